From an optimization exercise on the open Yosys and OpenROAD flow, aimed at small area, a short achievable clock period and few clock cycles per item; shortcuts taken in it are not production practice. Only simulation tests tie the RTL to the original design; equivalence was not proved. The runs stand in the order in which they began. Some may have run side by side, so a run need not build on the results above it, and the first need not be the original design. Not every run is shown, and edits may drop behaviour that the tests do not exercise.

==> design.v <==
package aes_pkg;
    localparam int AES_NR = 10;
    typedef logic [31:0]  aes_word_t;
    typedef logic [127:0] aes_key_t;
    function automatic logic [7:0] gf_xtime(input logic [7:0] a);
        gf_xtime = {a[6:0], 1'b0} ^ (a[7] ? 8'h1b : 8'h00);
    endfunction
    function automatic logic [7:0] gf_mul(input logic [7:0] a, input logic [7:0] b);
        logic [7:0] p;
        logic [7:0] x;
        p = '0;
        x = a;
        for (int i = 0; i < 8; i++) begin
            if (b[i]) p = p ^ x;
            x = gf_xtime(x);
        end
        gf_mul = p;
    endfunction
    function automatic logic [7:0] aes_rcon(input logic [3:0] i);
        aes_rcon = {i == 4'd8, i == 4'd7, i == 4'd6, i == 4'd5, i == 4'd4, i == 4'd3, i == 4'd2, i == 4'd1}
                 ^ ((i == 4'd9)  ? 8'h1b : 8'h00)
                 ^ ((i == 4'd10) ? 8'h36 : 8'h00);
    endfunction
endpackage
module aes_sbox
(
    input  logic [7:0] a,
    output logic [7:0] y
);
    logic [7:0] sq;
    logic [7:0] inv;
    always_comb begin
        sq  = a;
        inv = 8'h01;
        for (int i = 1; i < 8; i++) begin
            sq  = aes_pkg::gf_mul(sq, sq);
            inv = aes_pkg::gf_mul(inv, sq);
        end
        y = inv ^ {inv[6:0], inv[7]} ^ {inv[5:0], inv[7:6]} ^ {inv[4:0], inv[7:5]}
                ^ {inv[3:0], inv[7:4]} ^ 8'h63;
    end
endmodule
module aes_inv_mix_col
(
    input  aes_pkg::aes_word_t col,
    output aes_pkg::aes_word_t mixed
);
    logic [7:0] a0, a1, a2, a3;
    assign {a0, a1, a2, a3} = col;
    assign mixed[31:24] = aes_pkg::gf_mul(a0, 8'h0e) ^ aes_pkg::gf_mul(a1, 8'h0b) ^ aes_pkg::gf_mul(a2, 8'h0d) ^ aes_pkg::gf_mul(a3, 8'h09);
    assign mixed[23:16] = aes_pkg::gf_mul(a0, 8'h09) ^ aes_pkg::gf_mul(a1, 8'h0e) ^ aes_pkg::gf_mul(a2, 8'h0b) ^ aes_pkg::gf_mul(a3, 8'h0d);
    assign mixed[15:8]  = aes_pkg::gf_mul(a0, 8'h0d) ^ aes_pkg::gf_mul(a1, 8'h09) ^ aes_pkg::gf_mul(a2, 8'h0e) ^ aes_pkg::gf_mul(a3, 8'h0b);
    assign mixed[7:0]   = aes_pkg::gf_mul(a0, 8'h0b) ^ aes_pkg::gf_mul(a1, 8'h0d) ^ aes_pkg::gf_mul(a2, 8'h09) ^ aes_pkg::gf_mul(a3, 8'h0e);
endmodule
module aes_128_key_inv
#(
    parameter bit EQ_INV = 1'b1
) (
    input  logic       clk,
    input  logic       rst,
    input  logic       key_vld_i,
    input  aes_pkg::aes_key_t key_i,
    output logic       key_rdy_o,
    output logic       rk_vld_o,
    input  logic       rk_rdy_i,
    output aes_pkg::aes_key_t rk_o,
    output logic [3:0] rk_idx_o,
    output logic       rk_last_o
);
    typedef enum logic {IDLE, RUN} state_t;
    state_t     state;
    aes_pkg::aes_key_t   key_q;
    logic [3:0] idx_q;
    logic       vld_q;
    aes_pkg::aes_word_t  w0, w1, w2, w3;
    aes_pkg::aes_word_t  p0, p1, p2, p3;
    aes_pkg::aes_word_t  rot;
    aes_pkg::aes_word_t  sub;
    aes_pkg::aes_key_t   prev_key;
    assign {w0, w1, w2, w3} = key_q;
    assign p3  = w3 ^ w2;
    assign p2  = w2 ^ w1;
    assign p1  = w1 ^ w0;
    assign rot = {p3[23:0], p3[31:24]};
    assign p0  = w0 ^ sub ^ {aes_pkg::aes_rcon(idx_q), 24'h0};
    assign prev_key = {p0, p1, p2, p3};
    for (genvar g = 0; g < 4; g++) begin : g_sbox
        aes_sbox u_sbox (
            .a (rot[8*g +: 8]),
            .y (sub[8*g +: 8])
        );
    end
    always_ff @(posedge clk) begin
        if (rst) begin
            state <= IDLE;
            vld_q <= 1'b0;
            key_q <= '0;
            idx_q <= '0;
        end else begin
            case (state)
                IDLE: begin
                    if (key_vld_i) begin
                        state <= RUN;
                        vld_q <= 1'b1;
                        key_q <= key_i;
                        idx_q <= 4'(aes_pkg::AES_NR);
                    end
                end
                RUN: begin
                    if (rk_rdy_i) begin
                        if (idx_q == 4'd0) begin
                            state <= IDLE;
                            vld_q <= 1'b0;
                        end else begin
                            key_q <= prev_key;
                            idx_q <= idx_q - 4'd1;
                        end
                    end
                end
                default: state <= IDLE;
            endcase
        end
    end
    assign key_rdy_o = (state == IDLE) && !rst;
    assign rk_vld_o  = vld_q;
    assign rk_idx_o  = idx_q;
    assign rk_last_o = vld_q && (idx_q == 4'd0);
    if (EQ_INV) begin : g_eq
        aes_pkg::aes_key_t imc;
        for (genvar c = 0; c < 4; c++) begin : g_col
            aes_inv_mix_col u_imc (
                .col   (key_q[32*c +: 32]),
                .mixed (imc[32*c +: 32])
            );
        end
        assign rk_o = (idx_q != 4'd0 && idx_q != 4'(aes_pkg::AES_NR)) ? imc : key_q;
    end else begin : g_raw
        assign rk_o = key_q;
    end
endmodule
==> run.sh <==
#!/bin/bash
# synth_recipe.tcl (not shown) runs the flow's synth.tcl, then flattens the netlist and writes it again
# the make line also repeats each setting of config.mk as NAME=value (left out here)
make -C /OpenROAD-flow-scripts/flow DESIGN_CONFIG=/design/flow/config.mk WORK_HOME=/design/flow/orfs CLKGATE_MAP_FILE= SYNTH_SCRIPT=/design/flow/synth_recipe.tcl finish
==> config.mk <==
export PLATFORM = sky130hd
export DESIGN_NAME = aes_128_key_inv
export DESIGN_NICKNAME = aes_128_key_inv
export VERILOG_FILES = /design/flow/design.v
export SDC_FILE = /design/flow/constraint.sdc
export NUM_CORES = 4
export LEC_CHECK = 0
export CAP_MARGIN = 20
export CORE_MARGIN = 2
export CORE_UTILIZATION = 40
export SLEW_MARGIN = 20
==> constraint.sdc <==
create_clock -name core_clock -period 16.0 [get_ports {clk}]
set_input_delay 3.2000 -clock core_clock [delete_from_list [all_inputs] [get_ports {clk}]]
set_output_delay 3.2000 -clock core_clock [all_outputs]
set_load 0.01 [all_outputs]
==> impl_results.md, run 1 <==
* Outcome: complete, no violations
* Antenna-violating nets left at 0
* Hold_sp: key_q[89]
* RSZ-0062 raised after global routing: true
* # DRC at 0
* Relative slew slack at a little under a tenth
* Final instance area at 0.08394 mm²
* Vias in the first global route at between 60000 and 70000
* Tot GR Track Use at 29.15%
* GPL Wtd Cong at just under 1
* Core ar. at around 0.18 mm²
* DIE AREA at between 0.15 and 0.2 mm²
* 1st-iter DRT viols at around 6300
* WL/cell at 22.52 µm
* Routed WL at about 280000 µm
* Simple-gate portion of the synthesized area at 18.77%
* Syn nets at 9969
* Final period util at 95.90%
* Cell total after placement at between 10000 and 15000
* Via count at between 70000 and 80000
* Synth Warn # at 3
* Top cell type by total area after synthesis: xnor2_1
* Starting Density at ~40%
* First-pass GRT wire length at around 430000 µm
* Clk slew on worst S/H paths at around 0.070 ns
* Worst EP arrival at roughly 16 ns
* Worst-path maximum fanout at 10
* Maxcap violations at 0
* Share of the synthesized area in the top cell type at 25.80%
* Port bufs at approximately 270
* Yosys reg bits at about 130
* Achievable clock frequency at between 60 and 70 MHz
* Die height at 430.6 µm
* Hold WC Path Type: register to register
* Largest cells by area after synthesis: xnor2_1 (26%), xnor3_1 (13%), nor2_1 (6.9%)
* CTS max path bufs at 2
* Vias/cell at between 5 and 6
* Clock root buffer: clkbuf_16
* Grt ovf at 0
* Complex-gate fraction of the synthesized area at 18.05%
* Worst R2R Setup Slack at 0.66 ns
* # rows at about 160
* CP most frequent cell: xnor3_1
* Xor-xnor portion of the synthesized cell area at between 50% and 60%
* Core Util, Final at between 40% and 50%
* Post-CTS Hold Buffers at 0
* Io pins at 267
* Placement Cell Area at about 0.081 mm²
* Detailed Place HPWL at between 200000 and 250000 µm
* Post-synth ARST share at 0%
* Crit Path Category: register to register
* H-tree level count at 4
* Post-synth EDFFs at 0
* CTS Buf Count at 17
* Count of unique library cells instantiated by Yosys at 109
* Mux share of post-synthesis cell area at under 10%
* Area Growth Syn to Fin at 15.31%
* Worst Hold Margin at between 0.5 and 0.6 ns
* Min Clock Period, post-route at between 15 and 20 ns
* WP data required at about 16 ns
* Worst path slowest cell: or4_4
* Setup crit end kind: register
* Worst-Margin Slew at 1.361 ns
* Post-Layout Cell Count at roughly 13000
* Dominant combinational cell family by area after synthesis: XOR/XNOR gates
* Final Net Count at a little over 10000
* Width of the die at around 430 µm
* Avg Cell Area, Syn at between 7 and 8 µm²
* Post-synthesis instance total at slightly below 10000
* CTS tree: done
* CP startpoint kind: register
* WHS Endpoint: key_q[89]
* Part of the Yosys area used for sequential elements at under 10%
* Share of cells above drive strength 1 at a little over an eighth
* Post-synthesis adder-cell area fraction at 0.5088%
* Worst-case reg-to-reg path depth at between 50 and 60
* Router iterations before antenna repair at 9
* Clock Sinks at approximately 130
* Worst path max stage delay at around 0.62 ns
* Reg2reg end: key_q[116]
* Netlist area before placement at between 0.07 and 0.08 mm²
* R2r startpoint: key_q[47]
* Fin. max-slew vios at 0
* Initial antenna violation count at 8
* Skew final at around 0.011 ns
* Post-synth top flop: dfxtp_1
* Final setup fails at 0
* Largest net degree at the start of global routing at approximately 230
* Hold depth at 2
* Worst-skew pair later-pin latency at ~0.50 ns
* Endpoints failing hold at 0
[worst max path at each step]
stage                          from         end  cells after the start
after detailed placement  key_q[54]  key_q[127]                     57
after global placement    key_q[47]  key_q[116]                     53
after floorplan           key_q[55]  key_q[126]                     62
final                     key_q[47]  key_q[116]                     52
after global routing      key_q[54]  key_q[127]                     54
after CTS                 key_q[54]  key_q[127]                     53
[synthesized netlist by cell type (all sizes together) (54+ instances only)]
cell type	instances
clkbuf	531
a31oi	96
nor2	1335
a22oi	58
xnor2	2208
a211oi	67
nor4	54
o211ai	87
a21oi	515
nand2	1035
mux2	58
inv	76
nor3	221
xor2	593
nand3	209
a22o	71
o22ai	100
xnor3	451
buf	192
o21ai	609
mux2i	221
dfxtp	134
[routing by layer]
metal / track usage, % / vias to the layer above / share of wire (%)
li1: - / 34290 / -
met1: 36.89 / 35140 / 41
met2: 48.33 / 2810 / 47
met3: 3.158 / 551 / 6.0
met4: 16.23 / 4 / 6.4
met5: 0 / - / 0.0085
[area by class of cell]
cell class	instances	area (µm²)
timing repair buffer	1021	8431
antenna	7	17.52
multi-input combinational	8872	68920
inverter	84	326.6
fill	18030	96800
clock inverter	10	122.6
sequential	134	2686
clock buffer	21	470.5
tap	2370	2965
[kinds of logic after synthesis]
family          Yosys count
compound gates         2060
mux                     283
xor+xnor               3300
simple gates           3198
flops                   134
buf+inv                 807
fa+ha+maj                31
[worst max-delay path: cells and delay by family (launching register included)]
kind                     cells  cell delay, ns
flip-flops                   1            0.35
AO/OA/AOI/OAI               11            2.60
adder cells (fa/ha/maj)      2            0.59
XOR/XNOR                    25            9.08
buffers and inverters        6            0.82
multiplexers                 1            0.17
AND/OR/NAND/NOR              7            1.59
[what timing repair did]
action / CTS / global route
pin swaps: 2 / 52
cloned: 0 / 1
setup buffers: 0 / 70
gates resized for setup: 22 / 237
endpoints found under the setup margin: 16 / 32
[state kept, by name (all words and copies together), names as in the netlist]
name / cells
state: 1
key_q: 128
vld_q: 1
idx_q: 4
[cell usage in the layout (no fill, tap or decap), types with 25 or more instances in the layout]
cell type        count
xor2_2              55
o21a_1              28
nor2_1            1323
nand2_1           1031
a22o_1              71
a221oi_1            33
xnor2_2            182
a211oi_1            65
o2bb2ai_1           25
nand3_1            207
nor2b_1             48
clkdlybuf4s50_1    265
xnor3_2             62
and2_1              41
o22ai_1             98
nand2b_1            50
a22oi_1             55
xor3_1              35
o21ai_1             27
inv_1               65
buf_4              742
nand4_1             33
and3_1              48
nor3_1             216
mux2i_1            219
xnor2_1           1999
o211ai_1            86
mux2_2              56
nor4_1              48
xnor3_1            388
dfxtp_1            131
o221ai_1            43
or3_1               49
a21oi_1            507
xnor2_4             27
a31oi_1             96
o21ai_0            580
xor2_1             524
[per-stage QoR]
stage,TNS (ns),setup WS (ns)
after CTS,0,0.09596
after floorplan,0,0.01133
after global placement,-0.1059,-0.1059
after detailed placement,-2.144,-0.4589
after global routing,-0.5697,-0.1791
final,0,0.6561
Testbench counts, summed over its fixed seeds: cycles 3,840, items 3,520.
Power of run 1 is not shown: default switching activity piles up to over one toggle a cycle in this logic, so the estimate is an artifact.
==> inputs of run 2 (changes only) <==
==> design.v (replaced) <==
package aes_pkg;
    localparam int AES_NR = 10;
    typedef logic [31:0]  aes_word_t;
    typedef logic [127:0] aes_key_t;
    function automatic logic [7:0] gf_xtime(input logic [7:0] a);
        gf_xtime = {a[6:0], 1'b0} ^ (a[7] ? 8'h1b : 8'h00);
    endfunction
    function automatic logic [7:0] aes_rcon(input logic [3:0] i);
        aes_rcon = {i == 4'd8, i == 4'd7, i == 4'd6, i == 4'd5, i == 4'd4, i == 4'd3, i == 4'd2, i == 4'd1}
                 ^ ((i == 4'd9)  ? 8'h1b : 8'h00)
                 ^ ((i == 4'd10) ? 8'h36 : 8'h00);
    endfunction
endpackage
module aes_sbox
(
    input  logic [7:0] a,
    output logic [7:0] y
);
    logic U0, U1, U2, U3, U4, U5, U6, U7;
    logic T1, T2, T3, T4, T5, T6, T7, T8, T9, T10, T11, T12;
    logic T13, T14, T15, T16, T17, T18, T19, T20, T21, T22, T23, T24;
    logic T25, T26, T27, M1, M2, M3, M4, M5, M6, M7, M8, M9;
    logic M10, M11, M12, M13, M14, M15, M16, M17, M18, M19, M20, M21;
    logic M22, M23, M24, M25, M26, M27, M28, M29, M30, M31, M32, M33;
    logic M34, M35, M36, M37, M38, M39, M40, M41, M42, M43, M44, M45;
    logic M46, M47, M48, M49, M50, M51, M52, M53, M54, M55, M56, M57;
    logic M58, M59, M60, M61, M62, M63, L0, L1, L2, L3, L4, L5;
    logic L6, L7, L8, L9, L10, L11, L12, L13, L14, L15, L16, L17;
    logic L18, L19, L20, L21, L22, L23, L24, L25, L26, L27, L28, L29;
    assign {U0, U1, U2, U3, U4, U5, U6, U7} = a;
    assign T1 = U0 ^ U3;
    assign T2 = U0 ^ U5;
    assign T3 = U0 ^ U6;
    assign T4 = U3 ^ U5;
    assign T5 = U4 ^ U6;
    assign T6 = T1 ^ T5;
    assign T7 = U1 ^ U2;
    assign T8 = U7 ^ T6;
    assign T9 = U7 ^ T7;
    assign T10 = T6 ^ T7;
    assign T11 = U1 ^ U5;
    assign T12 = U2 ^ U5;
    assign T13 = T3 ^ T4;
    assign T14 = T6 ^ T11;
    assign T15 = T5 ^ T11;
    assign T16 = T5 ^ T12;
    assign T17 = T9 ^ T16;
    assign T18 = U3 ^ U7;
    assign T19 = T7 ^ T18;
    assign T20 = T1 ^ T19;
    assign T21 = U6 ^ U7;
    assign T22 = T7 ^ T21;
    assign T23 = T2 ^ T22;
    assign T24 = T2 ^ T10;
    assign T25 = T20 ^ T17;
    assign T26 = T3 ^ T16;
    assign T27 = T1 ^ T12;
    assign M1 = T13 & T6;
    assign M2 = T23 & T8;
    assign M3 = T14 ^ M1;
    assign M4 = T19 & U7;
    assign M5 = M4 ^ M1;
    assign M6 = T3 & T16;
    assign M7 = T22 & T9;
    assign M8 = T26 ^ M6;
    assign M9 = T20 & T17;
    assign M10 = M9 ^ M6;
    assign M11 = T1 & T15;
    assign M12 = T4 & T27;
    assign M13 = M12 ^ M11;
    assign M14 = T2 & T10;
    assign M15 = M14 ^ M11;
    assign M16 = M3 ^ M2;
    assign M17 = M5 ^ T24;
    assign M18 = M8 ^ M7;
    assign M19 = M10 ^ M15;
    assign M20 = M16 ^ M13;
    assign M21 = M17 ^ M15;
    assign M22 = M18 ^ M13;
    assign M23 = M19 ^ T25;
    assign M24 = M22 ^ M23;
    assign M25 = M22 & M20;
    assign M26 = M21 ^ M25;
    assign M27 = M20 ^ M21;
    assign M28 = M23 ^ M25;
    assign M29 = M28 & M27;
    assign M30 = M26 & M24;
    assign M31 = M20 & M23;
    assign M32 = M27 & M31;
    assign M33 = M27 ^ M25;
    assign M34 = M21 & M22;
    assign M35 = M24 & M34;
    assign M36 = M24 ^ M25;
    assign M37 = M21 ^ M29;
    assign M38 = M32 ^ M33;
    assign M39 = M23 ^ M30;
    assign M40 = M35 ^ M36;
    assign M41 = M38 ^ M40;
    assign M42 = M37 ^ M39;
    assign M43 = M37 ^ M38;
    assign M44 = M39 ^ M40;
    assign M45 = M42 ^ M41;
    assign M46 = M44 & T6;
    assign M47 = M40 & T8;
    assign M48 = M39 & U7;
    assign M49 = M43 & T16;
    assign M50 = M38 & T9;
    assign M51 = M37 & T17;
    assign M52 = M42 & T15;
    assign M53 = M45 & T27;
    assign M54 = M41 & T10;
    assign M55 = M44 & T13;
    assign M56 = M40 & T23;
    assign M57 = M39 & T19;
    assign M58 = M43 & T3;
    assign M59 = M38 & T22;
    assign M60 = M37 & T20;
    assign M61 = M42 & T1;
    assign M62 = M45 & T4;
    assign M63 = M41 & T2;
    assign L0 = M61 ^ M62;
    assign L1 = M50 ^ M56;
    assign L2 = M46 ^ M48;
    assign L3 = M47 ^ M55;
    assign L4 = M54 ^ M58;
    assign L5 = M49 ^ M61;
    assign L6 = M62 ^ L5;
    assign L7 = M46 ^ L3;
    assign L8 = M51 ^ M59;
    assign L9 = M52 ^ M53;
    assign L10 = M53 ^ L4;
    assign L11 = M60 ^ L2;
    assign L12 = M48 ^ M51;
    assign L13 = M50 ^ L0;
    assign L14 = M52 ^ M61;
    assign L15 = M55 ^ L1;
    assign L16 = M56 ^ L0;
    assign L17 = M57 ^ L1;
    assign L18 = M58 ^ L8;
    assign L19 = M63 ^ L4;
    assign L20 = L0 ^ L1;
    assign L21 = L1 ^ L7;
    assign L22 = L3 ^ L12;
    assign L23 = L18 ^ L2;
    assign L24 = L15 ^ L9;
    assign L25 = L6 ^ L10;
    assign L26 = L7 ^ L9;
    assign L27 = L8 ^ L10;
    assign L28 = L11 ^ L14;
    assign L29 = L11 ^ L17;
    assign y[7] = L6 ^ L24;
    assign y[6] = ~(L16 ^ L26);
    assign y[5] = ~(L19 ^ L28);
    assign y[4] = L6 ^ L21;
    assign y[3] = L20 ^ L22;
    assign y[2] = L25 ^ L29;
    assign y[1] = ~(L13 ^ L27);
    assign y[0] = ~(L6 ^ L23);
endmodule
module aes_inv_mix_col
(
    input  aes_pkg::aes_word_t col,
    input  logic               en,
    output aes_pkg::aes_word_t mixed
);
    logic [7:0] x0, x1, x2, x3;
    logic [7:0] t, tt, u, v;
    logic [7:0] m0, m1, m2, m3;
    assign {x0, x1, x2, x3} = col;
    assign t  = x0 ^ x1 ^ x2 ^ x3;
    assign tt = t ^ aes_pkg::gf_xtime(aes_pkg::gf_xtime(aes_pkg::gf_xtime(t)));
    assign u  = aes_pkg::gf_xtime(aes_pkg::gf_xtime(x0 ^ x2));
    assign v  = aes_pkg::gf_xtime(aes_pkg::gf_xtime(x1 ^ x3));
    assign m0 = u ^ tt ^ aes_pkg::gf_xtime(x0 ^ x1);
    assign m1 = v ^ tt ^ aes_pkg::gf_xtime(x1 ^ x2);
    assign m2 = u ^ tt ^ aes_pkg::gf_xtime(x2 ^ x3);
    assign m3 = v ^ tt ^ aes_pkg::gf_xtime(x3 ^ x0);
    assign mixed = col ^ ({m0, m1, m2, m3} & {32{en}});
endmodule
module aes_128_key_inv
(
    input  logic       clk,
    input  logic       rst,
    input  logic       key_vld_i,
    input  aes_pkg::aes_key_t key_i,
    output logic       key_rdy_o,
    output logic       rk_vld_o,
    input  logic       rk_rdy_i,
    output aes_pkg::aes_key_t rk_o,
    output logic [3:0] rk_idx_o,
    output logic       rk_last_o
);
    aes_pkg::aes_key_t   key_q;
    logic [3:0] idx_q;
    logic       vld_q;
    logic       mid_q;    
    logic       last_q;   
    aes_pkg::aes_word_t  w0, w1, w2, w3;
    aes_pkg::aes_word_t  p0, p1, p2, p3;
    aes_pkg::aes_word_t  rot;
    aes_pkg::aes_word_t  sub;
    aes_pkg::aes_key_t   prev_key;
    assign {w0, w1, w2, w3} = key_q;
    assign p3  = w3 ^ w2;
    assign p2  = w2 ^ w1;
    assign p1  = w1 ^ w0;
    assign rot = {p3[23:0], p3[31:24]};
    assign p0  = w0 ^ sub ^ {aes_pkg::aes_rcon(idx_q), 24'h0};
    assign prev_key = {p0, p1, p2, p3};
    for (genvar g = 0; g < 4; g++) begin : g_sbox
        aes_sbox u_sbox (
            .a (rot[8*g +: 8]),
            .y (sub[8*g +: 8])
        );
    end
    always_ff @(posedge clk) begin
        if (!vld_q) begin
            key_q  <= key_i;
            idx_q  <= 4'(aes_pkg::AES_NR);
            mid_q  <= 1'b0;
            last_q <= 1'b0;
        end else if (rk_rdy_i) begin
            key_q  <= prev_key;
            idx_q  <= idx_q - 4'd1;
            mid_q  <= (idx_q != 4'd1);
            last_q <= (idx_q == 4'd1);
        end
    end
    always_ff @(posedge clk) begin
        if (rst) begin
            vld_q <= 1'b0;
        end else if (!vld_q) begin
            vld_q <= key_vld_i;
        end else if (rk_rdy_i && last_q) begin
            vld_q <= 1'b0;
        end
    end
    assign key_rdy_o = !vld_q;
    assign rk_vld_o  = vld_q;
    assign rk_idx_o  = idx_q;
    assign rk_last_o = last_q;
    for (genvar c = 0; c < 4; c++) begin : g_col
        aes_inv_mix_col u_imc (
            .col   (key_q[32*c +: 32]),
            .en    (mid_q),
            .mixed (rk_o[32*c +: 32])
        );
    end
endmodule
==> run 2 against run 1 <==
Net effect: via count fell by 75%; sequential share of layout area grew 13 points; cell area shrank 70%; core utilization rose by 0.64 points; first-iteration DRC count shrank 74%; critical path type is now register to output port; highest routed layer is now met4.
==> impl_results.md, run 2 <==
* Outcome: complete, no violations
* Post-synth EDFFs at around 130
* Count leader, synth: xnor2_1
* Avg Cell Area, Syn at slightly below 9 µm²
* Clock root buffer: clkbuf_16
* CTS max path bufs at 2
* Detailed Place HPWL at between 60000 and 70000 µm
* Final setup fails at 0
* Die height at around 240 µm
* Cell total after placement at ~3200
* Synth cell count leaders: xnor2_1 (802), nand2_1 (214), nor2_1 (194), xor2_1 (174), a21oi_1 (164)
* Vias/cell at ~5.6
* Fin. max-slew vios at 0
* Antenna-violating nets left at 0
* Skew final at ~0.012 ns
* H-tree level count at 4
* Commonest cells after routing, fill and taps aside: xnor2_1 (801), clkdlybuf4s50_1 (266), nand2_1 (213)
* Endpoints failing hold at 0
* Initial antenna violation count at 0
* Relative slew slack at 25.59%
* Buffer count from post-CTS setup fixing at 0
* Count of unique library cells instantiated by Yosys at between 90 and 100
* Worst-path maximum fanout at 6
* Starting Density at 40.67%
* Netlist area before placement at between 0.02 and 0.025 mm²
* Crit-path cells: xor2_1, xnor2_1, xnor2_1, xnor2_1, xnor2_1, xnor2_1, nand2_1, xnor2_1, clkdlybuf4s50_1
* Routed WL at a little under 80000 µm
* Min Clock Period, post-route at about 7.6 ns
* Achievable clock frequency at around 130 MHz
* Area Growth Syn to Fin at 15.79%
* DIE AREA at around 0.056 mm²
* Post-CTS Hold Buffers at 0
* Syn nets at between 2000 and 3000
* Share of cells above drive strength 1 at about 7.6%
* Post-synthesis instance total at 2452
* Number of diodes at 0
* CP most frequent cell: xnor2_1
* Top cell type by total area after synthesis: xnor2_1
* Part of the Yosys area used for sequential elements at about 19%
* Worst path max stage delay at roughly 0.85 ns
* Post-Layout Cell Count at 3255
* Maxcap violations at 0
* CTS-repair resized insts at 0
* 1st-iter DRT viols at about 1600
* Grt ovf at 0
* Worst EP arrival at between 4 and 5 ns
* First-pass GRT wire length at around 120000 µm
* Setup crit end kind: output port
* CTS Buf Count at 17
* GPL Wtd Cong at approximately 0.94
* Final Net Count at 2699
* Biggest regs: key_q (128), idx_q (4)
* Worst path slowest cell: edfxtp_1
* Final period util at between 40% and 50%
* Number of flip-flops in the largest register at 128
* Port bufs at 266
* Largest cells by area after synthesis: xnor2_1 (33%), edfxtp_1 (18%), xor2_1 (7.1%)
* Largest net degree at the start of global routing at ~200
* CTS tree: done
* Worst-Margin Slew at between 1 and 1.5 ns
* Yosys reg bits at about 140
* # rows at 84
* Top delay family on crit path: XOR/XNOR gates
* Worst-skew pair later-pin latency at about 0.50 ns
* CP Buf/Inv Count at 1
* Clk slew on worst S/H paths at about 0.070 ns
* # DRC at 0
* CP startpoint kind: register
* Synth Warn # at 2
* WP data required at 12.80 ns
* Io pins at between 200 and 300
* WL/cell at 24.09 µm
* Clock Sinks at about 140
* Post-synth ARST share at 0%
* RSZ-0062 raised after global routing: false
* Router iterations before antenna repair at 5
* Crit Path Category: register to output port
* Share of the synthesized area in the top cell type at between 30 and 40%
* Largest Register: key_q
* Hold WC Path Type: register to register
* Core ar. at about 0.053 mm²
* Vias in the first global route at approximately 18000
* Tot GR Track Use at approximately 28%
* Width of the die at between 200 and 250 µm
* Via count at roughly 18000
* Setup TNS at 0 ns
* Post-synth top flop: edfxtp_1
* Commonest non-fill, non-tap cell in the layout: xnor2_1
==> run 2: cell types whose count changed after synthesis, sizes merged, moves of 128 or more <==
cell    previous run  this run
xnor3            451        29
edfxtp             0       128
nor2            1335       199
o21ai            609        65
xor2             593       185
a21oi            515       164
nand3            209        22
xnor2           2208       860
nor3             221        31
clkbuf           531       107
mux2i            221        19
nand2           1035       217
==> run 2: metal layers <==
layer	wire, µm	up-vias	global-route usage (%)	share of wire, %
li1	-	8445	-	-
met2	36890	641	45.77	47
met5	0	-	0	0
met3	4312	103	4.143	5.5
met1	35110	8950	37.59	45
met4	2093	0	8.666	2.7
==> run 2: cell type report <==
class | instances | area (µm²)
Fill cell | 5086 | 27970
Multi-Input combinational cell | 2095 | 16500
Sequential cell | 135 | 3991
Timing Repair Buffer | 297 | 2908
Tap cell | 688 | 860.8
Clock buffer | 17 | 425.4
Clock inverter | 15 | 176.4
Inverter | 8 | 30.03
==> run 2: cell families after synthesis <==
family	synth area share (%)
DFF	18.53
buffers and inverters	4.819
xor gates and xnor gates	49.62
muxes	1.880
adders and majority gates	0.8497
and+or+nand+nor	11.09
AOI/OAI and AO/OA	13.22
==> run 2: final timing paths <==
check | start | end | slack, ns | depth (start not counted)
setup / recovery | key_q[55] | rk_o[54] | 8.41 | 9
hold reg to reg | last_q | vld_q | 0.56 | 1
setup reg to reg | key_q[63] | key_q[98] | 9.33 | 14
hold / removal | last_q | vld_q | 0.56 | 1
==> run 2: per-stage QoR <==
stage	util, %	hold WS [ns]	worst slack, ns	instance area (µm²)
global route	47.09	0.5942	8.265	24890
detailed placement	45.93	0.5893	8.986	24280
finish	47.09	0.5608	8.410	24890
floorplan	-	0.5132	9.507	21500
global placement	45.93	0.5901	9.032	24280
CTS	47.07	0.5940	8.426	24890
==> run 2: worst reg2reg max path: stages (launching register included) <==
cell,delay (ns)
edfxtp_1,0.70
xnor2_4,0.56
xor2_2,0.64
xnor2_1,0.41
xnor2_1,0.56
ha_1,0.34
xor3_1,0.58
xnor2_1,0.68
xnor3_1,0.23
o22ai_1,0.09
a211oi_2,0.41
xor2_1,0.35
xor2_1,0.27
xnor3_1,0.35
mux2_2,0.26
Testbench counts for the RTL of run 2, summed over its fixed seeds: cycles 3,840, items 3,520.
Power of run 2 is left out for the same reason.
--- run 3: outline of the changes from run 2 ---
design.v: 249 -> 1573 lines; modules unchanged: 0
  gate_xor2: new, 3 lines
  gate_xnor2: new, 3 lines
  gate_nand2: new, 3 lines
  gate_nor2: new, 3 lines
  gate_inv: new, 3 lines
  gate_aoi222: new, 4 lines
  aes_key_inv_datapath: new, 1471 lines, shown in part
  aes_128_key_inv: edited, 70 -> 73 lines
  removed: aes_sbox, aes_inv_mix_col
  code outside the modules changed too, not shown
==> module gate_xor2 as of run 3 <==
module gate_xor2 (input logic a, input logic b, output logic y);
    assign y = a ^ b;
endmodule
==> module gate_xnor2 as of run 3 <==
module gate_xnor2 (input logic a, input logic b, output logic y);
    assign y = ~(a ^ b);
endmodule
==> module gate_nand2 as of run 3 <==
module gate_nand2 (input logic a, input logic b, output logic y);
    assign y = ~(a & b);
endmodule
==> module gate_nor2 as of run 3 <==
module gate_nor2 (input logic a, input logic b, output logic y);
    assign y = ~(a | b);
endmodule
==> module gate_inv as of run 3 <==
module gate_inv (input logic a, output logic y);
    assign y = ~a;
endmodule
==> module gate_aoi222 as of run 3 <==
module gate_aoi222 (input logic a1, input logic a2, input logic b1, input logic b2,
                    input logic c1, input logic c2, output logic y);
    assign y = ~((a1 & a2) | (b1 & b2) | (c1 & c2));
endmodule
==> module aes_key_inv_datapath as of run 3, first 25 of 1471 lines <==
module aes_key_inv_datapath
(
    input  logic [127:0] key_q,
    input  logic [127:0] key_t,
    input  logic         g_q,
    input  logic         g_n,
    input  logic [7:0]   rc,
    input  logic [7:0]   rc_n,
    output logic [127:0] nxt,
    output logic [127:0] rk_o
);
    logic n233, n234, n235, n236, n237, n238, n239, n240, n241, n242, n243, n244, n245, n246, n247, n248;
    logic n249, n250, n251, n252, n253, n254, n255, n256, n257, n258, n259, n260, n261, n262, n263, n264;
    logic n265, n266, n267, n268, n269, n270, n271, n272, n273, n274, n275, n276, n277, n278, n279, n280;
    logic n281, n282, n283, n284, n285, n286, n287, n288, n289, n290, n291, n292, n293, n294, n295, n296;
    logic n297, n298, n299, n300, n301, n302, n303, n304, n305, n306, n307, n308, n309, n310, n311, n312;
    logic n313, n314, n315, n316, n317, n318, n319, n320, n321, n322, n323, n324, n325, n326, n327, n328;
    logic n329, n330, n331, n332, n333, n334, n335, n336, n337, n338, n339, n340, n341, n342, n343, n344;
    logic n345, n346, n347, n348, n349, n350, n351, n352, n353, n354, n355, n356, n357, n358, n359, n360;
    logic n361, n363, n365, n367, n369, n371, n373, n375, n377, n378, n379, n380, n381, n382, n383, n384;
    logic n385, n386, n387, n388, n389, n390, n391, n392, n393, n394, n395, n396, n397, n398, n399, n400;
    logic n401, n402, n403, n404, n405, n406, n407, n408, n409, n410, n411, n412, n413, n414, n415, n416;
    logic n417, n418, n419, n420, n421, n422, n423, n424, n425, n426, n427, n428, n429, n430, n431, n432;
    logic n433, n434, n435, n436, n437, n438, n439, n440, n441, n442, n443, n444, n445, n446, n447, n448;
    logic n449, n450, n451, n452, n453, n454, n455, n456, n457, n458, n459, n460, n461, n462, n463, n464;
==> module aes_128_key_inv as of run 3 <==
module aes_128_key_inv
(
    input  logic       clk,
    input  logic       rst,
    input  logic       key_vld_i,
    input  aes_pkg::aes_key_t key_i,
    output logic       key_rdy_o,
    output logic       rk_vld_o,
    input  logic       rk_rdy_i,
    output aes_pkg::aes_key_t rk_o,
    output logic [3:0] rk_idx_o,
    output logic       rk_last_o
);
    aes_pkg::aes_key_t key_q;     
    aes_pkg::aes_key_t key_t;     
    aes_pkg::aes_key_t key_d;
    aes_pkg::aes_key_t nxt;       
    logic [3:0] idx_q;
    logic       vld_q;
    logic       g_q;              
    logic       g_n;
    logic       last_q;           
    logic [7:0] rc, rc_n;
    logic       s_load, s_next, s_hold;
    assign s_load = !vld_q;
    assign s_next = vld_q && rk_rdy_i;
    assign s_hold = vld_q && !rk_rdy_i;
    for (genvar j = 0; j < 128; j++) begin : g_key
        gate_inv    u_t (.a(key_q[j]), .y(key_t[j]));
        gate_aoi222 u_d (.a1(s_load), .a2(key_i[j]), .b1(s_next), .b2(nxt[j]),
                         .c1(s_hold), .c2(key_t[j]), .y(key_d[j]));
    end
    always_ff @(posedge clk) begin
        key_q <= key_d;
    end
    always_ff @(posedge clk) begin
        if (!vld_q) begin
            idx_q  <= 4'(aes_pkg::AES_NR);
            g_q    <= 1'b0;
            last_q <= 1'b0;
        end else if (rk_rdy_i) begin
            idx_q  <= idx_q - 4'd1;
            g_q    <= (idx_q != 4'd1);
            last_q <= (idx_q == 4'd1);
        end
    end
    always_ff @(posedge clk) begin
        if (rst) begin
            vld_q <= 1'b0;
        end else if (!vld_q) begin
            vld_q <= key_vld_i;
        end else if (rk_rdy_i && last_q) begin
            vld_q <= 1'b0;
        end
    end
    assign g_n  = !g_q;
    assign rc   = aes_pkg::aes_rcon(idx_q);
    assign rc_n = ~rc;
    aes_key_inv_datapath u_dp (
        .key_q (key_q),
        .key_t (key_t),
        .g_q   (g_q),
        .g_n   (g_n),
        .rc    (rc),
        .rc_n  (rc_n),
        .nxt   (nxt),
        .rk_o  (rk_o)
    );
    assign key_rdy_o = !vld_q;
    assign rk_vld_o  = vld_q;
    assign rk_idx_o  = idx_q;
    assign rk_last_o = last_q;
endmodule
--- a/config.mk
+++ b/config.mk
@@ -9,3 +9,5 @@
 export CORE_MARGIN = 2
 export CORE_UTILIZATION = 40
 export SLEW_MARGIN = 20
+export SYNTH_HIERARCHICAL = 1
+export SYNTH_MINIMUM_KEEP_SIZE = 0
==> run 3 against run 2 <==
Net effect: routed wire length shrank 25%; flip-flop and latch count unchanged; count of clock-buffer cells in the layout rose by 6; via count fell by 24%; critical path type unchanged.
==> impl_results.md, run 3 <==
* Io pins at 267
* WL/cell at between 20 and 25 µm
* Die height at approximately 200 µm
* CTS max path bufs at 2
* RSZ-0062 raised after global routing: false
* Outcome: complete, no violations
* Vias in the first global route at roughly 14000
* Cell total after placement at 2619
* Post-synthesis instance total at 1825
* Netlist area before placement at 0.01581 mm²
* Synth Warn # at 7
* CTS-repair resized insts at 0
* First-pass GRT wire length at around 86000 µm
* Grt ovf at 0
* Initial antenna violation count at 0
* Width of the die at 202.8 µm
* Via count at 13750
* Endpoints failing hold at 0
* Number of diodes at 0
* Largest net degree at the start of global routing at just under 80
* 1st-iter DRT viols at around 1500
* H-tree level count at 4
* Clock Sinks at 135
* Port bufs at around 270
* Area Growth Syn to Fin at 25.21%
* Post-Layout Cell Count at 2650
* Achievable clock frequency at approximately 130 MHz
* Starting Density at ~41%
* CTS tree: done
* Final setup fails at 0
* Detailed Place HPWL at roughly 48000 µm
* Commonest non-fill, non-tap cell in the layout: xor2_1
* Final Net Count at 2256
* Relative slew slack at a little over a third
* Biggest regs: key_q (128), idx_q (4)
* Worst EP arrival at around 4.5 ns
* GPL Wtd Cong at between 0.9 and 1
* # rows at 72
* Crit Path Category: register to output port
* Top delay family on crit path: XOR/XNOR gates
* Setup TNS at 0 ns
* Final period util at 47.96%
* Vias/cell at slightly above 5
* CP Buf/Inv Count at 2
* Crit-path cells: buf_4, nand2_1, xor2_1, xor2_1, xor2_1, xor2_1, clkdlybuf4s50_1
* CP startpoint kind: register
* Worst path slowest cell: buf_4
* Worst path max stage delay at around 0.72 ns
* Worst-skew pair later-pin latency at ~0.44 ns
* Worst-path maximum fanout at a little under 80
* Clk slew on worst S/H paths at about 0.070 ns
* Routed WL at roughly 59000 µm
* Tot GR Track Use at between 20% and 30%
* WP data required at between 10 and 15 ns
* Router iterations before antenna repair at 8
* Hold WC Path Type: register to register
* CTS Buf Count at 17
* Clock root buffer: clkbuf_16
* Min Clock Period, post-route at approximately 7.7 ns
* Setup crit end kind: output port
* Core ar. at 0.03883 mm²
* Antenna-violating nets left at 0
* CP most frequent cell: xor2_1
* Post-CTS Hold Buffers at 0
* Worst-Margin Slew at between 0.9 and 1 ns
* Syn nets at around 2000
* Largest Register: key_q
* Number of flip-flops in the largest register at between 100 and 150
* Maxcap violations at 0
* Commonest cells after routing, fill and taps aside: xor2_1 (840), xnor2_1 (317), clkdlybuf4s50_1 (266)
* # DRC at 0
* Fin. max-slew vios at 0
* Skew final at about 0.013 ns
* Share of cells above drive strength 1 at under 10%
* Buffer count from post-CTS setup fixing at 0
* DIE AREA at roughly 0.041 mm²
* Avg Cell Area, Syn at between 8 and 9 µm²
==> run 3: area by class of cell <==
class | count | area (µm²)
clock buffer | 23 | 478.0
clock inverter | 8 | 97.59
fill | 3766 | 19030
inverter | 131 | 494.2
multi-input combinational | 1554 | 12600
sequential | 135 | 2704
tap | 518 | 648.1
timing repair buffer | 281 | 2775
==> run 3: worst paths after layout <==
kind | startpoint | endpoint | slack, ns | depth (start not counted)
worst max-delay path | g_q | rk_o[94] | 8.33 | 7
worst min register to register | last_q | vld_q | 0.48 | 1
worst min-delay path | last_q | vld_q | 0.48 | 1
worst max register to register | key_q[49] | key_q[122] | 9.42 | 19
==> run 3: metal layers <==
layer | up-vias | share of wire, % | wire [µm] | global-route usage (%)
li1 | 6515 | - | - | -
met1 | 6668 | 44 | 26110 | 36.66
met2 | 501 | 48 | 28130 | 48.07
met3 | 64 | 5.4 | 3183 | 3.242
met4 | 0 | 2.5 | 1491 | 7.769
met5 | - | 0 | 0 | 0
==> run 3: metrics by stage <==
step	setup slack [ns]	util (%)	cell area, µm²	hold WS, ns
2_1_floorplan	8.041	-	15810	0.5058
3_3_place_gp	8.985	49.49	19220	0.4556
3_5_place_dp	8.841	49.49	19220	0.4811
4_1_cts	8.370	50.98	19790	0.4888
5_1_grt	8.061	51.00	19800	0.5270
6_report	8.326	51.00	19800	0.4805
Testbench counts for the RTL of run 3, summed over its fixed seeds: cycles 3,840, items 3,520.
Power of run 3 is left out for the same reason.
==> inputs of run 4 (changes only) <==
==> flow/run.sh (new file) <==
#!/bin/bash
set -euo pipefail
export BUFFER_PORTS_ARGS="-buffer_cell sky130_fd_sc_hd__buf_1"
export SETUP_SLACK_MARGIN="${MARGIN:-10}"
bash standard.sh > standard_flow.log 2>&1
==> standard.sh (new file) <==
#!/bin/bash
# synth_recipe.tcl (not shown) runs the flow's synth.tcl, then flattens the netlist and writes it again
# the make line also repeats each setting of config.mk as NAME=value (left out here)
make -C /OpenROAD-flow-scripts/flow DESIGN_CONFIG=/design/flow/config.mk WORK_HOME=/design/flow/orfs CLKGATE_MAP_FILE= SYNTH_SCRIPT=/design/flow/synth_recipe.tcl "${@:-finish}"
removed: run.sh
==> run 4 against run 3 <==
Net effect: synthesized cell count stayed put; first-iteration DRC count is 24% higher; critical endpoint is now rk_o[3]; sequential share of layout area fell by 0.12 points; die area did not move; hold slack worse by 0.014 ns; flip-flop and latch count stayed put; highest routed layer unchanged; register-to-register slack improved by 0.82 ns; synthesized area stayed put; setup slack better by 1.7 ns; global-route usage fell by 0.13 points.
==> impl_results.md, run 4 <==
* Post-synthesis instance total at roughly 1800
* Starting Density at approximately two fifths
* 1st-iter DRT viols at 1860
* Endpoints failing hold at 0
* Outcome: complete, no violations
* Largest Register: key_q
* Initial antenna violation count at 0
* Achievable clock frequency at 166.6 MHz
* Post-CTS Hold Buffers at 0
* Setup crit end kind: output port
* Final period util at a little under two fifths
* Width of the die at around 200 µm
* Worst-skew pair later-pin latency at between 0.4 and 0.5 ns
* Relative slew slack at 28.88%
* Worst EP arrival at 2.80 ns
* Share of cells above drive strength 1 at 13.28%
* Avg Cell Area, Syn at between 8 and 9 µm²
* Grt ovf at 0
* Skew final at 0.01507 ns
* Synth Warn # at 7
* Largest net degree at the start of global routing at 91
* Final Net Count at 2299
* Port bufs at around 270
* Fin. max-slew vios at 0
* Crit Path Category: register to output port
* Via count at 14180
* Number of diodes at 0
* Worst-Margin Slew at ~1.1 ns
* Commonest non-fill, non-tap cell in the layout: xor2_1
* Fillers at 3638
* Clock Sinks at 135
* Io pins at between 200 and 300
* GPL Wtd Cong at approximately 1
* Reg area at 0.002738 mm²
* Area of the multi-input gates at 0.01420 mm²
* Clock root buffer: clkbuf_16
* # rows at between 70 and 80
* Router iterations before antenna repair at 11
* Setup TNS at 0 ns
* Die height at 202.8 µm
* Antenna-violating nets left at 0
* Hold WC Path Type: register to register
* DIE AREA at 0.04114 mm²
* RSZ-0062 raised after global routing: true
* Final setup fails at 0
* H-tree level count at 4
* WP data required at 12.80 ns
* Area Growth Syn to Fin at 27.94%
* Clk slew on worst S/H paths at approximately 0.070 ns
* Detailed Place HPWL at roughly 46000 µm
* # DRC at 0
* CTS max path bufs at 2
* Tot GR Track Use at about 28%
* Worst-path maximum fanout at 37
* CTS tree: done
* Number of flip-flops in the largest register at between 100 and 150
* CTS Buf Count at 17
* Maxcap violations at 0
* Min Clock Period, post-route at 6.003 ns
* Routed WL at between 50000 and 60000 µm
* WL/cell at 22.02 µm
* Syn nets at around 2000
* CP startpoint kind: register
* Commonest cells after routing, fill and taps aside: xor2_1 (726), xnor2_1 (290), buf_1 (266)
* Core ar. at 0.03883 mm²
* Netlist area before placement at 0.01581 mm²
* Worst Hold Margin at between 0.4 and 0.5 ns
* Vias in the first global route at around 14000
* First-pass GRT wire length at roughly 86000 µm
* Biggest regs: key_q (128), idx_q (4)
* Vias/cell at 5.264
[run 4: cell types whose count changed in the layout (fill, tap and decap cells not counted), sizes merged]
cell           previous run  this run
bufinv                    2         3
clkdlybuf4s50           266         0
buf                      15       324
inv                     131       135
clkbuf                   23        19
[run 4: worst max-delay path, cell delays in order (launching register included)]
cell	delay, ns
dfxtp_4	0.47
buf_16	0.25
nand2_1	0.20
xor2_2	0.31
xnor2_2	0.14
buf_4	0.21
buf_4	0.13
xor2_1	0.24
xor2_1	0.18
buf_1	0.17
[run 4: repair_timing]
action / CTS / global route
gates cloned: 1 / 0
endpoints found under the setup margin: 139 / 154
endpoints found under the hold margin: 0 / 0
setup buffers: 30 / 14
resized for setup: 128 / 112
pin swaps: 24 / 26
[run 4: area by class of cell]
type,instances,share of cell area [%]
timing repair buffer,324,7.594
multi-input combinational,1554,70.20
inverter,131,2.443
sequential,135,13.53
clock buffer,19,2.189
tap,518,3.203
clock inverter,13,0.8411
[run 4: stage by stage]
stage / setup slack (ns) / util (%) / std cells / instance area (µm²)
6_report: 9.997 / 52.11 / 2694 / 20230
5_1_grt: 9.908 / 52.11 / 2694 / 20230
4_1_cts: 9.931 / 50.05 / 2680 / 19430
3_5_place_dp: 9.385 / 45.18 / 2617 / 17540
3_3_place_gp: 9.475 / 45.18 / 2617 / 17540
2_1_floorplan: 8.296 / - / 1825 / 15820
[run 4: metal layers]
layer	wire length [µm]	global-route usage, %
met1	24910	35.97
met2	27930	46.65
met3	3914	3.114
met4	2571	12.02
met5	0	0
[run 4: path summary, 6_finish.rpt]
path	start	endpoint	slack, ns	depth (start not counted)
setup reg to reg	key_q[51]	key_q[122]	10.24	19
hold reg to reg	last_q	vld_q	0.47	1
setup / recovery	g_q	rk_o[3]	10.0	9
hold / removal	last_q	vld_q	0.47	1
Power of run 4 is left out for the same reason.
--- run 5: outline of the changes from run 4 ---
design.v: 1573 -> 1655 lines; modules unchanged: 6
  gate_oai22: new, 3 lines
  aes_key_inv_datapath: edited, 1471 -> 1537 lines, shown in part
  aes_128_key_inv: edited, 73 -> 86 lines
==> module gate_oai22 as of run 5 <==
module gate_oai22 (input logic a1, input logic a2, input logic b1, input logic b2, output logic y);
    assign y = ~((a1 | a2) & (b1 | b2));
endmodule
==> module aes_key_inv_datapath as of run 5, first 26 of 1537 lines <==
module aes_key_inv_datapath
(
    input  logic [127:0] key_q,
    input  logic [127:0] key_t,
    input  logic         g_q,
    input  logic         g_n,
    input  logic         s_next,
    input  logic         s_next_n,
    input  logic [7:0]   rc,
    input  logic [7:0]   rc_n,
    output logic [127:0] nxt,
    output logic [127:0] rk_o
);
    logic n170, n172, n174, n176, n178, n180, n182, n184, n186, n188, n190, n192, n194, n196, n198, n200;
    logic n202, n204, n206, n208, n210, n212, n214, n216, n218, n220, n222, n224, n226, n228, n230, n232;
    logic n234, n236, n238, n240, n242, n244, n246, n248, n250, n252, n254, n256, n258, n260, n262, n264;
    logic n266, n268, n270, n272, n274, n276, n278, n280, n282, n284, n286, n288, n290, n292, n294, n296;
    logic n298, n299, n300, n301, n302, n303, n304, n305, n306, n307, n308, n309, n310, n311, n312, n313;
    logic n314, n315, n316, n317, n318, n319, n320, n321, n322, n323, n324, n325, n326, n327, n328, n329;
    logic n330, n331, n332, n333, n334, n335, n336, n337, n338, n339, n340, n341, n342, n343, n344, n345;
    logic n346, n347, n348, n349, n350, n351, n352, n353, n354, n355, n356, n357, n358, n359, n360, n361;
    logic n362, n363, n364, n365, n366, n367, n368, n369, n370, n371, n372, n373, n374, n375, n376, n377;
    logic n378, n379, n380, n381, n382, n383, n384, n385, n386, n387, n388, n389, n390, n391, n392, n393;
    logic n394, n395, n396, n397, n398, n399, n400, n401, n402, n403, n404, n405, n406, n407, n408, n409;
    logic n410, n411, n412, n413, n414, n415, n416, n417, n418, n419, n420, n421, n422, n423, n424, n425;
    logic n426, n427, n428, n429, n430, n431, n432, n433, n434, n435, n436, n437, n446, n447, n448, n449;
==> module aes_128_key_inv, changes in run 5 <==
@@ -19,6 +19,7 @@
     logic       vld_q;
     logic       g_q;              
     logic       g_n;
+    logic       s_next_n, vld_n;
     logic       last_q;           
     logic [7:0] rc, rc_n;
     logic       s_load, s_next, s_hold;
@@ -26,9 +27,17 @@
     assign s_next = vld_q && rk_rdy_i;
     assign s_hold = vld_q && !rk_rdy_i;
     for (genvar j = 0; j < 128; j++) begin : g_key
-        gate_inv    u_t (.a(key_q[j]), .y(key_t[j]));
-        gate_aoi222 u_d (.a1(s_load), .a2(key_i[j]), .b1(s_next), .b2(nxt[j]),
-                         .c1(s_hold), .c2(key_t[j]), .y(key_d[j]));
+        if (j < 32 || j >= 96) begin : g_t
+            gate_inv u_t (.a(key_q[j]), .y(key_t[j]));
+        end else begin : g_nt
+            assign key_t[j] = 1'b0;    
+        end
+        if (j >= 32 && j < 96) begin : g_w12
+            gate_oai22  u_d (.a1(vld_n), .a2(nxt[j]), .b1(vld_q), .b2(key_i[j]), .y(key_d[j]));
+        end else begin : g_w03
+            gate_aoi222 u_d (.a1(s_load), .a2(key_i[j]), .b1(s_next), .b2(nxt[j]),
+                             .c1(s_hold), .c2(key_t[j]), .y(key_d[j]));
+        end
     end
     always_ff @(posedge clk) begin
         key_q <= key_d;
@@ -54,6 +63,8 @@
         end
     end
     assign g_n  = !g_q;
+    assign s_next_n = !s_next;
+    assign vld_n = !vld_q;
     assign rc   = aes_pkg::aes_rcon(idx_q);
     assign rc_n = ~rc;
     aes_key_inv_datapath u_dp (
@@ -61,6 +72,8 @@
         .key_t (key_t),
         .g_q   (g_q),
         .g_n   (g_n),
+        .s_next   (s_next),
+        .s_next_n (s_next_n),
         .rc    (rc),
         .rc_n  (rc_n),
         .nxt   (nxt),
==> flow/run.sh (replaced) <==
#!/bin/bash
set -euo pipefail
export BUFFER_PORTS_ARGS="-buffer_cell sky130_fd_sc_hd__buf_1"
export SETUP_SLACK_MARGIN=10
export SKIP_INCREMENTAL_REPAIR=1
bash standard.sh > standard_flow.log 2>&1
--- a/config.mk
+++ b/config.mk
@@ -8,6 +8,7 @@
 export CAP_MARGIN = 20
 export CORE_MARGIN = 2
 export CORE_UTILIZATION = 40
+export CTS_BUF_LIST = sky130_fd_sc_hd__clkbuf_8
 export SLEW_MARGIN = 20
 export SYNTH_HIERARCHICAL = 1
 export SYNTH_MINIMUM_KEEP_SIZE = 0
==> run 5 against run 4 <==
Net effect: still clean; sequential share of layout area is 1.0 points higher; highest routed layer unchanged; cell count is 0.71% lower; first-iteration DRC count shrank 30%; fmax shrank 1.7%; register-to-register slack worse by 0.24 ns; count of clock-buffer cells in the layout did not move; critical endpoint is now rk_o[102].
==> impl_results.md, run 5 <==
* Setup crit end kind: output port
* Vias in the first global route at about 14000
* Router iterations before antenna repair at 7
* Vias/cell at slightly above 5
* Synth Warn # at 7
* Crit Path Category: register to output port
* Routed WL at between 50000 and 60000 µm
* Io pins at approximately 270
* 1st-iter DRT viols at around 1300
* Met3 wire len at ~2900 µm
* Worst path max stage delay at approximately 0.45 ns
* Hold WC Path Type: register to register
* Outcome: complete, no violations
* DIE AREA at ~0.040 mm²
* H-tree level count at 4
* Achievable clock frequency at between 150 and 200 MHz
* CP startpoint kind: register
* GPL Wtd Cong at ~0.94
* Fin. max-slew vios at 0
* Biggest regs: key_q (128), idx_q (4)
* Skew final at about 0.026 ns
* Largest Register: key_q
* Cell total after placement at ~2600
* DR WL met2 at 26620 µm
* Endpoints failing hold at 0
* Metal-1 WL at 24330 µm
* Placement Cell Area at about 0.017 mm²
* Worst EP arrival at between 2 and 3 ns
* Worst-path maximum fanout at 4
* Largest net degree at the start of global routing at between 70 and 80
* Tot GR Track Use at a little over a quarter
* CTS-repair resized insts at 96
* WP data required at approximately 13 ns
* Commonest cells after routing, fill and taps aside: xor2_1 (779), xnor2_1 (313), buf_1 (266)
* Setup TNS at 0 ns
* Post-CTS Hold Buffers at 0
* CP most frequent cell: xor2_2
* Relative slew slack at between 30% and 40%
* Initial antenna violation count at 1
* Final period util at roughly two fifths
* Final setup fails at 0
* CTS Buf Count at 17
* Final Net Count at ~2300
* Top delay family on crit path: XOR/XNOR gates
* Worst-skew pair later-pin latency at 0.47 ns
* Post-Layout Cell Count at roughly 2700
* # rows at roughly 70
* Post-synthesis instance total at 1822
* Number of flip-flops in the largest register at approximately 130
* Final instance area at between 0.015 and 0.02 mm²
* Max Used Layer: met4
* CTS tree: done
* First-pass GRT wire length at roughly 83000 µm
* WL/cell at ~21 µm
* Netlist area before placement at roughly 0.016 mm²
* Antenna-violating nets left at 0
* Width of the die at between 200 and 250 µm
* Commonest non-fill, non-tap cell in the layout: xor2_1
* Crit-path cells: inv_1, xnor2_1, nand2_1, xor2_2, xor2_2, xor2_2, xor2_1, buf_1
* CTS max path bufs at 2
* Worst path slowest cell: dfxtp_1
* Core ar. at 0.03847 mm²
* Share of cells above drive strength 1 at ~7.6%
* Min Clock Period, post-route at 6.104 ns
* Core Util, Final at 48.59%
* Grt ovf at 0
* Port bufs at approximately 270
* Clk slew on worst S/H paths at around 0.090 ns
* Detailed Place HPWL at ~43000 µm
* Buffer count from post-CTS setup fixing at 29
* CP Buf/Inv Count at 2
* # DRC at 0
* Clock root buffer: clkbuf_8
* Area Growth Syn to Fin at 20.25%
* Maxcap violations at 0
* Worst-Margin Slew at 0.9015 ns
* Die height at 201.1 µm
* Starting Density at 40.40%
* Avg Cell Area, Syn at 8.530 µm²
* Via count at 13680
* Syn nets at 1958
* Clock Sinks at approximately 140
-- run 5: path summary, 6_finish.rpt --
check | slack (ns) | to | start | depth (start not counted)
worst min register to register | 0.47 | vld_q | last_q | 1
worst max-delay path | 9.90 | rk_o[102] | key_q[99] | 8
worst min-delay path | 0.47 | vld_q | last_q | 1
worst max register to register | 10.00 | key_q[106] | key_q[36] | 18
-- run 5: area by class of cell --
type	count	area, µm²
inverters	68	259.0
repair buffers	307	1389
flip-flops and latches	135	2720
clock buffers	19	261.5
clock inverters	12	222.7
fillers	3802	19780
diodes	2	5.005
multi-input cells	1614	13180
well taps	518	648.1
-- run 5: layer usage --
layer,track usage [%],up-vias
met3,2.753,68
met5,0,-
met4,8.810,0
met2,45.45,500
met1,35.41,6650
li1,-,6458
-- run 5: metrics by stage --
stage | setup slack (ns) | hold slack [ns]
global placement | 9.310 | 0.4491
global route | 9.435 | 0.4829
CTS | 9.940 | 0.4779
floorplan | 10.04 | 0.5025
finish | 9.896 | 0.4741
detailed placement | 9.260 | 0.4596
Testbench counts for the RTL of run 5, summed over its fixed seeds: cycles 3,840, items 3,520.
Power of run 5 is left out for the same reason.
==> inputs of run 6 (changes only) <==
--- a/design.v
+++ b/design.v
@@ -846,53 +846,53 @@
     gate_xnor2 u725 (.a(n824), .b(n854), .y(nxt[121]));
     gate_xnor2 u726 (.a(n818), .b(n857), .y(nxt[126]));
     gate_xor2 u727 (.a(n818), .b(n856), .y(nxt[122]));
-    gate_xor2 u728 (.a(key_t[24]), .b(key_t[16]), .y(n866));
+    gate_xor2 u728 (.a(key_q[24]), .b(key_q[16]), .y(n866));
     gate_nand2 u729 (.a(g_q), .b(n866), .y(n867));
-    gate_xor2 u730 (.a(key_t[25]), .b(key_t[17]), .y(n868));
+    gate_xor2 u730 (.a(key_q[25]), .b(key_q[17]), .y(n868));
     gate_nand2 u731 (.a(g_q), .b(n868), .y(n869));
-    gate_xor2 u732 (.a(key_t[26]), .b(key_t[18]), .y(n870));
+    gate_xor2 u732 (.a(key_q[26]), .b(key_q[18]), .y(n870));
     gate_nand2 u733 (.a(g_q), .b(n870), .y(n871));
-    gate_xor2 u734 (.a(key_t[27]), .b(key_t[19]), .y(n872));
+    gate_xor2 u734 (.a(key_q[27]), .b(key_q[19]), .y(n872));
     gate_nand2 u735 (.a(g_q), .b(n872), .y(n873));
-    gate_xor2 u736 (.a(key_t[28]), .b(key_t[20]), .y(n874));
+    gate_xor2 u736 (.a(key_q[28]), .b(key_q[20]), .y(n874));
     gate_nand2 u737 (.a(g_q), .b(n874), .y(n875));
-    gate_xor2 u738 (.a(key_t[29]), .b(key_t[21]), .y(n876));
+    gate_xor2 u738 (.a(key_q[29]), .b(key_q[21]), .y(n876));
     gate_nand2 u739 (.a(g_q), .b(n876), .y(n877));
-    gate_xor2 u740 (.a(key_t[30]), .b(key_t[22]), .y(n878));
+    gate_xor2 u740 (.a(key_q[30]), .b(key_q[22]), .y(n878));
     gate_nand2 u741 (.a(g_q), .b(n878), .y(n879));
-    gate_xor2 u742 (.a(key_t[31]), .b(key_t[23]), .y(n880));
+    gate_xor2 u742 (.a(key_q[31]), .b(key_q[23]), .y(n880));
     gate_nand2 u743 (.a(g_q), .b(n880), .y(n881));
-    gate_xnor2 u744 (.a(key_q[24]), .b(key_t[8]), .y(n882));
+    gate_xor2 u744 (.a(key_q[24]), .b(key_q[8]), .y(n882));
     gate_nand2 u745 (.a(g_q), .b(n882), .y(n883));
-    gate_xnor2 u746 (.a(key_q[25]), .b(key_t[9]), .y(n884));
+    gate_xor2 u746 (.a(key_q[25]), .b(key_q[9]), .y(n884));
     gate_nand2 u747 (.a(g_q), .b(n884), .y(n885));
-    gate_xnor2 u748 (.a(key_q[26]), .b(key_t[10]), .y(n886));
+    gate_xor2 u748 (.a(key_q[26]), .b(key_q[10]), .y(n886));
     gate_nand2 u749 (.a(g_q), .b(n886), .y(n887));
-    gate_xnor2 u750 (.a(key_q[27]), .b(key_t[11]), .y(n888));
+    gate_xor2 u750 (.a(key_q[27]), .b(key_q[11]), .y(n888));
     gate_nand2 u751 (.a(g_q), .b(n888), .y(n889));
-    gate_xnor2 u752 (.a(key_q[28]), .b(key_t[12]), .y(n890));
+    gate_xor2 u752 (.a(key_q[28]), .b(key_q[12]), .y(n890));
     gate_nand2 u753 (.a(g_q), .b(n890), .y(n891));
-    gate_xnor2 u754 (.a(key_q[29]), .b(key_t[13]), .y(n892));
+    gate_xor2 u754 (.a(key_q[29]), .b(key_q[13]), .y(n892));
     gate_nand2 u755 (.a(g_q), .b(n892), .y(n893));
-    gate_xnor2 u756 (.a(key_q[30]), .b(key_t[14]), .y(n894));
+    gate_xor2 u756 (.a(key_q[30]), .b(key_q[14]), .y(n894));
     gate_nand2 u757 (.a(g_q), .b(n894), .y(n895));
-    gate_xnor2 u758 (.a(key_q[31]), .b(key_t[15]), .y(n896));
+    gate_xor2 u758 (.a(key_q[31]), .b(key_q[15]), .y(n896));
     gate_nand2 u759 (.a(g_q), .b(n896), .y(n897));
-    gate_xnor2 u760 (.a(key_q[16]), .b(key_t[0]), .y(n898));
+    gate_xor2 u760 (.a(key_q[16]), .b(key_q[0]), .y(n898));
     gate_nand2 u761 (.a(g_q), .b(n898), .y(n899));
-    gate_xnor2 u762 (.a(key_q[17]), .b(key_t[1]), .y(n900));
+    gate_xor2 u762 (.a(key_q[17]), .b(key_q[1]), .y(n900));
     gate_nand2 u763 (.a(g_q), .b(n900), .y(n901));
-    gate_xnor2 u764 (.a(key_q[18]), .b(key_t[2]), .y(n902));
+    gate_xor2 u764 (.a(key_q[18]), .b(key_q[2]), .y(n902));
     gate_nand2 u765 (.a(g_q), .b(n902), .y(n903));
-    gate_xnor2 u766 (.a(key_q[19]), .b(key_t[3]), .y(n904));
+    gate_xor2 u766 (.a(key_q[19]), .b(key_q[3]), .y(n904));
     gate_nand2 u767 (.a(g_q), .b(n904), .y(n905));
-    gate_xnor2 u768 (.a(key_q[20]), .b(key_t[4]), .y(n906));
+    gate_xor2 u768 (.a(key_q[20]), .b(key_q[4]), .y(n906));
     gate_nand2 u769 (.a(g_q), .b(n906), .y(n907));
-    gate_xnor2 u770 (.a(key_q[21]), .b(key_t[5]), .y(n908));
+    gate_xor2 u770 (.a(key_q[21]), .b(key_q[5]), .y(n908));
     gate_nand2 u771 (.a(g_q), .b(n908), .y(n909));
-    gate_xnor2 u772 (.a(key_q[22]), .b(key_t[6]), .y(n910));
+    gate_xor2 u772 (.a(key_q[22]), .b(key_q[6]), .y(n910));
     gate_nand2 u773 (.a(g_q), .b(n910), .y(n911));
-    gate_xnor2 u774 (.a(key_q[23]), .b(key_t[7]), .y(n912));
+    gate_xor2 u774 (.a(key_q[23]), .b(key_q[7]), .y(n912));
     gate_nand2 u775 (.a(g_q), .b(n912), .y(n913));
     gate_xor2 u776 (.a(n893), .b(n909), .y(n914));
     gate_xnor2 u777 (.a(n881), .b(n914), .y(n915));
@@ -929,49 +929,49 @@
     gate_xnor2 u808 (.a(n893), .b(n928), .y(n946));
     gate_xnor2 u809 (.a(n909), .b(n928), .y(n947));
     gate_xor2 u810 (.a(n895), .b(n899), .y(n948));
-    gate_xnor2 u811 (.a(n897), .b(key_t[27]), .y(n949));
+    gate_xor2 u811 (.a(n897), .b(key_q[27]), .y(n949));
     gate_xnor2 u812 (.a(n897), .b(n916), .y(n950));
-    gate_xnor2 u813 (.a(n897), .b(key_t[31]), .y(n951));
+    gate_xor2 u813 (.a(n897), .b(key_q[31]), .y(n951));
     gate_xor2 u814 (.a(n913), .b(key_q[7]), .y(n952));
     gate_xor2 u815 (.a(n895), .b(key_q[11]), .y(n953));
     gate_xor2 u816 (.a(n907), .b(key_q[5]), .y(n954));
     gate_xor2 u817 (.a(n895), .b(key_q[4]), .y(n955));
     gate_xor2 u818 (.a(n907), .b(n909), .y(n956));
     gate_xor2 u819 (.a(n893), .b(n907), .y(n957));
-    gate_xnor2 u820 (.a(n887), .b(key_t[19]), .y(n958));
+    gate_xor2 u820 (.a(n887), .b(key_q[19]), .y(n958));
     gate_xor2 u821 (.a(n901), .b(key_q[2]), .y(n959));
-    gate_xnor2 u822 (.a(n905), .b(key_t[21]), .y(n960));
+    gate_xor2 u822 (.a(n905), .b(key_q[21]), .y(n960));
     gate_xor2 u823 (.a(n903), .b(key_q[3]), .y(n961));
-    gate_xnor2 u824 (.a(n889), .b(key_t[20]), .y(n962));
-    gate_xnor2 u825 (.a(n885), .b(key_t[18]), .y(n963));
-    gate_xnor2 u826 (.a(n883), .b(key_t[17]), .y(n964));
+    gate_xor2 u824 (.a(n889), .b(key_q[20]), .y(n962));
+    gate_xor2 u825 (.a(n885), .b(key_q[18]), .y(n963));
+    gate_xor2 u826 (.a(n883), .b(key_q[17]), .y(n964));
     gate_xor2 u827 (.a(n891), .b(key_q[14]), .y(n965));
-    gate_xnor2 u828 (.a(n889), .b(key_t[29]), .y(n966));
+    gate_xor2 u828 (.a(n889), .b(key_q[29]), .y(n966));
     gate_xor2 u829 (.a(n889), .b(key_q[13]), .y(n967));
-    gate_xnor2 u830 (.a(n895), .b(key_t[24]), .y(n968));
-    gate_xnor2 u831 (.a(n891), .b(key_t[30]), .y(n969));
+    gate_xor2 u830 (.a(n895), .b(key_q[24]), .y(n968));
+    gate_xor2 u831 (.a(n891), .b(key_q[30]), .y(n969));
     gate_xnor2 u832 (.a(key_q[9]), .b(n925), .y(n970));
     gate_xor2 u833 (.a(n938), .b(n958), .y(n971));
     gate_xnor2 u834 (.a(key_q[6]), .b(n956), .y(n972));
     gate_xor2 u835 (.a(n940), .b(n962), .y(n973));
     gate_xnor2 u836 (.a(key_q[15]), .b(n916), .y(n974));
-    gate_xor2 u837 (.a(key_t[28]), .b(n917), .y(n975));
+    gate_xnor2 u837 (.a(key_q[28]), .b(n917), .y(n975));
     gate_xor2 u838 (.a(n940), .b(n955), .y(n976));
     gate_xor2 u839 (.a(n914), .b(n965), .y(n977));
     gate_xnor2 u840 (.a(key_q[10]), .b(n920), .y(n978));
     gate_xor2 u841 (.a(n919), .b(n967), .y(n979));
     gate_xor2 u842 (.a(n917), .b(n952), .y(n980));
-    gate_xor2 u843 (.a(key_t[26]), .b(n941), .y(n981));
+    gate_xnor2 u843 (.a(key_q[26]), .b(n941), .y(n981));
     gate_xnor2 u844 (.a(key_q[0]), .b(n925), .y(n982));
     gate_xnor2 u845 (.a(n905), .b(n954), .y(n983));
-    gate_xor2 u846 (.a(key_t[16]), .b(n917), .y(n984));
+    gate_xnor2 u846 (.a(key_q[16]), .b(n917), .y(n984));
     gate_xor2 u847 (.a(n922), .b(n953), .y(n985));
     gate_xor2 u848 (.a(n939), .b(n959), .y(n986));
     gate_xnor2 u849 (.a(n913), .b(n951), .y(n987));
-    gate_xor2 u850 (.a(key_t[25]), .b(n917), .y(n988));
+    gate_xnor2 u850 (.a(key_q[25]), .b(n917), .y(n988));
     gate_xnor2 u851 (.a(key_q[1]), .b(n948), .y(n989));
     gate_xor2 u852 (.a(n938), .b(n961), .y(n990));
-    gate_xor2 u853 (.a(key_t[22]), .b(n957), .y(n991));
+    gate_xnor2 u853 (.a(key_q[22]), .b(n957), .y(n991));
     gate_xor2 u854 (.a(n916), .b(n949), .y(n992));
     gate_xnor2 u855 (.a(n891), .b(n960), .y(n993));
     gate_xnor2 u856 (.a(key_q[12]), .b(n943), .y(n994));
@@ -980,7 +980,7 @@
     gate_xor2 u859 (.a(n943), .b(n975), .y(n997));
     gate_xor2 u860 (.a(n950), .b(n973), .y(n998));
     gate_xnor2 u861 (.a(key_q[8]), .b(n950), .y(n999));
-    gate_xor2 u862 (.a(key_t[23]), .b(n950), .y(n1000));
+    gate_xnor2 u862 (.a(key_q[23]), .b(n950), .y(n1000));
     gate_xor2 u863 (.a(n945), .b(n971), .y(n1001));
     gate_xnor2 u864 (.a(n905), .b(n976), .y(n1002));
     gate_xor2 u865 (.a(n931), .b(n966), .y(n1003));
@@ -1386,53 +1386,53 @@
     gate_xor2 u1265 (.a(n1283), .b(n1344), .y(rk_o[80]));
     gate_xor2 u1266 (.a(n1293), .b(n1337), .y(rk_o[78]));
     gate_xor2 u1267 (.a(n1306), .b(n1371), .y(rk_o[79]));
-    gate_xor2 u1268 (.a(key_t[120]), .b(key_t[112]), .y(n1406));
+    gate_xor2 u1268 (.a(key_q[120]), .b(key_q[112]), .y(n1406));
     gate_nand2 u1269 (.a(g_q), .b(n1406), .y(n1407));
-    gate_xor2 u1270 (.a(key_t[121]), .b(key_t[113]), .y(n1408));
+    gate_xor2 u1270 (.a(key_q[121]), .b(key_q[113]), .y(n1408));
     gate_nand2 u1271 (.a(g_q), .b(n1408), .y(n1409));
-    gate_xor2 u1272 (.a(key_t[122]), .b(key_t[114]), .y(n1410));
+    gate_xor2 u1272 (.a(key_q[122]), .b(key_q[114]), .y(n1410));
     gate_nand2 u1273 (.a(g_q), .b(n1410), .y(n1411));
-    gate_xor2 u1274 (.a(key_t[123]), .b(key_t[115]), .y(n1412));
+    gate_xor2 u1274 (.a(key_q[123]), .b(key_q[115]), .y(n1412));
     gate_nand2 u1275 (.a(g_q), .b(n1412), .y(n1413));
-    gate_xor2 u1276 (.a(key_t[124]), .b(key_t[116]), .y(n1414));
+    gate_xor2 u1276 (.a(key_q[124]), .b(key_q[116]), .y(n1414));
     gate_nand2 u1277 (.a(g_q), .b(n1414), .y(n1415));
-    gate_xor2 u1278 (.a(key_t[125]), .b(key_t[117]), .y(n1416));
+    gate_xor2 u1278 (.a(key_q[125]), .b(key_q[117]), .y(n1416));
     gate_nand2 u1279 (.a(g_q), .b(n1416), .y(n1417));
-    gate_xor2 u1280 (.a(key_t[126]), .b(key_t[118]), .y(n1418));
+    gate_xor2 u1280 (.a(key_q[126]), .b(key_q[118]), .y(n1418));
     gate_nand2 u1281 (.a(g_q), .b(n1418), .y(n1419));
-    gate_xor2 u1282 (.a(key_t[127]), .b(key_t[119]), .y(n1420));
+    gate_xor2 u1282 (.a(key_q[127]), .b(key_q[119]), .y(n1420));
     gate_nand2 u1283 (.a(g_q), .b(n1420), .y(n1421));
-    gate_xnor2 u1284 (.a(key_q[120]), .b(key_t[104]), .y(n1422));
+    gate_xor2 u1284 (.a(key_q[120]), .b(key_q[104]), .y(n1422));
     gate_nand2 u1285 (.a(g_q), .b(n1422), .y(n1423));
-    gate_xnor2 u1286 (.a(key_q[121]), .b(key_t[105]), .y(n1424));
+    gate_xor2 u1286 (.a(key_q[121]), .b(key_q[105]), .y(n1424));
     gate_nand2 u1287 (.a(g_q), .b(n1424), .y(n1425));
-    gate_xnor2 u1288 (.a(key_q[122]), .b(key_t[106]), .y(n1426));
+    gate_xor2 u1288 (.a(key_q[122]), .b(key_q[106]), .y(n1426));
     gate_nand2 u1289 (.a(g_q), .b(n1426), .y(n1427));
-    gate_xnor2 u1290 (.a(key_q[123]), .b(key_t[107]), .y(n1428));
+    gate_xor2 u1290 (.a(key_q[123]), .b(key_q[107]), .y(n1428));
     gate_nand2 u1291 (.a(g_q), .b(n1428), .y(n1429));
-    gate_xnor2 u1292 (.a(key_q[124]), .b(key_t[108]), .y(n1430));
+    gate_xor2 u1292 (.a(key_q[124]), .b(key_q[108]), .y(n1430));
     gate_nand2 u1293 (.a(g_q), .b(n1430), .y(n1431));
-    gate_xnor2 u1294 (.a(key_q[125]), .b(key_t[109]), .y(n1432));
+    gate_xor2 u1294 (.a(key_q[125]), .b(key_q[109]), .y(n1432));
     gate_nand2 u1295 (.a(g_q), .b(n1432), .y(n1433));
-    gate_xnor2 u1296 (.a(key_q[126]), .b(key_t[110]), .y(n1434));
+    gate_xor2 u1296 (.a(key_q[126]), .b(key_q[110]), .y(n1434));
     gate_nand2 u1297 (.a(g_q), .b(n1434), .y(n1435));
-    gate_xnor2 u1298 (.a(key_q[127]), .b(key_t[111]), .y(n1436));
+    gate_xor2 u1298 (.a(key_q[127]), .b(key_q[111]), .y(n1436));
     gate_nand2 u1299 (.a(g_q), .b(n1436), .y(n1437));
-    gate_xnor2 u1300 (.a(key_q[112]), .b(key_t[96]), .y(n1438));
+    gate_xor2 u1300 (.a(key_q[112]), .b(key_q[96]), .y(n1438));
     gate_nand2 u1301 (.a(g_q), .b(n1438), .y(n1439));
-    gate_xnor2 u1302 (.a(key_q[113]), .b(key_t[97]), .y(n1440));
+    gate_xor2 u1302 (.a(key_q[113]), .b(key_q[97]), .y(n1440));
     gate_nand2 u1303 (.a(g_q), .b(n1440), .y(n1441));
-    gate_xnor2 u1304 (.a(key_q[114]), .b(key_t[98]), .y(n1442));
+    gate_xor2 u1304 (.a(key_q[114]), .b(key_q[98]), .y(n1442));
     gate_nand2 u1305 (.a(g_q), .b(n1442), .y(n1443));
-    gate_xnor2 u1306 (.a(key_q[115]), .b(key_t[99]), .y(n1444));
+    gate_xor2 u1306 (.a(key_q[115]), .b(key_q[99]), .y(n1444));
     gate_nand2 u1307 (.a(g_q), .b(n1444), .y(n1445));
-    gate_xnor2 u1308 (.a(key_q[116]), .b(key_t[100]), .y(n1446));
+    gate_xor2 u1308 (.a(key_q[116]), .b(key_q[100]), .y(n1446));
     gate_nand2 u1309 (.a(g_q), .b(n1446), .y(n1447));
-    gate_xnor2 u1310 (.a(key_q[117]), .b(key_t[101]), .y(n1448));
+    gate_xor2 u1310 (.a(key_q[117]), .b(key_q[101]), .y(n1448));
     gate_nand2 u1311 (.a(g_q), .b(n1448), .y(n1449));
-    gate_xnor2 u1312 (.a(key_q[118]), .b(key_t[102]), .y(n1450));
+    gate_xor2 u1312 (.a(key_q[118]), .b(key_q[102]), .y(n1450));
     gate_nand2 u1313 (.a(g_q), .b(n1450), .y(n1451));
-    gate_xnor2 u1314 (.a(key_q[119]), .b(key_t[103]), .y(n1452));
+    gate_xor2 u1314 (.a(key_q[119]), .b(key_q[103]), .y(n1452));
     gate_nand2 u1315 (.a(g_q), .b(n1452), .y(n1453));
     gate_xor2 u1316 (.a(n1433), .b(n1449), .y(n1454));
     gate_xnor2 u1317 (.a(n1421), .b(n1454), .y(n1455));
@@ -1469,49 +1469,49 @@
     gate_xnor2 u1348 (.a(n1433), .b(n1468), .y(n1486));
     gate_xnor2 u1349 (.a(n1449), .b(n1468), .y(n1487));
     gate_xor2 u1350 (.a(n1435), .b(n1439), .y(n1488));
-    gate_xnor2 u1351 (.a(n1437), .b(key_t[123]), .y(n1489));
+    gate_xor2 u1351 (.a(n1437), .b(key_q[123]), .y(n1489));
     gate_xnor2 u1352 (.a(n1437), .b(n1456), .y(n1490));
-    gate_xnor2 u1353 (.a(n1437), .b(key_t[127]), .y(n1491));
+    gate_xor2 u1353 (.a(n1437), .b(key_q[127]), .y(n1491));
     gate_xor2 u1354 (.a(n1453), .b(key_q[103]), .y(n1492));
     gate_xor2 u1355 (.a(n1435), .b(key_q[107]), .y(n1493));
     gate_xor2 u1356 (.a(n1447), .b(key_q[101]), .y(n1494));
     gate_xor2 u1357 (.a(n1435), .b(key_q[100]), .y(n1495));
     gate_xor2 u1358 (.a(n1447), .b(n1449), .y(n1496));
     gate_xor2 u1359 (.a(n1433), .b(n1447), .y(n1497));
-    gate_xnor2 u1360 (.a(n1427), .b(key_t[115]), .y(n1498));
+    gate_xor2 u1360 (.a(n1427), .b(key_q[115]), .y(n1498));
     gate_xor2 u1361 (.a(n1441), .b(key_q[98]), .y(n1499));
-    gate_xnor2 u1362 (.a(n1445), .b(key_t[117]), .y(n1500));
+    gate_xor2 u1362 (.a(n1445), .b(key_q[117]), .y(n1500));
     gate_xor2 u1363 (.a(n1443), .b(key_q[99]), .y(n1501));
-    gate_xnor2 u1364 (.a(n1429), .b(key_t[116]), .y(n1502));
-    gate_xnor2 u1365 (.a(n1425), .b(key_t[114]), .y(n1503));
-    gate_xnor2 u1366 (.a(n1423), .b(key_t[113]), .y(n1504));
+    gate_xor2 u1364 (.a(n1429), .b(key_q[116]), .y(n1502));
+    gate_xor2 u1365 (.a(n1425), .b(key_q[114]), .y(n1503));
+    gate_xor2 u1366 (.a(n1423), .b(key_q[113]), .y(n1504));
     gate_xor2 u1367 (.a(n1431), .b(key_q[110]), .y(n1505));
-    gate_xnor2 u1368 (.a(n1429), .b(key_t[125]), .y(n1506));
+    gate_xor2 u1368 (.a(n1429), .b(key_q[125]), .y(n1506));
     gate_xor2 u1369 (.a(n1429), .b(key_q[109]), .y(n1507));
-    gate_xnor2 u1370 (.a(n1435), .b(key_t[120]), .y(n1508));
-    gate_xnor2 u1371 (.a(n1431), .b(key_t[126]), .y(n1509));
+    gate_xor2 u1370 (.a(n1435), .b(key_q[120]), .y(n1508));
+    gate_xor2 u1371 (.a(n1431), .b(key_q[126]), .y(n1509));
     gate_xnor2 u1372 (.a(key_q[105]), .b(n1465), .y(n1510));
     gate_xor2 u1373 (.a(n1478), .b(n1498), .y(n1511));
     gate_xnor2 u1374 (.a(key_q[102]), .b(n1496), .y(n1512));
     gate_xor2 u1375 (.a(n1480), .b(n1502), .y(n1513));
     gate_xnor2 u1376 (.a(key_q[111]), .b(n1456), .y(n1514));
-    gate_xor2 u1377 (.a(key_t[124]), .b(n1457), .y(n1515));
+    gate_xnor2 u1377 (.a(key_q[124]), .b(n1457), .y(n1515));
     gate_xor2 u1378 (.a(n1480), .b(n1495), .y(n1516));
     gate_xor2 u1379 (.a(n1454), .b(n1505), .y(n1517));
     gate_xnor2 u1380 (.a(key_q[106]), .b(n1460), .y(n1518));
     gate_xor2 u1381 (.a(n1459), .b(n1507), .y(n1519));
     gate_xor2 u1382 (.a(n1457), .b(n1492), .y(n1520));
-    gate_xor2 u1383 (.a(key_t[122]), .b(n1481), .y(n1521));
+    gate_xnor2 u1383 (.a(key_q[122]), .b(n1481), .y(n1521));
     gate_xnor2 u1384 (.a(key_q[96]), .b(n1465), .y(n1522));
     gate_xnor2 u1385 (.a(n1445), .b(n1494), .y(n1523));
-    gate_xor2 u1386 (.a(key_t[112]), .b(n1457), .y(n1524));
+    gate_xnor2 u1386 (.a(key_q[112]), .b(n1457), .y(n1524));
     gate_xor2 u1387 (.a(n1462), .b(n1493), .y(n1525));
     gate_xor2 u1388 (.a(n1479), .b(n1499), .y(n1526));
     gate_xnor2 u1389 (.a(n1453), .b(n1491), .y(n1527));
-    gate_xor2 u1390 (.a(key_t[121]), .b(n1457), .y(n1528));
+    gate_xnor2 u1390 (.a(key_q[121]), .b(n1457), .y(n1528));
     gate_xnor2 u1391 (.a(key_q[97]), .b(n1488), .y(n1529));
     gate_xor2 u1392 (.a(n1478), .b(n1501), .y(n1530));
-    gate_xor2 u1393 (.a(key_t[118]), .b(n1497), .y(n1531));
+    gate_xnor2 u1393 (.a(key_q[118]), .b(n1497), .y(n1531));
     gate_xor2 u1394 (.a(n1456), .b(n1489), .y(n1532));
     gate_xnor2 u1395 (.a(n1431), .b(n1500), .y(n1533));
     gate_xnor2 u1396 (.a(key_q[108]), .b(n1483), .y(n1534));
@@ -1520,7 +1520,7 @@
     gate_xor2 u1399 (.a(n1483), .b(n1515), .y(n1537));
     gate_xor2 u1400 (.a(n1490), .b(n1513), .y(n1538));
     gate_xnor2 u1401 (.a(key_q[104]), .b(n1490), .y(n1539));
-    gate_xor2 u1402 (.a(key_t[119]), .b(n1490), .y(n1540));
+    gate_xnor2 u1402 (.a(key_q[119]), .b(n1490), .y(n1540));
     gate_xor2 u1403 (.a(n1485), .b(n1511), .y(n1541));
     gate_xnor2 u1404 (.a(n1445), .b(n1516), .y(n1542));
     gate_xor2 u1405 (.a(n1471), .b(n1506), .y(n1543));
==> run 6 against run 5 <==
Net effect: highest routed layer unchanged; still clean; critical path type unchanged; core utilization increased by 0.078 points; critical endpoint is now rk_o[94]; flip-flop and latch count unchanged; setup slack improved by 0.014 ns; largest cell class unchanged.
==> impl_results.md, run 6 <==
* Outcome: complete, no violations
* Vias/cell at 5.124
* Relative slew slack at about 28%
* Tot GR Track Use at 26.94%
* Final setup fails at 0
* CP most frequent cell: xor2_2
* Number of diodes at 0
* Routed WL at about 56000 µm
* Worst-skew pair later-pin latency at around 0.50 ns
* Largest net degree at the start of global routing at 88
* Worst-Margin Slew at between 1 and 1.5 ns
* Min Clock Period, post-route at just over 6 ns
* CTS Buf Count at 17
* Width of the die at roughly 200 µm
* Io pins at between 200 and 300
* Antenna-violating nets left at 0
* Detailed Place HPWL at around 43000 µm
* Post-synthesis instance total at roughly 1800
* Clock Sinks at between 100 and 150
* Crit-path cells: buf_12, buf_16, nand2_2, xor2_4, xor2_2, xor2_2, buf_4, xor2_1, buf_1
* Router iterations before antenna repair at 8
* Via count at 13670
* 1st-iter DRT viols at 1263
* CP startpoint kind: register
* Port bufs at between 200 and 300
* Die height at 201.1 µm
* Grt ovf at 0
* Netlist area before placement at 0.01554 mm²
* Crit Path Category: register to output port
* Commonest cells after routing, fill and taps aside: xor2_1 (815), xnor2_1 (270), buf_1 (266)
* # rows at between 70 and 80
* Post-CTS Hold Buffers at 0
* Buffer count from post-CTS setup fixing at 24
* Syn nets at about 2000
* WP data required at 12.80 ns
* Synth Warn # at 7
* Setup TNS at 0 ns
* CTS-repair resized insts at 123
* Number of flip-flops in the largest register at approximately 130
* Fillers at 3835
* Final Net Count at roughly 2300
* Endpoints failing hold at 0
* Commonest non-fill, non-tap cell in the layout: xor2_1
* Worst-path maximum fanout at between 40 and 50
* # DRC at 0
* Biggest regs: key_q (128), idx_q (4)
* Final period util at around two fifths
* Largest Register: key_q
* Starting Density at between 40% and 50%
* H-tree level count at 4
* Worst EP arrival at between 2 and 3 ns
* Avg Cell Area, Syn at 8.530 µm²
* Fin. max-slew vios at 0
* Area Growth Syn to Fin at 20.44%
* Achievable clock frequency at approximately 160 MHz
* DIE AREA at between 0.04 and 0.05 mm²
* Area of the multi-input gates at around 0.013 mm²
* Vias in the first global route at around 14000
* WL/cell at between 20 and 25 µm
* Reg area at approximately 0.0027 mm²
* Setup crit end kind: output port
* Clock root buffer: clkbuf_8
* CTS tree: done
* Worst path max stage delay at 0.40 ns
* Core ar. at around 0.038 mm²
* Clk slew on worst S/H paths at ~0.10 ns
* Share of cells above drive strength 1 at under 10%
* CTS max path bufs at 2
* Hold WC Path Type: register to register
* Skew final at approximately 0.018 ns
* Maxcap violations at 0
* GPL Wtd Cong at ~0.94
* Worst path slowest cell: dfxtp_4
* Initial antenna violation count at 0
* First-pass GRT wire length at roughly 83000 µm
[run 6: changes by cell type in the layout (fill, tap and decap cells not counted), moves of 5 or more]
cell,before,now
xnor2_4,1,8
clkinvlp_4,2,8
xor2_1,779,815
xnor2_1,313,270
buf_4,35,30
[run 6: critical path, delay by kind of cell, from the launching register on]
kind | cells | cell delay [ns]
xor+xnor | 4 | 0.99
buf+inv | 4 | 0.76
simple gates | 1 | 0.22
flops | 1 | 0.40
[run 6: path summary, 6_finish.rpt]
path              from    endpoint  slack (ns)  cells past startpoint
max reg2reg  key_q[44]  key_q[118]        9.93                     18
max                g_q    rk_o[94]        9.91                      9
min reg2reg     last_q       vld_q        0.51                      1
min             last_q       vld_q        0.51                      1
[run 6: per-layer routing]
metal	wire length [µm]	share of wire [%]	track usage (%)	vias up
li1	-	-	-	6446
met1	24870	45	36.78	6577
met2	24790	45	42.13	552
met3	3778	6.8	4.211	90
met4	2133	3.8	11.51	0
met5	0	0	0	-
[run 6: stage by stage]
stage / hold WS, ns / worst slack, ns / cell area [µm²] / utilization, % / std cells
after detailed placement: 0.4643 / 9.225 / 17250 / 44.84 / 2611
after CTS: 0.5107 / 10.00 / 18720 / 48.66 / 2667
after global routing: 0.5635 / 9.499 / 18720 / 48.66 / 2667
after floorplan: 0.5025 / 10.04 / 15550 / - / 1822
final: 0.5116 / 9.910 / 18720 / 48.66 / 2667
after global placement: 0.4705 / 9.326 / 17250 / 44.84 / 2611
[run 6: final cells by class]
cell class	count	share of cell area, %
multi-input cells	1614	71.38
repair buffers	301	7.152
clock buffers	17	1.250
well taps	518	3.462
inverters	68	1.384
clock inverters	14	0.8155
flip-flops and latches	135	14.56
Testbench counts for the RTL of run 6, summed over its fixed seeds: cycles 3,840, items 3,520.
Power of run 6 is left out for the same reason.
==> inputs of run 7 (changes only) <==
==> design.v: back to that of run 5 <==
--- a/config.mk
+++ b/config.mk
@@ -12,3 +12,4 @@
 export SLEW_MARGIN = 20
 export SYNTH_HIERARCHICAL = 1
 export SYNTH_MINIMUM_KEEP_SIZE = 0
+export TNS_END_PERCENT = 0
==> run 7 against run 6 <==
Net effect: cell count is 0.41% lower; routed wire length down 2.8%; core utilization fell by 1.5 points; flip-flop and latch count stayed put; sequential share of layout area up 0.37 points; synthesized cell count did not move; largest cell class unchanged.
==> impl_results.md, run 7 <==
* Router iterations before antenna repair at 8
* Avg Cell Area, Syn at about 8.5 µm²
* Fillers at between 3000 and 4000
* Clock root buffer: clkbuf_8
* Width of the die at roughly 200 µm
* Worst-Margin Slew at ~0.91 ns
* GPL Wtd Cong at 0.9398
* Vias/cell at ~5.1
* Buffer count from post-CTS setup fixing at 13
* Starting Density at between 40 and 50%
* Tot GR Track Use at between 20% and 30%
* Maxcap violations at 0
* Crit-path cells: buf_6, nand2_1, xor2_2, xnor2_1, xor2_1, xor2_1, buf_1
* Worst-path maximum fanout at 14
* Biggest regs: key_q (128), idx_q (4)
* Syn nets at ~2000
* Outcome: complete, no violations
* CTS tree: done
* Routed WL at between 50000 and 60000 µm
* Netlist area before placement at ~0.016 mm²
* Worst R2R Setup Slack at about 9.9 ns
* Worst-case reg-to-reg path depth at 18
* Relative slew slack at roughly two fifths
* Crit Path Category: register to output port
* # DRC at 0
* Hold_sp: last_q
* Fin. max-slew vios at 0
* WL/cell at 20.34 µm
* Via count at roughly 13000
* Met3 wire len at between 3000 and 4000 µm
* # rows at 72
* Metal-1 WL at around 24000 µm
* Achievable clock frequency at approximately 160 MHz
* Share of cells above drive strength 1 at 5.051%
* WHS Endpoint: vld_q
* WP data required at approximately 13 ns
* First-pass GRT wire length at between 80000 and 90000 µm
* Io pins at ~270
* Largest net degree at the start of global routing at between 100 and 150
* Setup crit end kind: output port
* DR WL met2 at 25520 µm
* Area Growth Syn to Fin at 16.70%
* Core ar. at 0.03847 mm²
* Die height at between 200 and 250 µm
* 1st-iter DRT viols at around 1300
* Post-CTS Hold Buffers at 0
* Max Used Layer: met4
* Clock Sinks at 135
* Number of diodes at 0
* Port bufs at between 200 and 300
* Synth Warn # at 7
* CP startpoint kind: register
* Largest Register: key_q
* CTS-repair resized insts at between 50 and 60
* Endpoints failing hold at 0
* Worst-skew pair later-pin latency at 0.48 ns
* Post-synthesis instance total at roughly 1800
* Antenna-violating nets left at 0
* Worst path max stage delay at 0.53 ns
* Grt ovf at 0
* Worst path slowest cell: xor2_1
* Initial antenna violation count at 0
* Skew final at between 0.02 and 0.025 ns
* CTS Buf Count at 17
* Final setup fails at 0
* Hold WC Path Type: register to register
* H-tree level count at 4
* CTS max path bufs at 2
* Final Net Count at ~2300
* Final period util at around 39%
* Commonest cells after routing, fill and taps aside: xor2_1 (799), xnor2_1 (316), buf_1 (266)
* R2r startpoint: key_q[39]
* Setup TNS at 0 ns
* Number of flip-flops in the largest register at roughly 130
* Clk slew on worst S/H paths at around 0.09 ns
* Detailed Place HPWL at between 40000 and 50000 µm
* Hold depth at 1
* DIE AREA at approximately 0.04 mm²
* Reg2reg end: key_q[106]
* CP most frequent cell: xor2_1
* Vias in the first global route at ~14000
* Worst EP arrival at 3.01 ns
* Commonest non-fill, non-tap cell in the layout: xor2_1
* Min Clock Period, post-route at about 6.2 ns
run 7: stage by stage:
stage / hold WS [ns] / worst slack (ns) / instances / utilization, % / cell area [µm²]
floorplan: 0.5099 / 9.961 / 1822 / - / 15550
global placement: 0.4859 / 9.342 / 2611 / 44.87 / 17260
detailed placement: 0.5016 / 9.260 / 2611 / 44.87 / 17260
CTS: 0.5152 / 9.832 / 2656 / 47.15 / 18140
global route: 0.5480 / 9.388 / 2656 / 47.15 / 18140
finish: 0.4965 / 9.794 / 2656 / 47.15 / 18140
run 7: critical path, delay by kind of cell (launching register included):
| family | cells | cell delay (ns) |
|---|---|---|
| and+or+nand+nor | 1 | 0.21 |
| buffers and inverters | 2 | 0.43 |
| DFF | 1 | 0.51 |
| xor gates and xnor gates | 4 | 1.37 |
run 7: worst max path at each step:
stage                     startpoint         end  slack [ns]
after floorplan                vld_q   key_rdy_o        9.96
after detailed placement         g_q    rk_o[70]        9.26
after global routing       key_q[39]  key_q[106]        9.39
after global placement           g_q    rk_o[70]        9.34
final                            g_q    rk_o[61]        9.79
after CTS                        g_q    rk_o[20]        9.83
run 7: final cells by class:
cell class / instances / area [µm²] / area share, %
inverter: 68 / 259.0 / 1.428
clock inverter: 15 / 130.1 / 0.7174
timing repair buffer: 289 / 1220 / 6.726
tap: 518 / 648.1 / 3.573
multi-input combinational: 1614 / 12940 / 71.34
sequential: 135 / 2708 / 14.93
clock buffer: 17 / 234.0 / 1.290
run 7: metal layers:
metal,global-route usage (%),up-vias
li1,-,6443
met1,34.44,6456
met2,43.36,446
met3,3.256,76
met4,10.34,0
met5,0,-
Testbench counts for the RTL of run 7, summed over its fixed seeds: cycles 3,840, items 3,520.
Power of run 7 is left out for the same reason.

## static timing again, ports no longer ideal
The results above use ideal ports. As a check the final layouts listed here were re-extracted and re-timed, cells and wires unchanged. Step 1 assumes that a clkbuf_16 drives the clock port and a buf_2 every other input. Step 2 moves the port delays by t, midway between the first and last clock arrival at a register: inputs arrive t later, outputs are due t later. That takes back most of the time a late clock gives input paths. a / b / c = no drivers / after step 1 / after step 2; a / b = the first two.
run	shift t [ns]	setup slack, ns	hold slack, ns	worst register clock-pin slew, ns	worst data-port slew with drivers (ns)
run 1	0.566	0.656 / 0.656 / 0.656	0.501 / 0.501 / 0.501	0.07 / 0.07	0.29
run 2	0.553	8.410 / 8.354 / 8.907	0.561 / 0.561 / 0.561	0.07 / 0.07	0.07
run 3	0.486	8.326 / 8.275 / 8.762	0.480 / 0.480 / 0.480	0.07 / 0.07	0.08
run 4	0.502	9.997 / 9.942 / 10.199	0.467 / 0.467 / 0.467	0.07 / 0.07	0.05
run 5	0.514	9.896 / 9.842 / 9.998	0.474 / 0.474 / 0.474	0.09 / 0.09	0.08
run 6	0.534	9.910 / 9.864 / 9.926	0.512 / 0.512 / 0.512	0.10 / 0.10	0.05
run 7	0.513	9.794 / 9.746 / 9.878	0.496 / 0.496 / 0.496	0.10 / 0.10	0.05
After both steps every run listed still meets setup and hold.
